This design comes from an exercise in tuning for small area, a short achievable clock period and few clock cycles per item on the open sky130 flow, not from production work.
RTL that was checked went through simulation tests only; none was proved equivalent to the original.
The runs stand in the order in which they began. Some may have run side by side, so a run need not build on the results above it, and the first need not be the original design.
Some runs may be left out. An edit can pass the tests and still lose a function that they never use.
Only the layout flow was run in runs 3 to 6 and 11; the RTL was not checked for function there.

--- flow/run.sh ---
#!/bin/bash
# synth_recipe.tcl (not shown) runs the flow's synth.tcl, then flattens the netlist and writes it again
# the make line also repeats each setting of config.mk as NAME=value (left out here)
make -C /OpenROAD-flow-scripts/flow DESIGN_CONFIG=/design/flow/config.mk WORK_HOME=/design/flow/orfs CLKGATE_MAP_FILE= SYNTH_SCRIPT=/design/flow/synth_recipe.tcl finish
--- flow/config.mk ---
export PLATFORM = sky130hd
export DESIGN_NAME = pixel_window
export DESIGN_NICKNAME = pixel_window
export VERILOG_FILES = /design/flow/design.v
export SDC_FILE = /design/flow/constraint.sdc
export NUM_CORES = 4
export LEC_CHECK = 0
export CAP_MARGIN = 20
export CORE_MARGIN = 2
export CORE_UTILIZATION = 40
export SLEW_MARGIN = 20
--- flow/constraint.sdc ---
create_clock -name core_clock -period 5.0 [get_ports {clk}]
set_input_delay 1.0000 -clock core_clock [delete_from_list [all_inputs] [get_ports {clk}]]
set_output_delay 1.0000 -clock core_clock [all_outputs]
set_load 0.01 [all_outputs]
--- flow/design.v ---
package pixel_pkg;
    typedef logic [24-1:0] pixel_t;
    typedef logic [$clog2(16+1)-1:0] col_t;
    typedef logic [$clog2(8+4)-1:0] row_t;
endpackage
package ctrl_pkg;
    typedef logic [2:0] bank_t;
    typedef enum logic [1:0] {
        FILL = 2'd0,
        RUN  = 2'd1,
        DONE = 2'd2
    } seq_state_e;
endpackage
module row_sequencer (
    input  logic                     clk,
    input  logic                     rst_n,
    input  logic                     in_valid,
    output logic                     in_ready,
    input  logic                     row_done,
    output logic                     row_active,
    output logic                     frame_done,
    output logic                     wr_en,
    output ctrl_pkg::bank_t          wr_bank,
    output pixel_pkg::col_t          wr_col,
    output ctrl_pkg::bank_t [3:0]    rd_bank
);
    typedef pixel_pkg::row_t row_t;
    typedef pixel_pkg::col_t col_t;
    typedef ctrl_pkg::bank_t bank_t;
    localparam row_t  LAST_ROW  = row_t'(8 - 1);
    localparam col_t  LAST_COL  = col_t'(16 - 1);
    localparam bank_t LAST_BANK = bank_t'(5 - 1);
    ctrl_pkg::seq_state_e state;
    row_t       wr_row;
    col_t       wr_col_q;
    bank_t      wr_bank_q;
    row_t       out_row;
    bank_t      top_bank;
    row_t       need_row;
    row_t       top_row;
    row_t       span;
    logic       in_hs;
    logic       row_end;
    function automatic bank_t bank_add(bank_t base, logic [1:0] off);
        logic [3:0] sum;
        sum = {1'b0, base} + {2'b00, off};
        if (sum >= 4'(5)) begin
            sum = sum - 4'(5);
        end
        bank_add = sum[2:0];
    endfunction
    function automatic logic [1:0] row_off(row_t r, row_t sp, int j);
        logic [1:0] off;
        off = (r == '0 && j > 0) ? 2'(j - 1) : 2'(j);
        if (row_t'(off) > sp) begin
            off = sp[1:0];
        end
        row_off = off;
    endfunction
    assign in_ready = (wr_row < row_t'(8)) && (wr_row <= out_row + row_t'(3));
    assign in_hs    = in_valid && in_ready;
    assign row_end  = in_hs && (wr_col_q == LAST_COL);
    always_ff @(posedge clk or negedge rst_n) begin
        if (!rst_n) begin
            wr_row    <= '0;
            wr_col_q  <= '0;
            wr_bank_q <= '0;
        end else if (in_hs) begin
            wr_col_q <= row_end ? '0 : wr_col_q + col_t'(1);
            if (row_end) begin
                wr_row    <= wr_row + row_t'(1);
                wr_bank_q <= (wr_bank_q == LAST_BANK) ? '0 : wr_bank_q + bank_t'(1);
            end
        end
    end
    assign need_row = (out_row + row_t'(2) > LAST_ROW) ? LAST_ROW : out_row + row_t'(2);
    always_ff @(posedge clk or negedge rst_n) begin
        if (!rst_n) begin
            state    <= ctrl_pkg::FILL;
            out_row  <= '0;
            top_bank <= '0;
        end else begin
            case (state)
                ctrl_pkg::FILL: begin
                    if (wr_row > need_row) begin
                        state <= ctrl_pkg::RUN;
                    end
                end
                ctrl_pkg::RUN: begin
                    if (row_done) begin
                        if (out_row == LAST_ROW) begin
                            state <= ctrl_pkg::DONE;
                        end else begin
                            state   <= ctrl_pkg::FILL;
                            out_row <= out_row + row_t'(1);
                            if (out_row != '0) begin
                                top_bank <= bank_add(top_bank, 2'd1);
                            end
                        end
                    end
                end
                default: state <= state;
            endcase
        end
    end
    assign row_active = (state == ctrl_pkg::RUN);
    assign frame_done = (state == ctrl_pkg::DONE);
    assign top_row = (out_row == '0) ? '0 : out_row - row_t'(1);
    assign span    = LAST_ROW - top_row;
    always_comb begin
        for (int j = 0; j < 4; j++) begin
            rd_bank[j] = bank_add(top_bank, row_off(out_row, span, j));
        end
    end
    assign wr_en   = in_hs;
    assign wr_bank = wr_bank_q;
    assign wr_col  = wr_col_q;
endmodule
module line_store (
    input  logic                      clk,
    input  pixel_pkg::pixel_t         in_pixel,
    input  pixel_pkg::col_t           rd_col,
    output pixel_pkg::pixel_t [3:0]   row_data,
    input  logic                      wr_en,
    input  ctrl_pkg::bank_t           wr_bank,
    input  pixel_pkg::col_t           wr_col,
    input  ctrl_pkg::bank_t [3:0]     rd_bank
);
    typedef pixel_pkg::pixel_t pixel_t;
    typedef pixel_pkg::col_t   col_t;
    localparam int   ADDR_W  = $clog2(16);
    localparam col_t END_COL = col_t'(16);
    pixel_t [5-1:0] bank_q;
    for (genvar b = 0; b < 5; b++) begin : g_bank
        pixel_t mem [0:16-1];
        pixel_t rd_q;
        logic   wr_sel;
        assign wr_sel = wr_en && (wr_bank == ctrl_pkg::bank_t'(b));
        always_ff @(posedge clk) begin
            if (wr_sel) begin
                mem[wr_col[ADDR_W-1:0]] <= in_pixel;
            end else if (rd_col < END_COL) begin
                rd_q <= mem[rd_col[ADDR_W-1:0]];
            end
        end
        assign bank_q[b] = rd_q;
    end
    always_comb begin
        for (int j = 0; j < 4; j++) begin
            row_data[j] = (rd_bank[j] < ctrl_pkg::bank_t'(5)) ? bank_q[rd_bank[j]] : '0;
        end
    end
endmodule
module window_shift (
    input  logic                      clk,
    input  logic                      rst_n,
    input  logic                      row_active,
    input  pixel_pkg::pixel_t [3:0]   row_data,
    output pixel_pkg::col_t           rd_col,
    input  logic                      out_ready,
    output logic                      out_valid,
    output pixel_pkg::pixel_t [15:0]  out_window,
    output logic                      row_done
);
    typedef pixel_pkg::col_t col_t;
    localparam col_t END_COL = col_t'(16);
    col_t       col_ptr;
    logic [2:0] load_cnt;
    logic       primed;
    logic       out_hs;
    logic       shift;
    assign out_valid = (load_cnt == 3'd4);
    assign out_hs    = out_valid && out_ready;
    assign row_done  = out_hs && (col_ptr == END_COL);
    assign shift = primed && ((load_cnt < 3'd4) || (out_hs && (col_ptr != END_COL)));
    assign rd_col = shift ? col_t'(col_ptr + col_t'(1)) : col_ptr;
    always_ff @(posedge clk or negedge rst_n) begin
        if (!rst_n) begin
            primed   <= 1'b0;
            load_cnt <= '0;
            col_ptr  <= '0;
        end else if (row_done) begin
            primed   <= 1'b0;
            load_cnt <= '0;
            col_ptr  <= '0;
        end else begin
            if (row_active && !primed) begin
                primed <= 1'b1;
            end
            if (shift) begin
                col_ptr <= col_ptr + col_t'(1);
                if (load_cnt < 3'd4) begin
                    load_cnt <= load_cnt + 3'd1;
                end
            end
        end
    end
    always_ff @(posedge clk) begin
        if (shift) begin
            for (int i = 0; i < 4; i++) begin
                out_window[i*4]     <= out_window[i*4 + 1];
                out_window[i*4 + 1] <= out_window[i*4 + 2];
                out_window[i*4 + 2] <= out_window[i*4 + 3];
                out_window[i*4 + 3] <= row_data[i];
            end
        end
    end
endmodule
module pixel_window (
    input  logic                      clk,
    input  logic                      rst_n,
    input  logic                      in_valid,
    output logic                      in_ready,
    input  pixel_pkg::pixel_t         in_pixel,
    output logic                      out_valid,
    input  logic                      out_ready,
    output pixel_pkg::pixel_t [15:0]  out_window,
    output logic                      frame_done
);
    pixel_pkg::col_t              rd_col;
    pixel_pkg::pixel_t [3:0]      row_data;
    logic                         row_active;
    logic                         row_done;
    logic                         wr_en;
    ctrl_pkg::bank_t              wr_bank;
    pixel_pkg::col_t              wr_col;
    ctrl_pkg::bank_t [3:0]        rd_bank;
    row_sequencer row_sequencer_inst (
        .clk        (clk),
        .rst_n      (rst_n),
        .in_valid   (in_valid),
        .in_ready   (in_ready),
        .row_done   (row_done),
        .row_active (row_active),
        .frame_done (frame_done),
        .wr_en      (wr_en),
        .wr_bank    (wr_bank),
        .wr_col     (wr_col),
        .rd_bank    (rd_bank)
    );
    line_store line_store_inst (
        .clk      (clk),
        .in_pixel (in_pixel),
        .rd_col   (rd_col),
        .row_data (row_data),
        .wr_en    (wr_en),
        .wr_bank  (wr_bank),
        .wr_col   (wr_col),
        .rd_bank  (rd_bank)
    );
    window_shift window_shift_inst (
        .clk        (clk),
        .rst_n      (rst_n),
        .row_active (row_active),
        .row_data   (row_data),
        .rd_col     (rd_col),
        .out_ready  (out_ready),
        .out_valid  (out_valid),
        .out_window (out_window),
        .row_done   (row_done)
    );
endmodule
==> results of run 1 <==
==> per-stage QoR <==
step	utilization [%]	instance area, um2	setup slack, ps	std cells	hold slack, ps
after global routing	46.6	128000	8.59	10100	227
after CTS	46.5	127000	174	10000	179
final	46.6	128000	384	10100	209
after global placement	43.7	120000	258	9581	430
after detailed placement	43.7	120000	206	9581	432
after floorplan	-	110000	128	5786	474
==> cells in the final DEF (no fill, tap or decap), types with 57 or more instances in the layout <==
cell type           n
mux4_2            867
clkdlybuf4s50_1   389
a32oi_1           119
nand2_1           305
nand3_1            65
clkbuf_16         250
o221ai_1           70
clkinv_1           61
mux2i_1           392
o22ai_1           241
edfxtp_1         2424
nor2_2             80
buf_12             57
o21a_1            123
o21ai_0           134
mux2_2            241
buf_4             210
==> cell usage after synthesis (all sizes together), types with 15 or more instances <==
library cell / n / share of area [%]
a32oi: 119 / 0.95
a22o: 24 / 0.19
mux2i: 394 / 3.6
ha: 49 / 0.56
nand3: 67 / 0.30
o21a: 123 / 0.84
buf: 139 / 0.68
dfrtp: 30 / 0.68
o221ai: 70 / 0.56
mux2: 241 / 2.5
clkbuf: 294 / 1.0
o21ai: 138 / 0.63
edfxtp: 2424 / 66
nand2: 305 / 1.0
nor2: 109 / 0.37
a21oi: 26 / 0.12
mux4: 867 / 18
inv: 36 / 0.12
xnor2: 15 / 0.14
o22ai: 242 / 1.4
==> worst paths after layout <==
kind                                                endpoint  cells after the start  slack, ps
setup / recovery           window_shift_inst.out_window[177]                     19        380
max in group asynchronous       window_shift_inst.col_ptr[1]                      1       4120
hold / removal                  row_sequencer_inst.wr_row[2]                      1        210
setup reg to reg           window_shift_inst.out_window[177]                     19        380
min in group core_clock    window_shift_inst.out_window[329]                      0        430
hold reg to reg            window_shift_inst.out_window[329]                      0        430
==> flip-flops by register name (all words and copies together) (netlist names) <==
| name | flops |
|---|---|
| row_sequencer_inst.wr_bank_q | 3 |
| row_sequencer_inst.out_row | 4 |
| row_sequencer_inst.top_bank | 3 |
| line_store_inst.g_bank.mem | 1920 |
| row_sequencer_inst.wr_row | 4 |
| window_shift_inst.col_ptr | 5 |
| window_shift_inst.out_window | 384 |
| window_shift_inst.primed | 1 |
| window_shift_inst.load_cnt | 3 |
| line_store_inst.g_bank.rd_q | 120 |
| row_sequencer_inst.state | 2 |
| row_sequencer_inst.wr_col_q | 5 |
==> cell type report <==
type | count | area, um2 | share of cell area [%]
antenna | 19 | 47.5 | 0.0373
clock buffer | 305 | 6530 | 5.12
clock inverter | 144 | 1270 | 0.992
inverter | 36 | 150 | 0.118
multi-input combinational | 2863 | 34900 | 27.4
sequential | 2454 | 73500 | 57.6
tap | 3589 | 4490 | 3.52
timing repair buffer | 659 | 6660 | 5.21
==> metal layers <==
| layer | up-vias | wire length [um] |
|---|---|---|
| met1 | 32900 | 130000 |
| met3 | 489 | 27200 |
| li1 | 25500 | - |
| met5 | - | 60 |
| met2 | 2751 | 153000 |
| met4 | 10 | 14300 |
==> timing repair <==
action,4_1_cts,5_1_grt
endpoints found under the setup margin,0,45
gates resized for setup,0,3
hold endpoints to repair,0,0
setup buffers,0,15
==> cells by family (layout without fill, tap and decap cells) <==
kind of cell,count (synthesis),in the layout
AO/OA/AOI/OAI,760,760
XOR/XNOR,18,18
flip-flops,2454,2454
multiplexers,1502,1502
adder cells (fa/ha/maj),52,52
other,2,22
AND/OR/NAND/NOR,528,528
buffers and inverters,469,1144
==> worst register-to-register path, delay by kind of cell (launching register included) <==
family / cells / cell delay [ps]
multiplexers: 1 / 270
AND/OR/NAND/NOR: 3 / 610
flip-flops: 1 / 480
buffers and inverters: 5 / 860
adder cells (fa/ha/maj): 4 / 1270
XOR/XNOR: 1 / 150
AO/OA/AOI/OAI: 5 / 710
==> impl_metrics.csv, run 1 <==
group,metric,value,unit
synthesis,synth_xor_area_share,0.164,%
synthesis,muxShareOfSynthArea,23.8,%
worst_setup_path,critical_path.startpoint_type,"flop",
synthesis,synth_edf_count,2424,
synthesis,synthDistinctLibCells,56,
clock_network,ctsHoldBuffers,0,
die,fp.dieW,529,um
global_routing,busiest_layer,"met2",
drt,wirelength,324000,um
global_routing,grt_max_degree,165,
global_routing,grt_util_met3,3.97,%
die,coreArea,0.274,mm2
clock_network,clock-root-buffer,"clkbuf_16",
timing,setup_viol,0,
clock_network,tritoncts,"done",
placed_design,dp_hpwl,201000,um
synthesis,synth_area,0.110,mm2
worst_setup_path,r2r-start,"row_sequencer_inst.out_row[2]",
timing,relSlewSlack,23.0,%
synthesis,async_flop_share,1.22,%
drt,post_drt_wl_per_cell,32.2,um
drt,viasPerCell,6.12,
global_routing,grt_pass1_wl,457000,um
clock_network,cts.path.max_buffers,4,
synthesis,synth_comb_area_leader,"multiplexers",
die,row_count,192,
global_routing,antenna_found_initial,24,
global_routing,use_met1,31.1,%
clock_network,cts.sinks,2454,
worst_setup_path,required,5640,ps
die,ios,415,
die,fp.dieH,529,um
clock_network,htree_levels,4,
drt,first_iter_violations,6342,
worst_setup_path,cp_common_cell,"ha_1",
clock_network,insertion_delay,920,ps
drt,ant_nets,0,
global_routing,grtUsageMet2,36.3,%
global_routing,grt_use_total,22.8,%
timing,rsz0062_at_grt,"no",
timing,fmax,0.217,GHz
drt,routed-via-count,61600,
synthesis,ys_ff_latch,2454,
timing,finalMaxSlewViolations,0,
worst_setup_path,crit_chain,"inv_1 -> ha_1 -> a21boi_0 -> nor4_1 -> a31o_2 -> nor2b_1 -> a21oi_1 -> ha_1 -> fa_1 -> inv_1 -> ha_1 -> nor2b_1 -> o22ai_1 -> buf_4 -> xnor2_4 -> buf_12 -> buf_12 -> mux2i_1 -> o221ai_1",
final_layout,drive_gt1_share,28.4,%
placed_design,io_buffers,414,
worst_setup_path,crit_path_end_kind,"flop",
run,drv_cap,0,
worst_setup_path,worst_path_max_delay_cell,"fa_1",
timing,hold_viol,0,
drt,drc,0,
worst_setup_path,crit_path_max_incr_delay,600,ps
die,start_util,40.2,%
timing,fin_crit_sh,92.3,%
timing,tns,0,ps
final_layout,num-fill-cells,22700,
synthesis,synthCells,5785,
die,dieArea,0.279,mm2
drt,firstDrtPassIters,6,
final_layout,syn_to_final_growth,16.0,%
global_routing,grt_pass1_vias,61000,
status,outcome,"timing/DRC/antenna clean",
worst_setup_path,cp.arrival,5260,ps
worst_setup_path,critPathMaxFanout,31,
synthesis,yosys.area_share.adder,0.612,%
clock_network,numCtsBuffers,249,
timing,period_minus_slack,4620,ps
worst_setup_path,worst-setup-path-type,"flop to flop",
worst_setup_path,cp_top_family,"adder cells",
worst_setup_path,cp_num_buf_inv,5,
worst_setup_path,critPathLaunch,"row_sequencer_inst.out_row[2]",
synthesis,ys.flop_type,"edfxtp_1",
clock_network,cts.clk_slew.worst_paths,70,ps
timing,worst_slew_pin_slew,1160,ps
synthesis,ys_seq_area_share,66.8,%
global_routing,gr-total-overflow,0,
synthesis,synthSimpleGateAreaFrac,2.00,%
placed_design,place_congestion,0.914,
synthesis,yosys_warnings,3,
hold_path,hp-class,"primary input to async pin",
synthesis,synth-compound-area-share,4.81,%
timing,worst_clock_skew,65.2,ps
synthesis,synth_area_per_cell,19.0,um2
final_layout,final_nets,6343,
Testbench counts, summed over its fixed seeds: cycles 6,400, windows 3,328.
Power of run 1 is not shown: the default activity estimate is doubtful for this run.
==> inputs of run 2 (changes only) <==
==> flow/design.v (replaced) <==
package pixel_pkg;
    typedef logic [24-1:0] pixel_t;
    typedef logic [$clog2(16+1)-1:0] col_t;
    typedef logic [$clog2(8+4)-1:0] row_t;
endpackage
package ctrl_pkg;
    typedef logic [2:0] bank_t;
    typedef enum logic [1:0] {
        FILL = 2'd0,
        RUN  = 2'd1,
        DONE = 2'd2
    } seq_state_e;
endpackage
module pixel_window (
    input  logic                      clk,
    input  logic                      rst_n,
    input  logic                      in_valid,
    output logic                      in_ready,
    input  pixel_pkg::pixel_t         in_pixel,
    output logic                      out_valid,
    input  logic                      out_ready,
    output pixel_pkg::pixel_t [15:0]  out_window,
    output logic                      frame_done
);
    localparam int W     = 16;
    localparam int H     = 8;
    localparam int PB    = 24;
    localparam int NPIX  = W * H;
    localparam int NELEM = W * (H + 2);
    localparam int CLEN  = 3 * W + 4;
    localparam int CW    = $clog2(W);
    localparam int SW    = $clog2(NELEM + 1);
    localparam int AW    = $clog2(NPIX + 1);
    typedef logic [PB-1:0] pixel_t;
    pixel_t          chain [0:CLEN-1];
    pixel_t          skid;
    logic            skid_v;
    logic [AW-1:0]   acc_cnt;
    logic [SW-1:0]   elem;        
    logic            acc;
    logic            real_elem;
    logic            req;
    logic            shift;
    logic            top_row;
    logic            win_next;
    logic            skid_v_next;
    logic [AW-1:0]   acc_cnt_next;
    pixel_t          new_elem;
    assign acc       = in_valid && in_ready;
    assign real_elem = (elem < SW'(NPIX));
    assign req       = real_elem ? (skid_v || in_valid && in_ready) : (elem != SW'(NELEM));
    assign shift     = req && (!out_valid || out_ready);
    assign top_row   = (elem < SW'(W));
    assign new_elem  = !real_elem ? chain[W-1] : (skid_v ? skid : in_pixel);
    assign win_next  = (elem[SW-1:CW] >= (SW-CW)'(2)) && (elem[CW-1:0] >= CW'(3));
    assign skid_v_next  = skid_v ? !shift : (acc && !shift);
    assign acc_cnt_next = acc_cnt + AW'(acc);
    always_ff @(posedge clk or negedge rst_n) begin
        if (!rst_n) begin
            in_ready   <= 1'b1;
            skid_v     <= 1'b0;
            acc_cnt    <= '0;
            elem       <= '0;
            out_valid  <= 1'b0;
            frame_done <= 1'b0;
        end else begin
            skid_v    <= skid_v_next;
            acc_cnt   <= acc_cnt_next;
            in_ready  <= !skid_v_next && (acc_cnt_next != AW'(NPIX));
            if (shift) begin
                elem <= elem + SW'(1);
            end
            out_valid <= shift ? win_next : (out_valid && !out_ready);
            if (out_valid && out_ready && elem == SW'(NELEM)) begin
                frame_done <= 1'b1;
            end
        end
    end
    always_ff @(posedge clk) begin
        if (acc && !shift) begin
            skid <= in_pixel;
        end
    end
    always_ff @(posedge clk) begin
        if (shift) begin
            chain[0] <= new_elem;
            for (int p = 1; p < CLEN; p++) begin
                chain[p] <= (p == W && top_row) ? new_elem : chain[p-1];
            end
        end
    end
    always_comb begin
        for (int j = 0; j < 4; j++) begin
            for (int i = 0; i < 4; i++) begin
                out_window[j*4 + i] = chain[(3-j)*W + (3-i)];
            end
        end
    end
endmodule
==> impl_metrics.csv, run 2 <==
group,metric,value,unit
clock_network,htree_levels,4,
die,start_util,40.5,%
timing,fin_crit_sh,69.5,%
synthesis,yosys-top-cells-area,"edfxtp_1 96%, dfrtp_1 1.2%, mux2_2 0.65%",
die,fp.dieW,320,um
timing,tns,0,ps
worst_setup_path,crit_end,"chain[18][8]",
worst_setup_path,worst-setup-path-type,"flop to flop",
drt,ant_nets,0,
worst_setup_path,cp_common_cell,"buf_12",
timing,hold_viol,0,
global_routing,grt_pass1_vias,15800,
clock_network,cts.clk_slew.worst_paths,60,ps
placed_design,io_buffers,414,
worst_setup_path,r2r_slack,1530,ps
worst_setup_path,rr_worst_depth,4,
drt,routed-via-count,15500,
timing,rsz0062_at_grt,"no",
clock_network,cts_resized,0,
timing,worst_slew_pin_slew,1100,ps
drt,viasPerCell,4.55,
worst_setup_path,worst-path-stages,4,
placed_design,dp.cells,3176,
global_routing,grt_pass1_wl,91800,um
global_routing,gr-total-overflow,0,
die,ios,415,
clock_network,tritoncts,"done",
die,coreArea,0.0987,mm2
placed_design,place_congestion,0.739,
timing,setup_slack,1530,ps
synthesis,synthDistinctLibCells,33,
clock_network,post_cts_buffers,0,
timing,worst_clock_skew,35.4,ps
status,outcome,"timing/DRC/antenna clean",
final_layout,layout_commonest_cell,"edfxtp_1",
clock_network,clock-root-buffer,"clkbuf_16",
final_layout,final_nets,2054,
synthesis,async_flop_share,1.55,%
clock_network,insertion_delay,720,ps
synthesis,synthCells,1463,
placed_design,dp_slack,1110,ps
die,dieArea,0.102,mm2
synthesis,ys.flop_type,"edfxtp_1",
worst_setup_path,critical_path.startpoint_type,"flop",
die,row_count,115,
synthesis,synth_top_area_share,95.6,%
synthesis,yosys.area.top_type,"edfxtp_1",
worst_setup_path,cp_num_buf_inv,2,
final_layout,diodes,0,
worst_setup_path,required,5340,ps
worst_setup_path,crit_path_max_incr_delay,1010,ps
clock_network,numCtsBuffers,131,
worst_setup_path,cp_top_family,"compound AO/OA/AOI/OAI gates",
global_routing,antenna_found_initial,0,
clock_network,ctsHoldBuffers,0,
synthesis,ys_seq_area_share,96.9,%
timing,period_minus_slack,3470,ps
timing,finalMaxSlewViolations,0,
worst_setup_path,timing.rr.end,"chain[18][8]",
final_layout,num-fill-cells,7729,
synthesis,synth_edf_count,1272,
placed_design,dp_hpwl,34900,um
worst_setup_path,cp.arrival,3820,ps
final_layout,fin_cells,3405,
drt,post_drt_wl_per_cell,17.6,um
synthesis,synth_area_per_cell,27.3,um2
synthesis,synthTopCellsByCount,"1272 x edfxtp_1, 29 x nand2_1, 25 x o21ai_1, 24 x mux2i_1, 23 x mux2_2",
worst_setup_path,critPathLaunch,"elem[7]",
final_layout,largest_reg_flops,1248,
hold_path,hp-class,"flop to flop",
timing,fmax,0.288,GHz
run,drv_cap,0,
clock_network,cts.path.max_buffers,3,
die,fp.dieH,320,um
placed_design,placed_area,0.0460,mm2
final_layout,layout_common_cells,"1272 x edfxtp_1, 414 x clkdlybuf4s50_1, 135 x clkbuf_16, 30 x clkbuf_1, 29 x nand2_1",
timing,relSlewSlack,26.9,%
worst_setup_path,crit_path_end_kind,"flop",
final_layout,syn_to_final_growth,25.4,%
synthesis,yosys_warnings,2,
final_layout,drive_gt1_share,10.9,%
synthesis,synth_area,0.0399,mm2
worst_setup_path,crit_chain,"a211oi_1 -> a311oi_4 -> buf_12 -> buf_12",
global_routing,grt_max_degree,150,
drt,wirelength,60000,um
worst_setup_path,critPathMaxFanout,124,
global_routing,grt_use_total,11.6,%
synthesis,yosysMostFrequentCell,"edfxtp_1",
drt,drc,0,
drt,first_iter_violations,1492,
worst_setup_path,worst_path_max_delay_cell,"dfrtp_2",
drt,firstDrtPassIters,4,
final_layout,fin_area,0.0501,mm2
worst_setup_path,r2r-start,"elem[7]",
synthesis,ys_ff_latch,1292,
timing,setup_viol,0,
clock_network,cts.sinks,1292,
run 2: cell count changes after synthesis, sizes merged, moves of 242 or more:
cell and delta:
o22ai -242, mux2i -370, nand2 -276, edfxtp -1152
mux4 -867, clkbuf -288
run 2: per-stage QoR:
step / utilization, % / hold slack [ps]
3_5_place_dp: 46.6 / 405
5_1_grt: 50.7 / 415
4_1_cts: 50.7 / 398
3_3_place_gp: 46.6 / 400
6_report: 50.7 / 403
2_1_floorplan: - / 400
run 2: area by class of cell:
cell class                 instances  area, um2  share of cell area [%]
multi-input combinational        156       1190                    2.38
sequential                      1292      38700                    77.3
clock buffer                     165       3490                    6.97
timing repair buffer             439       4470                    8.92
clock inverter                    64        616                    1.23
inverter                           2       7.51                  0.0150
tap                             1287       1610                    3.22
run 2: kinds of logic after synthesis:
family          after synthesis  share of synthesized area (%)
compound gates               33                          0.486
xor+xnor                     14                          0.307
fa+ha+maj                     4                          0.125
buf+inv                      15                          0.185
flops                      1292                           96.9
mux                          48                           1.28
simple gates                 57                          0.721
run 2: worst min-delay path by stage:
stage               slack [ps]  cells past startpoint       endpoint          start
floorplan                  400                      0   chain[10][0]    chain[9][0]
global placement           400                      0   chain[27][6]   chain[26][6]
detailed placement         400                      0  chain[11][10]  chain[10][10]
CTS                        400                      0   chain[44][4]   chain[43][4]
global route               420                      0  chain[11][23]  chain[10][23]
finish                     400                      0   chain[44][4]   chain[43][4]
run 2: per-layer routing:
metal  vias to the layer above  wire [um]  share of wire, %  global-route usage (%)
met4                         0       1490               2.5                    4.71
li1                       7055          -                 -                       -
met5                         -          0                 0                       0
met1                      7798      27000                45                    16.0
met2                       512      27300                46                    17.2
met3                       114       4200               7.0                    3.77
Testbench counts for the RTL of run 2, summed over its fixed seeds: cycles 5,152, windows 3,328.
Power of run 2 is not shown: the default activity estimate is doubtful for this run.
==> inputs of run 3 (changes only) <==
--- a/flow/design.v
+++ b/flow/design.v
@@ -34,31 +34,35 @@
     typedef logic [PB-1:0] pixel_t;
     pixel_t          chain [0:CLEN-1];
     pixel_t          skid;
-    logic            skid_v;
+    logic            skid_v;      
+    logic            virt;        
+    logic            pend;        
+    logic            top_row;     
+    logic            win_flag;    
+    logic            last;        
     logic [AW-1:0]   acc_cnt;
     logic [SW-1:0]   elem;        
+    logic [SW-1:0]   elem_inc;
     logic            acc;
-    logic            real_elem;
-    logic            req;
     logic            shift;
-    logic            top_row;
-    logic            win_next;
     logic            skid_v_next;
     logic [AW-1:0]   acc_cnt_next;
     pixel_t          new_elem;
-    assign acc       = in_valid && in_ready;
-    assign real_elem = (elem < SW'(NPIX));
-    assign req       = real_elem ? (skid_v || in_valid && in_ready) : (elem != SW'(NELEM));
-    assign shift     = req && (!out_valid || out_ready);
-    assign top_row   = (elem < SW'(W));
-    assign new_elem  = !real_elem ? chain[W-1] : (skid_v ? skid : in_pixel);
-    assign win_next  = (elem[SW-1:CW] >= (SW-CW)'(2)) && (elem[CW-1:0] >= CW'(3));
+    assign acc      = in_valid && in_ready;
+    assign shift    = (pend || acc) && (!out_valid || out_ready);
+    assign new_elem = virt ? chain[W-1] : (skid_v ? skid : in_pixel);
     assign skid_v_next  = skid_v ? !shift : (acc && !shift);
     assign acc_cnt_next = acc_cnt + AW'(acc);
+    assign elem_inc     = elem + SW'(1);
     always_ff @(posedge clk or negedge rst_n) begin
         if (!rst_n) begin
             in_ready   <= 1'b1;
             skid_v     <= 1'b0;
+            virt       <= 1'b0;
+            pend       <= 1'b0;
+            top_row    <= 1'b1;
+            win_flag   <= 1'b0;
+            last       <= 1'b0;
             acc_cnt    <= '0;
             elem       <= '0;
             out_valid  <= 1'b0;
@@ -68,10 +72,16 @@
             acc_cnt   <= acc_cnt_next;
             in_ready  <= !skid_v_next && (acc_cnt_next != AW'(NPIX));
             if (shift) begin
-                elem <= elem + SW'(1);
+                elem     <= elem_inc;
+                virt     <= (elem_inc >= SW'(NPIX));
+                top_row  <= (elem_inc < SW'(W));
+                win_flag <= (elem_inc[SW-1:CW] >= (SW-CW)'(2)) && (elem_inc[CW-1:0] >= CW'(3));
+                last     <= (elem_inc == SW'(NELEM));
             end
-            out_valid <= shift ? win_next : (out_valid && !out_ready);
-            if (out_valid && out_ready && elem == SW'(NELEM)) begin
+            pend      <= skid_v_next || (shift ? (elem_inc >= SW'(NPIX) && elem_inc != SW'(NELEM))
+                                               : (virt && !last));
+            out_valid <= shift ? win_flag : (out_valid && !out_ready);
+            if (out_valid && out_ready && last) begin
                 frame_done <= 1'b1;
             end
         end
--- a/flow/config.mk
+++ b/flow/config.mk
@@ -8,4 +8,5 @@
 export CAP_MARGIN = 20
 export CORE_MARGIN = 2
 export CORE_UTILIZATION = 40
+export SETUP_SLACK_MARGIN = 2.5
 export SLEW_MARGIN = 20
==> impl_metrics.csv, run 3 <==
group,metric,value,unit
timing,rsz0062_at_grt,"yes",
worst_setup_path,critPathLaunch,"in_valid",
worst_setup_path,r2r-start,"in_ready",
synthesis,yosys_warnings,2,
global_routing,grt_use_total,11.9,%
worst_setup_path,worst-setup-path-type,"primary input to flop",
clock_network,cts.clk_slew.worst_paths,60,ps
global_routing,gr-total-overflow,0,
clock_network,insertion_delay,700,ps
drt,viasPerCell,4.58,
hold_path,hp-class,"primary input to async pin",
worst_setup_path,critPathMaxFanout,138,
final_layout,diodes,0,
drt,post_drt_wl_per_cell,17.7,um
synthesis,yosysMostFrequentCell,"edfxtp_1",
timing,tns,0,ps
drt,firstDrtPassIters,5,
synthesis,synth_area_per_cell,26.8,um2
timing,period_minus_slack,2460,ps
final_layout,num-fill-cells,7982,
synthesis,yosys-top-cells-area,"edfxtp_1 95%, dfrtp_1 1.4%, mux2_2 0.67%",
drt,ant_nets,0,
drt,first_iter_violations,1458,
global_routing,grt_max_degree,139,
synthesis,ys_ff_latch,1297,
synthesis,synth_top_area_share,95.0,%
clock_network,clock-root-buffer,"clkbuf_16",
run,drv_cap,0,
timing,hold_viol,0,
synthesis,synthDistinctLibCells,39,
placed_design,dp_hpwl,33100,um
global_routing,antenna_found_initial,3,
synthesis,synth_edf_count,1272,
clock_network,htree_levels,4,
timing,worst_clock_skew,23.9,ps
final_layout,drive_gt1_share,14.6,%
drt,wirelength,62000,um
synthesis,synth_area,0.0402,mm2
clock_network,ctsHoldBuffers,0,
drt,routed-via-count,16000,
final_layout,layout_common_cells,"1272 x edfxtp_1, 281 x dlygate4sd2_1, 139 x clkbuf_16, 86 x clkdlybuf4s15_1, 62 x buf_4",
die,start_util,40.3,%
final_layout,largest_reg_flops,1248,
timing,finalMaxSlewViolations,0,
worst_setup_path,crit_path_end_kind,"flop",
status,outcome,"timing/DRC/antenna clean",
final_layout,final_nets,2147,
clock_network,cts.sinks,1297,
timing,worst_slew_pin_slew,929,ps
synthesis,async_flop_share,1.93,%
die,dieArea,0.103,mm2
synthesis,ys_seq_area_share,96.6,%
die,coreArea,0.0999,mm2
timing,fmax,0.406,GHz
synthesis,ys.flop_type,"edfxtp_1",
die,ios,415,
die,fp.dieW,321,um
timing,relSlewSlack,38.1,%
placed_design,place_congestion,0.767,
final_layout,syn_to_final_growth,26.1,%
final_layout,layout_commonest_cell,"edfxtp_1",
final_layout,utilization,50.8,%
synthesis,yosys.area.top_type,"edfxtp_1",
die,fp.dieH,321,um
placed_design,io_buffers,414,
die,row_count,116,
worst_setup_path,required,5320,ps
clock_network,cts.path.max_buffers,3,
clock_network,numCtsBuffers,134,
global_routing,grt_pass1_wl,94800,um
worst_setup_path,critical_path.startpoint_type,"primary input",
timing,fin_crit_sh,49.3,%
clock_network,tritoncts,"done",
drt,drc,0,
global_routing,grt_pass1_vias,16400,
timing,setup_viol,0,
worst_setup_path,cp.arrival,2780,ps
synthesis,synthTopCellsByCount,"1272 x edfxtp_1, 38 x nand2_1, 28 x o21ai_0, 24 x mux2_2, 24 x mux2i_1",
synthesis,synthCells,1498,
[run 3: path summary, 6_finish.rpt]
path	end	slack [ps]	cells after the start
worst max-delay path	chain[38][17]	2540	7
worst min-delay path	acc_cnt[0]	300	1
worst max register to register	chain[38][17]	2830	6
worst min register to register	chain[24][22]	410	0
max in group asynchronous	virt	4280	1
min in group core_clock	chain[24][22]	410	0
[run 3: metal layers]
layer  share of wire (%)  wire [um]  track usage (%)
met1                  46      28300             16.6
met3                 7.6       4730             4.15
met2                  44      27300             17.2
met4                 2.6       1640             4.82
met5               0.021         13                0
[run 3: final cells by class]
cell class	instances	area (um2)	share of cell area, %
timing repair inverter	1	16.3	0.0321
clock inverter	60	544	1.07
timing repair buffer	496	4760	9.39
tap	1298	1620	3.20
inverter	4	43.8	0.0864
multi-input combinational	181	1300	2.56
sequential	1297	38800	76.6
clock buffer	170	3570	7.05
[run 3: metrics by stage]
stage / hold WS [ps] / cells / cell area (um2) / setup WS [ps]
finish: 296 / 3507 / 50700 / 2540
global route: 290 / 3507 / 50700 / 2490
CTS: 404 / 3500 / 50600 / 2490
floorplan: 400 / 1498 / 40300 / 621
detailed placement: 405 / 3209 / 46100 / 1130
global placement: 400 / 3209 / 46100 / 1200
[run 3: repair_timing]
action                                  CTS  global route
setup endpoints to repair              1564           531
pin swaps                                 1             0
cloned                                    9             1
resized for setup                       519            20
setup buffers                            52             6
endpoints found under the hold margin     0             0
[run 3: worst max-delay path: stages]
cell	delay, ps
clkdlybuf4s50_1	580
nand2_8	80
inv_4	80
o21ai_4	60
buf_12	150
clkinv_16	170
buf_16	440
[run 3: cells by family (layout without fill, tap and decap cells)]
family	after synthesis	in the layout	share of synthesized area, %
and+or+nand+nor	68	68	0.728
muxes	48	48	1.27
buffers and inverters	20	731	0.268
adders and majority gates	4	4	0.125
AOI/OAI and AO/OA	46	46	0.700
DFF	1297	1297	96.6
xor gates and xnor gates	15	15	0.327
Power of run 3 is not shown: the default activity estimate is doubtful for this run.
==> inputs of run 4 (changes only) <==
==> flow/flow/run.sh (new file) <==
#!/bin/bash
# The standard layout, with plain buffers on the ports instead of the delay cells that
# buffer_ports would otherwise pick.
set -euo pipefail
export BUFFER_PORTS_ARGS="-buffer_cell sky130_fd_sc_hd__buf_2"
bash standard.sh > standard.log 2>&1
==> flow/standard.sh (new file) <==
#!/bin/bash
# synth_recipe.tcl (not shown) runs the flow's synth.tcl, then flattens the netlist and writes it again
# the make line also repeats each setting of config.mk as NAME=value (left out here)
make -C /OpenROAD-flow-scripts/flow DESIGN_CONFIG=/design/flow/config.mk WORK_HOME=/design/flow/orfs CLKGATE_MAP_FILE= SYNTH_SCRIPT=/design/flow/synth_recipe.tcl "${@:-finish}"
removed: flow/run.sh
==> impl_metrics.csv, run 4 <==
group,metric,value,unit
status,outcome,"timing/DRC/antenna clean",
global_routing,antenna_found_initial,4,
final_layout,final_nets,2086,
worst_setup_path,worst_path_max_delay_cell,"edfxtp_1",
worst_setup_path,crit_path_end_kind,"output pin",
synthesis,synth_top_area_share,95.0,%
final_layout,drive_gt1_share,30.6,%
placed_design,dp_hpwl,32800,um
die,fp.dieH,321,um
die,row_count,116,
global_routing,grt_use_total,11.4,%
synthesis,ys_seq_area_share,96.6,%
timing,worst_slew_pin_slew,968,ps
worst_setup_path,cp_top_family,"flip-flops",
die,fp.dieW,321,um
clock_network,ctsHoldBuffers,0,
drt,wirelength,59500,um
final_layout,fin_cells,3457,
drt,post_drt_wl_per_cell,17.2,um
final_layout,layout_commonest_cell,"edfxtp_1",
synthesis,synthDistinctLibCells,39,
worst_setup_path,worst-setup-path-type,"flop to output pin",
worst_setup_path,r2r-start,"in_ready",
clock_network,numCtsBuffers,134,
synthesis,synthTopCellsByCount,"1272 x edfxtp_1, 38 x nand2_1, 28 x o21ai_0, 24 x mux2_2, 24 x mux2i_1",
drt,routed-via-count,15700,
synthesis,yosys_warnings,2,
timing,finalMaxSlewViolations,0,
clock_network,cts.path.max_buffers,3,
synthesis,synth_edf_count,1272,
worst_setup_path,required,4000,ps
global_routing,grt_pass1_wl,90900,um
drt,firstDrtPassIters,4,
final_layout,layout_common_cells,"1272 x edfxtp_1, 414 x buf_2, 135 x clkbuf_16, 37 x nand2_1, 31 x clkbuf_1",
timing,setup_viol,0,
die,coreArea,0.0999,mm2
timing,rsz0062_at_grt,"no",
die,dieArea,0.103,mm2
clock_network,clock-root-buffer,"clkbuf_16",
placed_design,place_congestion,0.741,
placed_design,dp.cells,3211,
final_layout,diodes,0,
synthesis,yosysMostFrequentCell,"edfxtp_1",
worst_setup_path,cp_num_buf_inv,1,
final_layout,syn_to_final_growth,20.4,%
clock_network,cts.clk_slew.worst_paths,60,ps
drt,ant_nets,0,
final_layout,largest_reg_flops,1248,
worst_setup_path,critPathMaxFanout,2,
synthesis,yosys.area.top_type,"edfxtp_1",
hold_path,hp-class,"primary input to async pin",
drt,drc,0,
synthesis,yosys-top-cells-area,"edfxtp_1 95%, dfrtp_1 1.4%, mux2_2 0.67%",
timing,fin_crit_sh,48.3,%
synthesis,ys_ff_latch,1297,
drt,viasPerCell,4.55,
worst_setup_path,critPathLaunch,"chain[19][4]",
run,drv_cap,0,
timing,tns,0,ps
timing,worst_clock_skew,31.5,ps
die,start_util,40.3,%
clock_network,cts.sinks,1297,
worst_setup_path,crit_path_max_incr_delay,500,ps
timing,hold_viol,0,
global_routing,grt_pass1_vias,15900,
clock_network,insertion_delay,730,ps
synthesis,synth_area,0.0402,mm2
worst_setup_path,cp.arrival,1410,ps
timing,fmax,0.414,GHz
global_routing,grt_max_degree,162,
die,ios,415,
final_layout,num-fill-cells,8053,
clock_network,htree_levels,4,
placed_design,io_buffers,414,
synthesis,synth_area_per_cell,26.8,um2
synthesis,synthCells,1498,
timing,period_minus_slack,2410,ps
timing,relSlewSlack,35.5,%
worst_setup_path,crit_chain,"buf_2",
global_routing,gr-total-overflow,0,
synthesis,async_flop_share,1.93,%
synthesis,ys.flop_type,"edfxtp_1",
worst_setup_path,critical_path.startpoint_type,"flop",
drt,first_iter_violations,1330,
clock_network,tritoncts,"done",
==> run 4: final timing paths <==
check | to | slack [ps] | depth (start not counted)
max | out_window[196] | 2590 | 1
min | out_valid | 270 | 1
max reg2reg | chain[35][9] | 2660 | 7
min reg2reg | chain[22][16] | 410 | 0
max in group asynchronous | virt | 4310 | 1
min in group core_clock | chain[22][16] | 410 | 0
==> run 4: what timing repair did <==
| action | in CTS | in global routing |
|---|---|---|
| endpoints found under the hold margin | 0 | 0 |
| setup buffers | 4 | 0 |
| endpoints found under the setup margin | 936 | 172 |
| gates cloned | 1 | 0 |
| gates resized for setup | 0 | 2 |
| pin swaps | 1 | 0 |
==> run 4: layout make-up <==
| class | instances | area, um2 | share of cell area (%) |
|---|---|---|---|
| clock buffers | 167 | 3510 | 7.25 |
| repair buffers | 435 | 2350 | 4.86 |
| clock inverters | 74 | 736 | 1.52 |
| inverters | 4 | 43.8 | 0.0905 |
| repair inverters | 1 | 16.3 | 0.0336 |
| multi-input cells | 181 | 1300 | 2.68 |
| well taps | 1298 | 1620 | 3.36 |
| flip-flops and latches | 1297 | 38800 | 80.2 |
==> run 4: kinds of logic after synthesis <==
| logic type | share of synthesized area [%] |
|---|---|
| compound gates | 0.700 |
| mux | 1.27 |
| buf+inv | 0.268 |
| flops | 96.6 |
| fa+ha+maj | 0.125 |
| simple gates | 0.728 |
| xor+xnor | 0.327 |
==> run 4: stage by stage <==
| stage | util [%] | instance area [um2] | hold WS [ps] | setup slack, ps |
|---|---|---|---|---|
| final | 48.5 | 48400 | 266 | 2590 |
| after global routing | 48.5 | 48400 | 261 | 2510 |
| after CTS | 48.5 | 48400 | 213 | 2500 |
| after detailed placement | 44.2 | 44100 | 405 | 1570 |
| after global placement | 44.2 | 44100 | 400 | 1640 |
| after floorplan | - | 40300 | 400 | 621 |
==> run 4: routing by layer <==
metal | GRT usage (%) | wire, um
met3 | 3.75 | 4280
met5 | 0 | 34
met2 | 16.4 | 26300
met4 | 5.12 | 1620
met1 | 15.9 | 27300
Power of run 4 is not shown: the default activity estimate is doubtful for this run.
==> inputs of run 5 (changes only) <==
--- a/flow/config.mk
+++ b/flow/config.mk
@@ -7,6 +7,9 @@
 export LEC_CHECK = 0
 export CAP_MARGIN = 20
 export CORE_MARGIN = 2
-export CORE_UTILIZATION = 40
+export CORE_UTILIZATION = 65
+export CTS_CLUSTER_DIAMETER = 60
+export CTS_CLUSTER_SIZE = 30
+export PLACE_DENSITY = 0.75
 export SETUP_SLACK_MARGIN = 2.5
 export SLEW_MARGIN = 20
==> impl_metrics.csv, run 5 <==
group,metric,value,unit
global_routing,grt_pass1_vias,14300,
drt,firstDrtPassIters,5,
global_routing,gr-total-overflow,0,
die,fp.dieH,253,um
timing,rsz0062_at_grt,"no",
worst_setup_path,cp.arrival,1420,ps
worst_setup_path,critical_path.startpoint_type,"flop",
status,outcome,"timing/DRC/antenna clean",
timing,fin_crit_sh,48.5,%
synthesis,ys.flop_type,"edfxtp_1",
final_layout,layout_common_cells,"1272 x edfxtp_1, 413 x buf_2, 57 x clkbuf_16, 37 x nand2_1, 28 x o21ai_0",
clock_network,cts.clk_slew.worst_paths,110,ps
synthesis,yosysMostFrequentCell,"edfxtp_1",
clock_network,insertion_delay,630,ps
synthesis,ys_seq_area_share,96.6,%
drt,wirelength,53600,um
drt,drc,0,
synthesis,synth_edf_count,1272,
die,ios,415,
worst_setup_path,worst-setup-path-type,"flop to output pin",
drt,first_iter_violations,1168,
synthesis,ys_ff_latch,1297,
timing,relSlewSlack,38.9,%
worst_setup_path,crit_chain,"clkbuf_4",
global_routing,grt_max_degree,182,
timing,worst_slew_pin_slew,917,ps
timing,hold_viol,0,
final_layout,largest_reg_flops,1248,
timing,worst_clock_skew,26.7,ps
clock_network,numCtsBuffers,56,
synthesis,yosys_warnings,2,
clock_network,ctsHoldBuffers,0,
synthesis,synth_area,0.0402,mm2
placed_design,placed_area,0.0434,mm2
clock_network,tritoncts,"done",
final_layout,fin_area,0.0453,mm2
synthesis,yosys.area.top_type,"edfxtp_1",
placed_design,dp.cells,2703,
drt,post_drt_wl_per_cell,19.1,um
final_layout,layout_commonest_cell,"edfxtp_1",
drt,routed-via-count,15100,
placed_design,io_buffers,414,
synthesis,muxShareOfSynthArea,1.27,%
synthesis,async_flop_share,1.93,%
die,dieArea,0.0638,mm2
die,coreArea,0.0614,mm2
hold_path,hp-class,"primary input to async pin",
die,fp.dieW,253,um
synthesis,synthCells,1498,
die,row_count,91,
final_layout,diodes,0,
worst_setup_path,crit_path_max_incr_delay,600,ps
worst_setup_path,worst_path_max_delay_cell,"dfstp_2",
clock_network,cts.sinks,1297,
worst_setup_path,crit_path_end_kind,"output pin",
placed_design,dp_hpwl,31600,um
synthesis,synth-compound-area-share,0.700,%
synthesis,yosys.area_share.adder,0.125,%
clock_network,cts.path.max_buffers,3,
drt,ant_nets,0,
synthesis,yosys-top-cells-area,"edfxtp_1 95%, dfrtp_1 1.4%, mux2_2 0.67%",
final_layout,fin_cells,2805,
global_routing,grt_use_total,16.3,%
synthesis,synth_area_per_cell,26.8,um2
synthesis,synthDistinctLibCells,39,
timing,finalHoldWorstSlack,337,ps
synthesis,synthTopCellsByCount,"1272 x edfxtp_1, 38 x nand2_1, 28 x o21ai_0, 24 x mux2_2, 24 x mux2i_1",
final_layout,drive_gt1_share,27.8,%
synthesis,synthSimpleGateAreaFrac,0.728,%
global_routing,grt_pass1_wl,79900,um
final_layout,syn_to_final_growth,12.8,%
worst_setup_path,cp_top_family,"flip-flops",
clock_network,htree_levels,2,
synthesis,synth_top_area_share,95.0,%
clock_network,clock-root-buffer,"clkbuf_16",
timing,fmax,0.413,GHz
synthesis,synth_comb_area_leader,"multiplexers",
final_layout,num-fill-cells,3283,
worst_setup_path,critPathMaxFanout,2,
synthesis,synth_xor_area_share,0.327,%
timing,tns,0,ps
final_layout,final_nets,2007,
global_routing,antenna_found_initial,0,
die,start_util,65.5,%
drt,viasPerCell,5.39,
placed_design,place_congestion,0.795,
timing,setup_viol,0,
run,drv_cap,0,
worst_setup_path,required,4000,ps
timing,finalMaxSlewViolations,0,
timing,period_minus_slack,2420,ps
worst_setup_path,cp_num_buf_inv,1,
## run 5: cell counts after synthesis
No cell type changed its count.
## run 5: what timing repair did
action,4_1_cts,5_1_grt
resized for setup,0,1
pin swaps,1,0
setup buffers,3,0
setup endpoints to repair,595,1
gates cloned,1,0
## run 5: layout make-up
cell class | count | area [um2] | share of cell area, %
Clock buffer | 62 | 1450 | 3.19
Clock inverter | 36 | 417 | 0.919
Inverter | 4 | 43.8 | 0.0966
Multi-Input combinational cell | 181 | 1290 | 2.85
Sequential cell | 1297 | 38800 | 85.6
Tap cell | 790 | 988 | 2.18
Timing Repair Buffer | 434 | 2310 | 5.10
Timing Repair inverter | 1 | 16.3 | 0.0359
## run 5: through the flow
stage | utilization, % | setup slack (ps)
finish | 73.9 | 2580
floorplan | - | 621
CTS | 73.9 | 2500
global placement | 70.8 | 1770
detailed placement | 70.8 | 1710
global route | 73.9 | 2500
## run 5: cells by family (layout without fill, tap and decap cells)
kind of cell | count (synthesis) | count (layout)
compound gates | 46 | 46
simple gates | 68 | 68
xor+xnor | 15 | 15
mux | 48 | 48
fa+ha+maj | 4 | 4
flops | 1297 | 1297
buf+inv | 20 | 537
## run 5: metal layers
layer  GRT usage [%]  vias to the layer above  part of all wire (%)
li1                -                     6916                     -
met1            24.8                     7697                    45
met2            25.0                      442                    47
met3            3.76                       73                   6.3
met4            3.74                        0                   1.8
met5               0                        -                     0
## run 5: final timing paths
check                             startpoint            end  slack, ps  depth (start not counted)
worst max-delay path                in_ready       in_ready       2580                          1
worst min-delay path                   rst_n           pend        340                          1
worst max register to register      in_ready  chain[42][12]       2620                          6
worst min register to register  chain[8][11]   chain[9][11]        410                          0
max in group asynchronous              rst_n        top_row       4290                          1
min in group core_clock         chain[8][11]   chain[9][11]        410                          0
Power of run 5 is not shown: the default activity estimate is doubtful for this run.
==> inputs of run 6 (changes only) <==
--- a/flow/config.mk
+++ b/flow/config.mk
@@ -8,8 +8,6 @@
 export CAP_MARGIN = 20
 export CORE_MARGIN = 2
 export CORE_UTILIZATION = 65
-export CTS_CLUSTER_DIAMETER = 60
-export CTS_CLUSTER_SIZE = 30
 export PLACE_DENSITY = 0.75
 export SETUP_SLACK_MARGIN = 2.5
 export SLEW_MARGIN = 20
==> impl_metrics.csv, run 6 <==
group,metric,value,unit
synthesis,yosys.area.top_type,"edfxtp_1",
die,dieArea,0.0638,mm2
placed_design,dp.cells,2703,
worst_setup_path,critPathMaxFanout,2,
die,coreArea,0.0614,mm2
drt,wirelength,58500,um
synthesis,synth_edf_count,1272,
worst_setup_path,critPathLaunch,"in_ready",
run,drv_cap,0,
clock_network,cts.sinks,1297,
global_routing,grt_use_total,18.3,%
global_routing,grtUsageMet2,27.6,%
timing,tns,0,ps
final_layout,final_nets,2068,
final_layout,fin_area,0.0474,mm2
clock_network,clock-root-buffer,"clkbuf_16",
die,fp.dieH,253,um
drt,drc,0,
clock_network,cts.clk_slew.worst_paths,70,ps
drt,firstDrtPassIters,5,
status,outcome,"timing/DRC/antenna clean",
die,fp.dieW,253,um
drt,routed-via-count,15700,
worst_setup_path,rr_worst_depth,6,
timing,hold_viol,0,
worst_setup_path,required,4000,ps
final_layout,largest_reg_flops,1248,
timing,rsz0062_at_grt,"no",
die,start_util,65.5,%
timing,setup_viol,0,
final_layout,drive_gt1_share,30.1,%
global_routing,use_met1,26.7,%
worst_setup_path,cp.arrival,1410,ps
worst_setup_path,r2r_slack,2590,ps
worst_setup_path,r2r-start,"in_ready",
die,ios,415,
worst_setup_path,worst_path_max_delay_cell,"dfstp_2",
synthesis,yosys_warnings,2,
placed_design,place_congestion,0.795,
synthesis,ys_ff_latch,1297,
worst_setup_path,worst-setup-path-type,"flop to output pin",
worst_setup_path,cp_num_buf_inv,1,
final_layout,layout_common_cells,"1272 x edfxtp_1, 413 x buf_2, 119 x clkbuf_16, 37 x nand2_1, 28 x o21ai_0",
worst_setup_path,crit_path_end_kind,"output pin",
worst_setup_path,timing.rr.end,"chain[1][3]",
clock_network,tritoncts,"done",
timing,finalMaxSlewViolations,0,
worst_setup_path,worst-path-stages,1,
global_routing,gr-total-overflow,0,
synthesis,synth_area_per_cell,26.8,um2
timing,fmax,0.414,GHz
worst_setup_path,critical_path.startpoint_type,"flop",
global_routing,grt_max_degree,182,
synthesis,ys.flop_type,"edfxtp_1",
global_routing,grt_pass1_wl,87900,um
synthesis,synth_top_area_share,95.0,%
worst_setup_path,crit_end,"in_ready",
global_routing,grt_util_met3,4.59,%
placed_design,placed_area,0.0434,mm2
clock_network,cts.path.max_buffers,3,
clock_network,insertion_delay,660,ps
synthesis,synthCells,1498,
timing,fin_crit_sh,48.3,%
timing,period_minus_slack,2410,ps
final_layout,fin_cells,2921,
synthesis,synthTopCellsByCount,"1272 x edfxtp_1, 38 x nand2_1, 28 x o21ai_0, 24 x mux2_2, 24 x mux2i_1",
final_layout,diodes,0,
worst_setup_path,crit_chain,"buf_4",
worst_setup_path,crit_path_max_incr_delay,590,ps
placed_design,io_buffers,414,
final_layout,layout_commonest_cell,"edfxtp_1",
drt,viasPerCell,5.37,
final_layout,syn_to_final_growth,17.8,%
hold_path,hp-class,"primary input to async pin",
drt,post_drt_wl_per_cell,20.0,um
clock_network,htree_levels,3,
timing,worst_clock_skew,19.7,ps
worst_setup_path,cp_top_family,"flip-flops",
synthesis,async_flop_share,1.93,%
die,row_count,91,
synthesis,ys_seq_area_share,96.6,%
synthesis,yosys-top-cells-area,"edfxtp_1 95%, dfrtp_1 1.4%, mux2_2 0.67%",
placed_design,dp_hpwl,31600,um
clock_network,numCtsBuffers,117,
drt,ant_nets,0,
global_routing,grt_pass1_vias,15400,
global_routing,antenna_found_initial,0,
timing,worst_slew_pin_slew,919,ps
global_routing,busiest_layer,"met2",
synthesis,synth_area,0.0402,mm2
synthesis,yosysMostFrequentCell,"edfxtp_1",
synthesis,synthDistinctLibCells,39,
drt,first_iter_violations,1183,
timing,relSlewSlack,38.8,%
-- run 6: cell counts after synthesis --
Identical to the previous run, type by type.
-- run 6: per-stage QoR --
stage	setup WS, ps	hold slack (ps)	util, %
global route	2520	345	77.2
finish	2590	325	77.2
CTS	2530	309	77.2
floorplan	621	400	-
detailed placement	1710	405	70.8
global placement	1770	400	70.8
-- run 6: worst min-delay path by stage --
stage	endpoint	slack, ps	depth (start not counted)
after floorplan	chain[10][0]	400	0
after global placement	chain[31][13]	400	0
final	last	330	1
after global routing	frame_done	350	1
after CTS	frame_done	310	1
after detailed placement	chain[11][2]	400	0
-- run 6: routing by layer --
metal	up-vias	wire, um
li1	7107	-
met1	7925	25300
met2	527	27800
met3	117	3870
met4	0	1520
met5	-	0
-- run 6: kinds of logic after synthesis --
| kind of cell | share of synthesized area [%] |
|---|---|
| flip-flops | 96.6 |
| AND/OR/NAND/NOR | 0.728 |
| multiplexers | 1.27 |
| AO/OA/AOI/OAI | 0.700 |
| buffers and inverters | 0.268 |
| XOR/XNOR | 0.327 |
| adder cells (fa/ha/maj) | 0.125 |
-- run 6: area by class of cell --
| class | instances | area [um2] |
|---|---|---|
| clock buffer | 141 | 3090 |
| tap | 790 | 988 |
| clock inverter | 73 | 783 |
| multi-input combinational | 181 | 1290 |
| inverter | 4 | 43.8 |
| fill | 3057 | 14000 |
| timing repair buffer | 434 | 2310 |
| timing repair inverter | 1 | 16.3 |
| sequential | 1297 | 38800 |
-- run 6: repair_timing --
| item | 4_1_cts | 5_1_grt |
|---|---|---|
| hold buffers | 0 | 0 |
| setup buffers | 3 | 0 |
| setup endpoints to repair | 596 | 0 |
| gates resized for setup | 1 | 0 |
Power of run 6 is not shown: the default activity estimate is doubtful for this run.
==> inputs of run 7 (changes only) <==
--- a/flow/design.v
+++ b/flow/design.v
@@ -44,11 +44,13 @@
     logic [SW-1:0]   elem;        
     logic [SW-1:0]   elem_inc;
     logic            acc;
+    logic            in_block;    
     logic            shift;
     logic            skid_v_next;
     logic [AW-1:0]   acc_cnt_next;
     pixel_t          new_elem;
-    assign acc      = in_valid && in_ready;
+    assign in_ready = !in_block;
+    assign acc      = in_valid && !in_block;
     assign shift    = (pend || acc) && (!out_valid || out_ready);
     assign new_elem = virt ? chain[W-1] : (skid_v ? skid : in_pixel);
     assign skid_v_next  = skid_v ? !shift : (acc && !shift);
@@ -56,7 +58,7 @@
     assign elem_inc     = elem + SW'(1);
     always_ff @(posedge clk or negedge rst_n) begin
         if (!rst_n) begin
-            in_ready   <= 1'b1;
+            in_block   <= 1'b0;
             skid_v     <= 1'b0;
             virt       <= 1'b0;
             pend       <= 1'b0;
@@ -70,7 +72,7 @@
         end else begin
             skid_v    <= skid_v_next;
             acc_cnt   <= acc_cnt_next;
-            in_ready  <= !skid_v_next && (acc_cnt_next != AW'(NPIX));
+            in_block  <= skid_v_next || (acc_cnt_next == AW'(NPIX));
             if (shift) begin
                 elem     <= elem_inc;
                 virt     <= (elem_inc >= SW'(NPIX));
--- a/flow/config.mk
+++ b/flow/config.mk
@@ -8,6 +8,8 @@
 export CAP_MARGIN = 20
 export CORE_MARGIN = 2
 export CORE_UTILIZATION = 65
+export CTS_CLUSTER_DIAMETER = 60
+export CTS_CLUSTER_SIZE = 30
 export PLACE_DENSITY = 0.75
 export SETUP_SLACK_MARGIN = 2.5
 export SLEW_MARGIN = 20
==> impl_metrics.csv, run 7 <==
group,metric,value,unit
drt,viasPerCell,5.42,
global_routing,grt_use_total,16.1,%
worst_setup_path,worst-setup-path-type,"primary input to flop",
timing,fmax,0.405,GHz
clock_network,cts.sinks,1297,
timing,hold_viol,0,
global_routing,grt_pass1_vias,14200,
clock_network,cts.clk_slew.worst_paths,110,ps
worst_setup_path,cp.arrival,2720,ps
worst_setup_path,r2r_slack,2620,ps
drt,firstDrtPassIters,5,
timing,finalMaxSlewViolations,0,
worst_setup_path,crit_path_end_kind,"flop",
final_layout,final_nets,2000,
worst_setup_path,critPathMaxFanout,168,
clock_network,clock-root-buffer,"clkbuf_16",
timing,relSlewSlack,41.7,%
global_routing,grt_max_degree,194,
timing,fin_crit_sh,49.3,%
worst_setup_path,rr_worst_depth,4,
timing,tns,0,ps
final_layout,syn_to_final_growth,12.6,%
drt,wirelength,53300,um
timing,rsz0062_at_grt,"no",
clock_network,tritoncts,"done",
synthesis,ys_ff_latch,1297,
status,outcome,"timing/DRC/antenna clean",
final_layout,num-fill-cells,3345,
worst_setup_path,required,5250,ps
clock_network,cts.path.max_buffers,3,
die,coreArea,0.0615,mm2
synthesis,ys.flop_type,"edfxtp_1",
die,fp.dieH,253,um
synthesis,yosys_warnings,2,
final_layout,layout_common_cells,"1272 x edfxtp_1, 414 x buf_2, 56 x clkbuf_16, 30 x nand2_1, 29 x o21ai_0",
clock_network,insertion_delay,650,ps
final_layout,drive_gt1_share,27.6,%
synthesis,yosys.area.top_type,"edfxtp_1",
synthesis,synthDistinctLibCells,46,
drt,routed-via-count,15100,
worst_setup_path,timing.rr.end,"chain[49][11]",
die,dieArea,0.0639,mm2
clock_network,ctsHoldBuffers,0,
drt,drc,0,
synthesis,async_flop_share,1.93,%
timing,period_minus_slack,2470,ps
placed_design,io_buffers,414,
timing,worst_slew_pin_slew,874,ps
synthesis,synth_edf_count,1272,
synthesis,yosysMostFrequentCell,"edfxtp_1",
final_layout,largest_reg_flops,1248,
synthesis,synthCells,1498,
die,ios,415,
die,start_util,65.5,%
synthesis,yosys-top-cells-area,"edfxtp_1 95%, dfrtp_1 1.5%, mux2_2 0.67%",
drt,first_iter_violations,1388,
placed_design,dp_hpwl,31300,um
drt,post_drt_wl_per_cell,19.1,um
run,drv_cap,0,
die,fp.dieW,253,um
worst_setup_path,critical_path.startpoint_type,"primary input",
global_routing,gr-total-overflow,0,
global_routing,antenna_found_initial,0,
synthesis,synthTopCellsByCount,"1272 x edfxtp_1, 30 x nand2_1, 29 x o21ai_0",
synthesis,synth_top_area_share,94.9,%
timing,setup_viol,0,
drt,ant_nets,0,
timing,worst_clock_skew,25.3,ps
synthesis,ys_seq_area_share,96.5,%
hold_path,hp-class,"primary input to async pin",
placed_design,place_congestion,0.771,
synthesis,synth_area,0.0402,mm2
worst_setup_path,r2r-start,"in_block",
clock_network,numCtsBuffers,55,
synthesis,synth_area_per_cell,26.9,um2
clock_network,htree_levels,2,
global_routing,grt_pass1_wl,79200,um
die,row_count,91,
final_layout,layout_commonest_cell,"edfxtp_1",
run 7: area by class of cell:
type	instances	area (um2)	share of cell area, %
Timing Repair inverter	1	11.3	0.0249
Tap cell	790	988	2.18
Multi-Input combinational cell	181	1350	2.98
Clock buffer	59	1390	3.07
Sequential cell	1297	38800	85.7
Timing Repair Buffer	427	2260	5.00
Antenna cell	2	5.00	0.0110
Inverter	5	45.0	0.0994
Clock inverter	33	412	0.909
run 7: timing repair:
action	CTS	global route
gates resized for setup	0	3
hold endpoints to repair	0	0
setup buffers	0	0
endpoints found under the setup margin	0	579
run 7: cells by family after synthesis:
| family | after synthesis | share of synthesized area, % |
|---|---|---|
| compound gates | 46 | 0.712 |
| xor+xnor | 15 | 0.326 |
| fa+ha+maj | 4 | 0.124 |
| buf+inv | 20 | 0.227 |
| flops | 1297 | 96.5 |
| mux | 48 | 1.27 |
| simple gates | 68 | 0.867 |
run 7: layer usage:
metal / up-vias / GRT usage (%) / share of wire [%]
met4: 0 / 5.36 / 2.8
met3: 82 / 3.39 / 6.2
li1: 6923 / - / -
met1: 7688 / 24.4 / 45
met2: 447 / 24.3 / 46
met5: - / 0 / 0
run 7: how the worst max path moves through the flow:
stage,end,cells after the start,start
2_1_floorplan,last,5,in_valid
3_3_place_gp,chain[4][23],5,in_valid
3_5_place_dp,chain[2][23],5,in_valid
4_1_cts,chain[2][23],4,in_block
5_1_grt,chain[48][2],5,in_valid
6_report,chain[49][11],5,in_valid
run 7: stage by stage:
| step | area [um2] | cells | setup WS [ps] | hold WS, ps | util (%) |
|---|---|---|---|---|---|
| 2_1_floorplan | 40300 | 1498 | 328 | 400 | - |
| 3_3_place_gp | 43400 | 2699 | 1910 | 400 | 70.6 |
| 3_5_place_dp | 43400 | 2699 | 1840 | 405 | 70.6 |
| 4_1_cts | 45200 | 2791 | 2520 | 295 | 73.6 |
| 5_1_grt | 45300 | 2793 | 2510 | 333 | 73.7 |
| 6_report | 45300 | 2795 | 2530 | 329 | 73.7 |
run 7: worst max-delay path, cell delays in order:
cell	delay, ps
buf_2	110
nor2b_4	140
o21ai_4	520
clkinv_16	350
buf_12	390
Testbench counts for the RTL of run 7, summed over its fixed seeds: cycles 5,152, windows 3,328.
Power of run 7 is not shown: the default activity estimate is doubtful for this run.
==> inputs of run 8 (changes only) <==
--- a/flow/config.mk
+++ b/flow/config.mk
@@ -11,5 +11,6 @@
 export CTS_CLUSTER_DIAMETER = 60
 export CTS_CLUSTER_SIZE = 30
 export PLACE_DENSITY = 0.75
-export SETUP_SLACK_MARGIN = 2.5
+export SETUP_SLACK_MARGIN = 3.0
 export SLEW_MARGIN = 20
+export TNS_END_PERCENT = 5
==> impl_metrics.csv, run 8 <==
group,metric,value,unit
status,outcome,"timing/DRC/antenna clean",
synthesis,yosys-top-cells-area,"edfxtp_1 95%, dfrtp_1 1.5%, mux2_2 0.67%",
synthesis,ys.flop_type,"edfxtp_1",
timing,hold_viol,0,
worst_setup_path,cp_top_family,"flip-flops",
worst_setup_path,crit_path_max_incr_delay,470,ps
worst_setup_path,critical_path.startpoint_type,"flop",
drt,ant_nets,0,
placed_design,place_congestion,0.771,
drt,routed-via-count,15200,
drt,viasPerCell,5.40,
synthesis,synth_area_per_cell,26.9,um2
clock_network,numCtsBuffers,55,
timing,worst_slew_pin_slew,868,ps
synthesis,yosysMostFrequentCell,"edfxtp_1",
timing,setup_slack,2710,ps
synthesis,ys_ff_latch,1297,
clock_network,insertion_delay,650,ps
clock_network,ctsHoldBuffers,0,
clock_network,htree_levels,2,
synthesis,async_flop_share,1.93,%
drt,post_drt_wl_per_cell,19.1,um
drt,first_iter_violations,1283,
die,start_util,65.5,%
worst_setup_path,cp_num_buf_inv,1,
die,fp.dieW,253,um
synthesis,synth_top_area_share,94.9,%
final_layout,final_nets,2019,
worst_setup_path,crit_chain,"buf_2",
timing,tns,0,ps
final_layout,layout_commonest_cell,"edfxtp_1",
worst_setup_path,worst-setup-path-type,"flop to output pin",
run,drv_cap,0,
final_layout,syn_to_final_growth,13.1,%
worst_setup_path,critPathMaxFanout,2,
timing,setup_viol,0,
drt,wirelength,53900,um
timing,fmax,0.437,GHz
final_layout,multi_input_area,0.00135,mm2
worst_setup_path,worst_path_max_delay_cell,"edfxtp_1",
synthesis,synth_edf_count,1272,
synthesis,yosys_warnings,2,
die,dieArea,0.0639,mm2
timing,finalMaxSlewViolations,0,
synthesis,ys_seq_area_share,96.5,%
synthesis,synthCells,1498,
final_layout,layout_common_cells,"1272 x edfxtp_1, 413 x buf_2, 57 x clkbuf_16, 30 x nand2_1, 29 x o21ai_0",
global_routing,grt_max_degree,170,
timing,rsz0062_at_grt,"yes",
global_routing,grt_pass1_wl,79900,um
synthesis,synthTopCellsByCount,"1272 x edfxtp_1, 30 x nand2_1, 29 x o21ai_0",
timing,period_minus_slack,2290,ps
global_routing,gr-total-overflow,0,
timing,fin_crit_sh,45.8,%
drt,drc,0,
die,ios,415,
synthesis,synthDistinctLibCells,46,
worst_setup_path,required,4000,ps
timing,relSlewSlack,42.1,%
global_routing,grt_use_total,16.3,%
placed_design,dp_hpwl,31300,um
synthesis,yosys.area.top_type,"edfxtp_1",
worst_setup_path,crit_path_end_kind,"output pin",
final_layout,regArea,0.0388,mm2
global_routing,grt_pass1_vias,14300,
final_layout,drive_gt1_share,28.2,%
clock_network,clock-root-buffer,"clkbuf_16",
clock_network,tritoncts,"done",
final_layout,largest_reg_flops,1248,
global_routing,antenna_found_initial,0,
timing,worst_clock_skew,26.2,ps
synthesis,synth_area,0.0402,mm2
die,fp.dieH,253,um
die,row_count,91,
worst_setup_path,cp.arrival,1290,ps
clock_network,cts.sinks,1297,
die,coreArea,0.0615,mm2
placed_design,io_buffers,414,
final_layout,num-fill-cells,3309,
clock_network,cts.path.max_buffers,3,
drt,firstDrtPassIters,5,
clock_network,cts.clk_slew.worst_paths,110,ps
placed_design,dp_slack,1840,ps
hold_path,hp-class,"primary input to async pin",
run 8: cells by family after synthesis:
family                   share of synthesized area (%)
XOR/XNOR                                         0.326
multiplexers                                      1.27
AO/OA/AOI/OAI                                    0.712
flip-flops                                        96.5
adder cells (fa/ha/maj)                          0.124
buffers and inverters                            0.227
AND/OR/NAND/NOR                                  0.867
run 8: layer usage:
| layer | up-vias | wire (um) | GRT usage, % |
|---|---|---|---|
| li1 | 6958 | - | - |
| met1 | 7716 | 24400 | 24.5 |
| met2 | 437 | 24900 | 24.7 |
| met3 | 82 | 3200 | 3.48 |
| met4 | 0 | 1330 | 4.99 |
| met5 | - | 0 | 0 |
run 8: path summary, 6_finish.rpt:
path	from	endpoint	slack, ps	cells past startpoint
worst max register to register	in_block	chain[18][21]	2800	5
worst max-delay path	chain[2][19]	out_window[331]	2710	1
min in group core_clock	chain[12][4]	chain[13][4]	400	0
worst min register to register	chain[12][4]	chain[13][4]	400	0
worst min-delay path	rst_n	virt	340	1
max in group asynchronous	rst_n	skid_v	4250	1
run 8: timing repair:
item / in CTS / in global routing
gates cloned: 2 / 2
setup buffers: 7 / 10
endpoints found under the setup margin: 1540 / 1361
pin swaps: 1 / 0
gates resized for setup: 5 / 3
run 8: through the flow:
stage	cell area (um2)	hold slack (ps)	utilization [%]	instances
floorplan	40300	400	-	1498
finish	45500	335	74.0	2814
global placement	43400	400	70.6	2699
CTS	45400	295	73.8	2800
detailed placement	43400	405	70.6	2699
global route	45500	340	74.0	2812
run 8: layout make-up:
class / count / share of cell area (%)
Timing Repair Buffer: 446 / 5.47
Sequential cell: 1297 / 85.3
Inverter: 5 / 0.0989
Antenna cell: 2 / 0.0110
Clock inverter: 33 / 0.904
Tap cell: 790 / 2.17
Multi-Input combinational cell: 181 / 2.97
Timing Repair inverter: 1 / 0.0357
Clock buffer: 59 / 3.06
Power of run 8 is not shown: the default activity estimate is doubtful for this run.
==> inputs of run 9 (changes only) <==
--- a/flow/config.mk
+++ b/flow/config.mk
@@ -11,6 +11,6 @@
 export CTS_CLUSTER_DIAMETER = 60
 export CTS_CLUSTER_SIZE = 30
 export PLACE_DENSITY = 0.75
-export SETUP_SLACK_MARGIN = 3.0
+export SETUP_SLACK_MARGIN = 2.8
 export SLEW_MARGIN = 20
 export TNS_END_PERCENT = 5
==> impl_metrics.csv, run 9 <==
group,metric,value,unit
worst_setup_path,critPathLaunch,"chain[0][20]",
synthesis,synth_area_per_cell,26.9,um2
synthesis,yosysMostFrequentCell,"edfxtp_1",
synthesis,yosys.area.top_type,"edfxtp_1",
die,coreArea,0.0615,mm2
final_layout,fin_area,0.0455,mm2
synthesis,synth_area,0.0402,mm2
final_layout,syn_to_final_growth,13.1,%
synthesis,ys_ff_latch,1297,
worst_setup_path,worst-setup-path-type,"flop to output pin",
drt,met2_wirelength,25000,um
die,dieArea,0.0639,mm2
synthesis,synth_top_area_share,94.9,%
synthesis,yosys-top-cells-area,"edfxtp_1 95%, dfrtp_1 1.5%, mux2_2 0.67%",
synthesis,synthDistinctLibCells,46,
worst_setup_path,r2r-start,"in_block",
global_routing,grt_pass1_wl,79900,um
worst_setup_path,rr_worst_depth,5,
timing,finalMaxSlewViolations,0,
timing,rsz0062_at_grt,"yes",
global_routing,grt_use_total,16.3,%
worst_setup_path,cp.arrival,1290,ps
drt,viasPerCell,5.38,
clock_network,insertion_delay,640,ps
die,row_count,91,
placed_design,placed_area,0.0434,mm2
die,fp.dieW,253,um
worst_setup_path,worst_path_max_delay_cell,"edfxtp_1",
final_layout,drive_gt1_share,28.3,%
drt,ant_nets,0,
synthesis,ys.flop_type,"edfxtp_1",
timing,worst_clock_skew,26.8,ps
worst_setup_path,critical_path.startpoint_type,"flop",
drt,wirelength,53800,um
final_layout,layout_commonest_cell,"edfxtp_1",
timing,worst_slew_pin_slew,857,ps
status,outcome,"timing/DRC/antenna clean",
clock_network,htree_levels,2,
placed_design,dp_hpwl,31300,um
synthesis,synthCells,1498,
synthesis,async_flop_share,1.93,%
clock_network,cts.path.max_buffers,3,
hold_path,hp-class,"primary input to async pin",
die,ios,415,
placed_design,place_congestion,0.771,
timing,tns,0,ps
drt,met3WireLength,3270,um
synthesis,ys_seq_area_share,96.5,%
timing,fin_crit_sh,45.8,%
synthesis,synthTopCellsByCount,"1272 x edfxtp_1, 30 x nand2_1, 29 x o21ai_0",
drt,firstDrtPassIters,5,
drt,routed-via-count,15100,
drt,drc,0,
timing,setup_viol,0,
timing,hold_viol,0,
clock_network,cts.clk_slew.worst_paths,110,ps
worst_setup_path,crit_path_max_incr_delay,470,ps
global_routing,grt_pass1_vias,14300,
clock_network,cts.sinks,1297,
final_layout,layout_common_cells,"1272 x edfxtp_1, 412 x buf_2, 57 x clkbuf_16, 30 x nand2_1, 29 x o21ai_0",
clock_network,tritoncts,"done",
run,drv_cap,0,
final_layout,final_nets,2020,
timing,relSlewSlack,42.8,%
worst_setup_path,crit_path_end_kind,"output pin",
die,fp.dieH,253,um
worst_setup_path,critPathMaxFanout,2,
drt,highest_layer,"met4",
placed_design,dp_slack,1840,ps
drt,wl_met1,24200,um
worst_setup_path,worst-path-stages,1,
clock_network,numCtsBuffers,55,
synthesis,synth_edf_count,1272,
drt,first_iter_violations,1354,
die,start_util,65.5,%
clock_network,clock-root-buffer,"clkbuf_16",
global_routing,antenna_found_initial,0,
worst_setup_path,cp_top_family,"flip-flops",
global_routing,gr-total-overflow,0,
placed_design,io_buffers,414,
placed_design,dp.cells,2699,
timing,period_minus_slack,2290,ps
worst_setup_path,crit_chain,"buf_2",
final_layout,largest_reg_flops,1248,
drt,post_drt_wl_per_cell,19.1,um
timing,fmax,0.437,GHz
synthesis,yosys_warnings,2,
worst_setup_path,required,4000,ps
final_layout,fin_cells,2815,
worst_setup_path,cp_num_buf_inv,1,
timing,setup_slack,2710,ps
global_routing,grt_max_degree,170,
-- run 9: worst paths after layout --
kind / endpoint / slack [ps]
max: out_window[380] / 2710
min: virt / 330
max reg2reg: chain[18][21] / 2810
min reg2reg: chain[13][4] / 400
max in group asynchronous: skid_v / 4260
min in group core_clock: chain[13][4] / 400
-- run 9: final cells by class --
class | count | area, um2
fill | 3312 | 16000
tap | 790 | 988
inverter | 5 | 45.0
timing repair inverter | 1 | 16.3
multi-input combinational | 181 | 1350
clock buffer | 59 | 1390
antenna | 2 | 5.00
sequential | 1297 | 38800
timing repair buffer | 447 | 2490
clock inverter | 33 | 412
-- run 9: repair_timing --
action | in CTS | in global routing
hold buffers | 0 | 0
setup endpoints to repair | 1492 | 1177
setup buffers | 7 | 11
resized for setup | 3 | 4
pin swaps | 1 | 0
gates cloned | 2 | 2
-- run 9: kinds of logic (layout without fill, tap and decap cells) --
family | Yosys count | in the layout | share of synthesized area, %
xor gates and xnor gates | 15 | 15 | 0.326
buffers and inverters | 20 | 545 | 0.227
muxes | 48 | 48 | 1.27
adders and majority gates | 4 | 4 | 0.124
and+or+nand+nor | 68 | 68 | 0.867
DFF | 1297 | 1297 | 96.5
AOI/OAI and AO/OA | 46 | 46 | 0.712
other | 0 | 2 | 0
-- run 9: layer usage --
metal,track usage [%],up-vias
met2,24.7,431
met4,4.99,0
met5,0,-
met1,24.5,7665
met3,3.48,81
li1,-,6960
-- run 9: per-stage QoR --
stage / util [%] / hold WS [ps]
global placement: 70.6 / 400
finish: 74.0 / 332
CTS: 73.8 / 295
floorplan: - / 400
detailed placement: 70.6 / 405
global route: 74.0 / 340
Power of run 9 is not shown: the default activity estimate is doubtful for this run.
==> inputs of run 10 (changes only) <==
--- a/flow/design.v
+++ b/flow/design.v
@@ -30,7 +30,6 @@
     localparam int CLEN  = 3 * W + 4;
     localparam int CW    = $clog2(W);
     localparam int SW    = $clog2(NELEM + 1);
-    localparam int AW    = $clog2(NPIX + 1);
     typedef logic [PB-1:0] pixel_t;
     pixel_t          chain [0:CLEN-1];
     pixel_t          skid;
@@ -40,22 +39,21 @@
     logic            top_row;     
     logic            win_flag;    
     logic            last;        
-    logic [AW-1:0]   acc_cnt;
     logic [SW-1:0]   elem;        
     logic [SW-1:0]   elem_inc;
     logic            acc;
     logic            in_block;    
     logic            shift;
     logic            skid_v_next;
-    logic [AW-1:0]   acc_cnt_next;
+    logic            virt_next;
     pixel_t          new_elem;
     assign in_ready = !in_block;
     assign acc      = in_valid && !in_block;
     assign shift    = (pend || acc) && (!out_valid || out_ready);
     assign new_elem = virt ? chain[W-1] : (skid_v ? skid : in_pixel);
     assign skid_v_next  = skid_v ? !shift : (acc && !shift);
-    assign acc_cnt_next = acc_cnt + AW'(acc);
     assign elem_inc     = elem + SW'(1);
+    assign virt_next    = shift ? (elem_inc >= SW'(NPIX)) : virt;
     always_ff @(posedge clk or negedge rst_n) begin
         if (!rst_n) begin
             in_block   <= 1'b0;
@@ -65,22 +63,20 @@
             top_row    <= 1'b1;
             win_flag   <= 1'b0;
             last       <= 1'b0;
-            acc_cnt    <= '0;
             elem       <= '0;
             out_valid  <= 1'b0;
             frame_done <= 1'b0;
         end else begin
             skid_v    <= skid_v_next;
-            acc_cnt   <= acc_cnt_next;
-            in_block  <= skid_v_next || (acc_cnt_next == AW'(NPIX));
+            in_block  <= skid_v_next || virt_next;
             if (shift) begin
                 elem     <= elem_inc;
-                virt     <= (elem_inc >= SW'(NPIX));
                 top_row  <= (elem_inc < SW'(W));
                 win_flag <= (elem_inc[SW-1:CW] >= (SW-CW)'(2)) && (elem_inc[CW-1:0] >= CW'(3));
                 last     <= (elem_inc == SW'(NELEM));
             end
-            pend      <= skid_v_next || (shift ? (elem_inc >= SW'(NPIX) && elem_inc != SW'(NELEM))
+            virt      <= virt_next;
+            pend      <= skid_v_next || (shift ? (virt_next && elem_inc != SW'(NELEM))
                                                : (virt && !last));
             out_valid <= shift ? win_flag : (out_valid && !out_ready);
             if (out_valid && out_ready && last) begin
--- a/flow/config.mk
+++ b/flow/config.mk
@@ -7,10 +7,10 @@
 export LEC_CHECK = 0
 export CAP_MARGIN = 20
 export CORE_MARGIN = 2
-export CORE_UTILIZATION = 65
+export CORE_UTILIZATION = 75
 export CTS_CLUSTER_DIAMETER = 60
 export CTS_CLUSTER_SIZE = 30
-export PLACE_DENSITY = 0.75
+export PLACE_DENSITY = 0.85
 export SETUP_SLACK_MARGIN = 2.8
 export SLEW_MARGIN = 20
 export TNS_END_PERCENT = 5
==> impl_metrics.csv, run 10 <==
group,metric,value,unit
synthesis,muxShareOfSynthArea,1.28,%
synthesis,synth_area_per_cell,27.1,um2
placed_design,dp_hpwl,34300,um
status,outcome,"did not finish",
placed_design,io_buffers,414,
synthesis,synthCells,1468,
synthesis,synth_area,0.0398,mm2
synthesis,synth_edf_count,1272,
clock_network,clock-root-buffer,"clkbuf_16",
synthesis,yosys.area.top_type,"edfxtp_1",
clock_network,htree_levels,2,
synthesis,yosys_warnings,2,
die,fp.dieH,234,um
clock_network,cts_resized,1,
status,failing_step,"clock tree synthesis (4_1_cts)",
clock_network,post_cts_buffers,16,
synthesis,yosys.area_share.adder,0.0628,%
synthesis,yosys-top-cells-area,"edfxtp_1 96%, dfrtp_1 1.0%, mux2_2 0.68%",
synthesis,synthTopCellsByCount,"1272 x edfxtp_1, 34 x nand2_1, 28 x o21ai_0, 24 x mux2_2, 24 x mux2i_1",
synthesis,synth_comb_area_leader,"multiplexers",
clock_network,ctsHoldBuffers,0,
placed_design,place_congestion,0.792,
synthesis,synth_xor_area_share,0.176,%
synthesis,synthSimpleGateAreaFrac,0.729,%
placed_design,placed_area,0.0429,mm2
clock_network,cts.path.max_buffers,3,
synthesis,synthDistinctLibCells,39,
die,fp.dieW,234,um
die,ios,415,
synthesis,yosysMostFrequentCell,"edfxtp_1",
clock_network,cts.sinks,1289,
clock_network,numCtsBuffers,54,
synthesis,synth-compound-area-share,0.575,%
synthesis,async_flop_share,1.32,%
status,firstError,"[ERROR DPL-0033] detailed placement checks failed during check placement.",
die,row_count,84,
synthesis,ys_ff_latch,1289,
synthesis,ys_seq_area_share,97.0,%
synthesis,ys.flop_type,"edfxtp_1",
die,start_util,75.8,%
synthesis,synth_top_area_share,95.9,%
run 10: cell families after synthesis:
group / after synthesis
compound gates: 39
xor+xnor: 8
fa+ha+maj: 2
buf+inv: 18
flops: 1289
mux: 48
simple gates: 64
run 10: per-stage QoR:
stage / worst slack [ps] / std cells
3_3_place_gp: 1850 / 2566
2_1_floorplan: 470 / 1468
3_5_place_dp: 1750 / 2566
run 10: worst max path at each step:
stage	endpoint	slack, ps	cells after the start
after detailed placement	chain[46][14]	1750	5
after global placement	chain[48][14]	1850	5
after floorplan	in_block	470	5
Testbench counts for the RTL of run 10, summed over its fixed seeds: cycles 5,152, windows 3,328.
==> inputs of run 11 (changes only) <==
--- a/flow/design.v
+++ b/flow/design.v
@@ -27,11 +27,9 @@
     localparam int PB    = 24;
     localparam int NPIX  = W * H;
     localparam int NELEM = W * (H + 2);
-    localparam int CLEN  = 3 * W + 4;
     localparam int CW    = $clog2(W);
     localparam int SW    = $clog2(NELEM + 1);
     typedef logic [PB-1:0] pixel_t;
-    pixel_t          chain [0:CLEN-1];
     pixel_t          skid;
     logic            skid_v;      
     logic            virt;        
@@ -47,10 +45,11 @@
     logic            skid_v_next;
     logic            virt_next;
     pixel_t          new_elem;
+    pixel_t          chain_last;   
     assign in_ready = !in_block;
     assign acc      = in_valid && !in_block;
     assign shift    = (pend || acc) && (!out_valid || out_ready);
-    assign new_elem = virt ? chain[W-1] : (skid_v ? skid : in_pixel);
+    assign new_elem = virt ? chain_last : (skid_v ? skid : in_pixel);
     assign skid_v_next  = skid_v ? !shift : (acc && !shift);
     assign elem_inc     = elem + SW'(1);
     assign virt_next    = shift ? (elem_inc >= SW'(NPIX)) : virt;
@@ -89,18 +88,48 @@
             skid <= in_pixel;
         end
     end
+    logic   shift_q;
+    pixel_t taps   [0:3][0:3];
+    pixel_t body   [0:2][4:W-1];
+    pixel_t tap_d  [0:2];
+    pixel_t seg_out[0:2];
+    always_ff @(posedge clk or negedge rst_n) begin
+        if (!rst_n) begin
+            shift_q <= 1'b0;
+        end else begin
+            shift_q <= shift;
+        end
+    end
+    for (genvar k = 0; k < 3; k++) begin : g_seg
+        assign seg_out[k] = shift_q ? body[k][W-2] : body[k][W-1];
+        always_ff @(posedge clk) begin
+            tap_d[k] <= taps[k][3];
+            if (shift_q) begin
+                body[k][4] <= tap_d[k];
+                for (int p = 5; p < W; p++) begin
+                    body[k][p] <= body[k][p-1];
+                end
+            end
+        end
+    end
+    assign chain_last = seg_out[0];
     always_ff @(posedge clk) begin
         if (shift) begin
-            chain[0] <= new_elem;
-            for (int p = 1; p < CLEN; p++) begin
-                chain[p] <= (p == W && top_row) ? new_elem : chain[p-1];
+            for (int k = 0; k < 4; k++) begin
+                for (int p = 1; p < 4; p++) begin
+                    taps[k][p] <= taps[k][p-1];
+                end
             end
+            taps[0][0] <= new_elem;
+            taps[1][0] <= top_row ? new_elem : seg_out[0];
+            taps[2][0] <= seg_out[1];
+            taps[3][0] <= seg_out[2];
         end
     end
     always_comb begin
         for (int j = 0; j < 4; j++) begin
             for (int i = 0; i < 4; i++) begin
-                out_window[j*4 + i] = chain[(3-j)*W + (3-i)];
+                out_window[j*4 + i] = taps[3-j][3-i];
             end
         end
     end
--- a/flow/config.mk
+++ b/flow/config.mk
@@ -7,10 +7,10 @@
 export LEC_CHECK = 0
 export CAP_MARGIN = 20
 export CORE_MARGIN = 2
-export CORE_UTILIZATION = 75
+export CORE_UTILIZATION = 65
 export CTS_CLUSTER_DIAMETER = 60
 export CTS_CLUSTER_SIZE = 30
-export PLACE_DENSITY = 0.85
+export PLACE_DENSITY = 0.75
 export SETUP_SLACK_MARGIN = 2.8
 export SLEW_MARGIN = 20
 export TNS_END_PERCENT = 5
==> impl_metrics.csv, run 11 <==
group,metric,value,unit
die,row_count,92,
placed_design,dp.cells,2925,
drt,viasPerCell,5.27,
worst_setup_path,cp_top_family,"flip-flops",
clock_network,htree_levels,2,
synthesis,ys.flop_type,"edfxtp_1",
worst_setup_path,crit_chain,"buf_6",
synthesis,yosysMostFrequentCell,"edfxtp_1",
drt,first_iter_violations,1399,
worst_setup_path,critical_path.startpoint_type,"flop",
clock_network,cts.clk_slew.worst_paths,110,ps
worst_setup_path,worst-setup-path-type,"flop to output pin",
synthesis,synth_area_per_cell,25.3,um2
final_layout,drive_gt1_share,28.9,%
timing,relSlewSlack,38.1,%
drt,post_drt_wl_per_cell,19.5,um
timing,hold_viol,0,
clock_network,insertion_delay,660,ps
die,fp.dieW,257,um
placed_design,place_congestion,0.803,
drt,routed-via-count,16100,
final_layout,fin_cells,3054,
global_routing,grt_use_total,17.7,%
timing,finalMaxSlewViolations,0,
die,dieArea,0.0660,mm2
drt,drc,0,
worst_setup_path,required,4000,ps
synthesis,yosys_warnings,5,
timing,fin_crit_sh,46.4,%
clock_network,cts.path.max_buffers,3,
synthesis,synthDistinctLibCells,49,
synthesis,yosys-top-cells-area,"edfxtp_1 87%, dfxtp_1 6.9%, mux2i_1 1.8%",
synthesis,async_flop_share,1.32,%
global_routing,gr-total-overflow,0,
synthesis,synthCells,1647,
clock_network,numCtsBuffers,60,
die,fp.dieH,257,um
clock_network,tritoncts,"done",
timing,worst_slew_pin_slew,929,ps
timing,fmax,0.431,GHz
final_layout,layout_common_cells,"1200 x edfxtp_1, 413 x buf_2, 144 x dfxtp_1, 73 x mux2i_1, 61 x clkbuf_16",
hold_path,hp-class,"primary input to async pin",
worst_setup_path,crit_path_max_incr_delay,510,ps
die,coreArea,0.0632,mm2
synthesis,synthTopCellsByCount,"1200 x edfxtp_1, 144 x dfxtp_1, 73 x mux2i_1, 48 x mux2_2, 30 x nand2_1",
worst_setup_path,cp.arrival,1320,ps
status,outcome,"timing/DRC/antenna clean",
final_layout,diodes,0,
synthesis,synth_area,0.0416,mm2
worst_setup_path,critPathMaxFanout,2,
timing,setup_viol,0,
run,drv_cap,0,
synthesis,synth_edf_count,1200,
die,start_util,65.8,%
global_routing,grt_pass1_wl,90300,um
timing,worst_clock_skew,32.5,ps
synthesis,ys_ff_latch,1362,
final_layout,largest_reg_flops,864,
worst_setup_path,crit_path_end_kind,"output pin",
worst_setup_path,cp_num_buf_inv,1,
global_routing,grt_pass1_vias,15800,
worst_setup_path,worst_path_max_delay_cell,"edfxtp_1",
die,ios,415,
drt,firstDrtPassIters,5,
timing,finalHoldWorstSlack,256,ps
clock_network,cts.sinks,1362,
synthesis,ys_seq_area_share,94.7,%
synthesis,yosys.area.top_type,"edfxtp_1",
placed_design,dp_hpwl,35900,um
synthesis,synth_top_area_share,86.6,%
drt,ant_nets,0,
clock_network,clock-root-buffer,"clkbuf_16",
final_layout,layout_commonest_cell,"edfxtp_1",
final_layout,utilization,74.8,%
final_layout,syn_to_final_growth,13.7,%
drt,wirelength,59400,um
placed_design,io_buffers,414,
worst_setup_path,r2r_slack,3030,ps
global_routing,grt_max_degree,145,
final_layout,final_nets,2189,
timing,rsz0062_at_grt,"yes",
timing,period_minus_slack,2320,ps
global_routing,antenna_found_initial,3,
-- run 11: changes by cell type after synthesis, moves of 6 or more --
| cell | change |
|---|---|
| dfxtp_1 | +144 |
| edfxtp_1 | -72 |
| mux2i_1 | +49 |
| inv_1 | +25 |
| mux2_2 | +24 |
| nor2_1 | -9 |
| buf_4 | +7 |
| clkbuf_1 | -6 |
-- run 11: worst paths after layout --
kind                                    to        start  depth (start not counted)
setup / recovery           out_window[123]  taps[10][3]                          1
hold / removal                    in_block        rst_n                          1
min in group core_clock        tap_d[0][0]   taps[3][0]                          0
setup reg to reg               taps[4][14]       skid_v                          4
max in group asynchronous             virt        rst_n                          1
hold reg to reg                tap_d[0][0]   taps[3][0]                          0
-- run 11: cells by family after synthesis --
group	after synthesis	synth area share (%)
mux	121	3.06
fa+ha+maj	3	0.0903
flops	1362	94.7
xor+xnor	8	0.168
buf+inv	52	0.644
compound gates	44	0.701
simple gates	57	0.683
-- run 11: area by class of cell --
type	count	area (um2)
clock buffer	79	1650
clock inverter	33	373
fill	3394	15900
inverter	29	135
multi-input combinational	233	1990
sequential	1362	39400
tap	846	1060
timing repair buffer	471	2680
timing repair inverter	1	11.3
-- run 11: per-layer routing --
metal	share of wire, %	global-route usage [%]
met5	0	0
met4	2.4	5.31
met3	6.3	3.54
met2	47	27.6
met1	44	26.3
-- run 11: stage by stage --
stage / cell area, um2 / setup TNS, ps / worst slack [ps]
floorplan: 41700 / -4757480 / -6060
global placement: 45000 / 0 / 1940
detailed placement: 45000 / 0 / 1860
CTS: 47200 / 0 / 2630
global route: 47300 / 0 / 2620
finish: 47300 / 0 / 2680
-- run 11: repair_timing --
action	in CTS	in global routing
setup buffers	9	7
setup endpoints to repair	1125	584
hold buffers	0	0
pin swaps	0	1
gates cloned	0	1
resized for setup	2	4
Power of run 11 is not shown: the default activity estimate is doubtful for this run.
==> inputs of run 12 (changes only) <==
==> flow/design.v: back to that of run 10 <==
==> flow/flow/run.sh (replaced) <==
#!/bin/bash
# The standard layout, with plain buffers on the ports instead of the delay cells that
# buffer_ports would otherwise pick.
set -euo pipefail
export BUFFER_PORTS_ARGS="-buffer_cell sky130_fd_sc_hd__buf_1"
bash standard.sh > standard.log 2>&1
==> impl_metrics.csv, run 12 <==
group,metric,value,unit
status,outcome,"timing/DRC/antenna clean",
synthesis,ys.flop_type,"edfxtp_1",
timing,hold_viol,0,
timing,worst_slew_pin_slew,984,ps
die,row_count,90,
synthesis,async_flop_share,1.32,%
synthesis,yosys_warnings,2,
final_layout,layout_commonest_cell,"edfxtp_1",
global_routing,grt_pass1_wl,80000,um
synthesis,synthCells,1468,
timing,fmax,0.437,GHz
die,dieArea,0.0633,mm2
die,fp.dieH,252,um
synthesis,yosys-top-cells-area,"edfxtp_1 96%, dfrtp_1 1.0%, mux2_2 0.68%",
synthesis,yosys.area_share.adder,0.0628,%
die,start_util,65.9,%
drt,met2_wirelength,25500,um
worst_setup_path,cp.arrival,1290,ps
global_routing,grt_max_degree,138,
drt,routed-via-count,15100,
die,coreArea,0.0605,mm2
synthesis,synth_xor_area_share,0.176,%
run,drv_cap,0,
synthesis,ys_seq_area_share,97.0,%
global_routing,antenna_found_initial,1,
worst_setup_path,worst_path_max_delay_cell,"edfxtp_1",
drt,wl_met1,24000,um
worst_setup_path,critical_path.startpoint_type,"flop",
drt,drc,0,
clock_network,ctsHoldBuffers,0,
worst_setup_path,crit_chain,"clkbuf_2",
synthesis,synthDistinctLibCells,39,
final_layout,layout_common_cells,"1272 x edfxtp_1, 389 x buf_1, 57 x clkbuf_16, 34 x nand2_1",
global_routing,grt_use_total,16.5,%
final_layout,drive_gt1_share,9.10,%
clock_network,cts.sinks,1289,
final_layout,largest_reg_flops,1248,
drt,first_iter_violations,1151,
synthesis,synthSimpleGateAreaFrac,0.729,%
timing,rsz0062_at_grt,"yes",
drt,viasPerCell,5.42,
placed_design,io_buffers,414,
die,fp.dieW,252,um
synthesis,muxShareOfSynthArea,1.28,%
clock_network,cts.path.max_buffers,3,
synthesis,synth_comb_area_leader,"multiplexers",
synthesis,yosys.area.top_type,"edfxtp_1",
synthesis,synthTopCellsByCount,"1272 x edfxtp_1, 34 x nand2_1, 28 x o21ai_0, 24 x mux2_2, 24 x mux2i_1",
synthesis,yosysMostFrequentCell,"edfxtp_1",
synthesis,synth_area,0.0398,mm2
worst_setup_path,required,4000,ps
drt,highest_layer,"met4",
worst_setup_path,worst-setup-path-type,"flop to output pin",
timing,period_minus_slack,2290,ps
global_routing,gr-total-overflow,0,
global_routing,grt_pass1_vias,14200,
final_layout,diodes,0,
worst_setup_path,cp_num_buf_inv,1,
worst_setup_path,critPathMaxFanout,2,
final_layout,final_nets,1993,
timing,tns,0,ps
timing,fin_crit_sh,45.7,%
drt,post_drt_wl_per_cell,19.6,um
synthesis,synth_area_per_cell,27.1,um2
drt,met3WireLength,3720,um
clock_network,clock-root-buffer,"clkbuf_16",
hold_path,hp-class,"flop to flop",
clock_network,insertion_delay,640,ps
placed_design,dp_hpwl,31400,um
clock_network,htree_levels,2,
worst_setup_path,cp_top_family,"flip-flops",
clock_network,numCtsBuffers,56,
placed_design,place_congestion,0.836,
timing,relSlewSlack,34.4,%
worst_setup_path,crit_path_max_incr_delay,480,ps
drt,ant_nets,0,
final_layout,num-fill-cells,3254,
timing,finalMaxSlewViolations,0,
synthesis,ys_ff_latch,1289,
timing,setup_viol,0,
final_layout,syn_to_final_growth,12.1,%
clock_network,tritoncts,"done",
synthesis,synth_top_area_share,95.9,%
drt,firstDrtPassIters,5,
clock_network,cts.clk_slew.worst_paths,110,ps
synthesis,synth_edf_count,1272,
drt,wirelength,54400,um
timing,worst_clock_skew,26.7,ps
worst_setup_path,crit_path_end_kind,"output pin",
synthesis,synth-compound-area-share,0.575,%
die,ios,415,
==> run 12: cell types whose count changed after synthesis, sizes merged, moves of 16 or more <==
| cell | previous run | this run |
|---|---|---|
| dfxtp | 144 | 0 |
| edfxtp | 1200 | 1272 |
| mux2i | 73 | 24 |
| inv | 29 | 3 |
| mux2 | 48 | 24 |
| buf | 20 | 4 |
==> run 12: per-layer routing <==
layer	vias to the layer above	GRT usage, %
met1	7657	24.8
met3	81	4.10
met4	0	4.46
met5	-	0
met2	486	25.1
li1	6850	-
==> run 12: logic make-up after synthesis <==
| kind of cell | count (synthesis) |
|---|---|
| and+or+nand+nor | 64 |
| DFF | 1289 |
| xor gates and xnor gates | 8 |
| muxes | 48 |
| buffers and inverters | 18 |
| adders and majority gates | 2 |
| AOI/OAI and AO/OA | 39 |
==> run 12: worst paths after layout <==
kind	startpoint	endpoint	slack, ps	depth (start not counted)
hold reg to reg	chain[24][18]	chain[25][18]	410	0
min in group asynchronous	rst_n	in_block	480	1
max in group asynchronous	rst_n	elem[2]	3920	1
setup / recovery	chain[16][18]	out_window[282]	2710	1
setup reg to reg	in_block	elem[2]	2870	7
hold / removal	chain[24][18]	chain[25][18]	410	0
==> run 12: layout make-up <==
cell class	instances	area, um2	share of cell area [%]
Timing Repair Buffer	450	2000	4.49
Inverter	4	41.3	0.0925
Clock inverter	31	368	0.824
Multi-Input combinational cell	161	1150	2.57
Clock buffer	63	1450	3.25
Sequential cell	1289	38600	86.5
Timing Repair inverter	1	16.3	0.0364
Tap cell	782	978	2.19
==> run 12: repair_timing <==
action                                  in CTS  in global routing
endpoints found under the setup margin    1471                542
pin swaps                                    1                  0
gates resized for setup                      2                 42
setup buffers                                2                 15
cloned                                       1                  0
==> run 12: per-stage QoR <==
stage	hold WS (ps)	utilization, %	instance area, um2	setup slack, ps	std cells
after CTS	412	73.5	44400	2650	2766
final	411	73.8	44600	2710	2781
after global routing	419	73.8	44600	2640	2781
after global placement	401	70.4	42600	1630	2669
after detailed placement	405	70.4	42600	1590	2669
after floorplan	400	-	39900	470	1468
Testbench counts for the RTL of run 12, summed over its fixed seeds: cycles 5,152, windows 3,328.
Power of run 12 is not shown: the default activity estimate is doubtful for this run.
==> inputs of run 13 (changes only) <==
--- a/flow/config.mk
+++ b/flow/config.mk
@@ -7,10 +7,10 @@
 export LEC_CHECK = 0
 export CAP_MARGIN = 20
 export CORE_MARGIN = 2
-export CORE_UTILIZATION = 65
+export CORE_UTILIZATION = 70
 export CTS_CLUSTER_DIAMETER = 60
 export CTS_CLUSTER_SIZE = 30
-export PLACE_DENSITY = 0.75
+export PLACE_DENSITY = 0.8
 export SETUP_SLACK_MARGIN = 2.8
 export SLEW_MARGIN = 20
 export TNS_END_PERCENT = 5
==> impl_metrics.csv, run 13 <==
group,metric,value,unit
synthesis,synth_area,0.0398,mm2
final_layout,layout_common_cells,"1272 x edfxtp_1, 413 x buf_1, 56 x clkbuf_16, 34 x nand2_1, 27 x o21ai_0",
synthesis,synthDistinctLibCells,39,
placed_design,place_congestion,0.831,
run,drv_cap,0,
clock_network,ctsHoldBuffers,0,
synthesis,yosysMostFrequentCell,"edfxtp_1",
worst_setup_path,cp_top_family,"flip-flops",
drt,first_iter_violations,1398,
final_layout,num-fill-cells,2668,
timing,fmax,0.433,GHz
worst_setup_path,worst-setup-path-type,"flop to output pin",
final_layout,layout_commonest_cell,"edfxtp_1",
final_layout,largest_reg_flops,1248,
clock_network,clock-root-buffer,"clkbuf_16",
clock_network,numCtsBuffers,53,
timing,period_minus_slack,2310,ps
synthesis,synth_top_area_share,95.9,%
worst_setup_path,crit_path_end_kind,"output pin",
clock_network,insertion_delay,640,ps
worst_setup_path,required,4000,ps
placed_design,dp_hpwl,32300,um
synthesis,ys_seq_area_share,97.0,%
drt,drc,0,
drt,wirelength,57700,um
die,dieArea,0.0588,mm2
global_routing,grt_pass1_wl,85800,um
clock_network,cts.sinks,1289,
synthesis,ys_ff_latch,1289,
clock_network,cts.clk_slew.worst_paths,110,ps
worst_setup_path,cp_num_buf_inv,1,
global_routing,grt_pass1_vias,14600,
die,row_count,87,
die,fp.dieW,243,um
final_layout,final_nets,1972,
die,coreArea,0.0563,mm2
global_routing,antenna_found_initial,0,
timing,setup_viol,0,
drt,firstDrtPassIters,5,
synthesis,synth_area_per_cell,27.1,um2
timing,relSlewSlack,46.0,%
worst_setup_path,critical_path.startpoint_type,"flop",
die,fp.dieH,243,um
die,start_util,70.8,%
clock_network,tritoncts,"done",
worst_setup_path,critPathLaunch,"chain[35][7]",
synthesis,async_flop_share,1.32,%
global_routing,grt_use_total,19.4,%
timing,rsz0062_at_grt,"yes",
synthesis,synthTopCellsByCount,"1272 x edfxtp_1, 34 x nand2_1, 28 x o21ai_0, 24 x mux2_2, 24 x mux2i_1",
synthesis,synthCells,1468,
status,outcome,"timing/DRC/antenna clean",
placed_design,io_buffers,414,
synthesis,yosys-top-cells-area,"edfxtp_1 96%, dfrtp_1 1.0%, mux2_2 0.68%",
worst_setup_path,crit_path_max_incr_delay,520,ps
final_layout,syn_to_final_growth,11.3,%
drt,viasPerCell,5.54,
global_routing,gr-total-overflow,0,
drt,ant_nets,0,
worst_setup_path,r2r-start,"out_valid",
timing,hold_viol,0,
synthesis,ys.flop_type,"edfxtp_1",
synthesis,synth_edf_count,1272,
worst_setup_path,critPathMaxFanout,2,
worst_setup_path,crit_chain,"buf_1",
hold_path,hp-class,"primary input to async pin",
synthesis,yosys_warnings,2,
drt,routed-via-count,15100,
timing,fin_crit_sh,46.1,%
synthesis,yosys.area.top_type,"edfxtp_1",
final_layout,drive_gt1_share,6.68,%
worst_setup_path,cp.arrival,1310,ps
clock_network,htree_levels,2,
timing,worst_clock_skew,28.1,ps
worst_setup_path,worst_path_max_delay_cell,"edfxtp_1",
timing,finalMaxSlewViolations,0,
final_layout,diodes,0,
drt,post_drt_wl_per_cell,21.1,um
timing,tns,0,ps
clock_network,cts.path.max_buffers,3,
global_routing,grt_max_degree,190,
timing,worst_slew_pin_slew,810,ps
die,ios,415,
==> run 13: cell counts after synthesis <==
No cell type changed its count.
==> run 13: cell families after synthesis <==
logic type               share of synthesized area [%]
AND/OR/NAND/NOR                                  0.729
buffers and inverters                            0.185
flip-flops                                        97.0
XOR/XNOR                                         0.176
adder cells (fa/ha/maj)                         0.0628
AO/OA/AOI/OAI                                    0.575
multiplexers                                      1.28
==> run 13: layout make-up <==
class / count / area [um2] / share of cell area (%)
repair inverters: 1 / 16.3 / 0.0367
flip-flops and latches: 1289 / 38600 / 87.2
multi-input cells: 161 / 1150 / 2.59
repair buffers: 432 / 1850 / 4.17
well taps: 756 / 946 / 2.13
clock buffers: 61 / 1400 / 3.16
clock inverters: 27 / 297 / 0.669
inverters: 4 / 41.3 / 0.0932
==> run 13: routing by layer <==
| layer | global-route usage, % | share of wire [%] |
|---|---|---|
| met5 | 0 | 0 |
| met4 | 6.25 | 2.7 |
| met3 | 3.98 | 6.4 |
| met2 | 31.3 | 49 |
| met1 | 27.6 | 42 |
==> run 13: worst paths after layout <==
path	to	slack, ps	cells after the start
max	out_window[103]	2690	1
min	pend	290	1
max reg2reg	chain[49][3]	2830	5
min reg2reg	chain[42][19]	410	0
max in group asynchronous	top_row	4370	1
min in group core_clock	chain[42][19]	410	0
==> run 13: metrics by stage <==
stage | std cells | worst slack, ps | area [um2] | hold WS (ps) | utilization, %
6_report | 2731 | 2690 | 44300 | 291 | 78.7
5_1_grt | 2731 | 2640 | 44300 | 301 | 78.7
4_1_cts | 2729 | 2640 | 44300 | 416 | 78.7
3_5_place_dp | 2637 | 1620 | 42500 | 405 | 75.5
3_3_place_gp | 2637 | 1690 | 42500 | 400 | 75.5
2_1_floorplan | 1468 | 470 | 39900 | 400 | -
==> run 13: what timing repair did <==
item,CTS,global route
gates cloned,2,1
setup buffers,2,1
resized for setup,1,1
pin swaps,1,0
setup endpoints to repair,1494,728
Power of run 13 is not shown: the default activity estimate is doubtful for this run.
==> inputs of run 14 (changes only) <==
--- a/flow/config.mk
+++ b/flow/config.mk
@@ -7,10 +7,10 @@
 export LEC_CHECK = 0
 export CAP_MARGIN = 20
 export CORE_MARGIN = 2
-export CORE_UTILIZATION = 70
-export CTS_CLUSTER_DIAMETER = 60
+export CORE_UTILIZATION = 65
+export CTS_CLUSTER_DIAMETER = 120
 export CTS_CLUSTER_SIZE = 30
-export PLACE_DENSITY = 0.8
+export PLACE_DENSITY = 0.75
 export SETUP_SLACK_MARGIN = 2.8
 export SLEW_MARGIN = 20
 export TNS_END_PERCENT = 5
==> impl_metrics.csv, run 14 <==
group,metric,value,unit
worst_setup_path,crit_path_end_kind,"output pin",
synthesis,yosys-top-cells-area,"edfxtp_1 96%, dfrtp_1 1.0%, mux2_2 0.68%",
worst_setup_path,cp_num_buf_inv,1,
clock_network,cts.sinks,1289,
die,fp.dieH,252,um
drt,post_drt_wl_per_cell,19.6,um
synthesis,synth_edf_count,1272,
worst_setup_path,critical_path.startpoint_type,"flop",
synthesis,yosys.area.top_type,"edfxtp_1",
drt,viasPerCell,5.44,
placed_design,io_buffers,414,
final_layout,num-fill-cells,3282,
timing,finalHoldWorstSlack,418,ps
global_routing,grt_pass1_wl,79500,um
run,drv_cap,0,
final_layout,drive_gt1_share,8.50,%
synthesis,synthCells,1468,
timing,hold_viol,0,
drt,drc,0,
clock_network,cts.clk_slew.worst_paths,110,ps
placed_design,place_congestion,0.836,
die,start_util,65.9,%
final_layout,syn_to_final_growth,11.0,%
drt,first_iter_violations,1313,
die,fp.dieW,252,um
hold_path,hp-class,"flop to flop",
timing,relSlewSlack,33.5,%
timing,setup_viol,0,
synthesis,ys_ff_latch,1289,
drt,ant_nets,0,
final_layout,fin_cells,2759,
final_layout,layout_commonest_cell,"edfxtp_1",
timing,period_minus_slack,2270,ps
timing,tns,0,ps
clock_network,htree_levels,2,
global_routing,gr-total-overflow,0,
global_routing,grt_pass1_vias,14100,
synthesis,synth_area_per_cell,27.1,um2
synthesis,ys_seq_area_share,97.0,%
die,ios,415,
synthesis,async_flop_share,1.32,%
clock_network,insertion_delay,610,ps
synthesis,synthTopCellsByCount,"1272 x edfxtp_1, 34 x nand2_1, 28 x o21ai_0, 24 x mux2_2, 24 x mux2i_1",
worst_setup_path,cp_top_family,"flip-flops",
timing,fin_crit_sh,45.5,%
synthesis,synth_top_area_share,95.9,%
drt,wirelength,54000,um
final_layout,layout_common_cells,"1272 x edfxtp_1, 377 x buf_1, 50 x clkbuf_16, 37 x buf_4, 34 x nand2_1",
die,coreArea,0.0605,mm2
die,row_count,90,
placed_design,dp_hpwl,31400,um
timing,worst_clock_skew,27.5,ps
worst_setup_path,crit_path_max_incr_delay,490,ps
drt,routed-via-count,15000,
placed_design,dp_slack,1590,ps
placed_design,dp.cells,2669,
clock_network,numCtsBuffers,48,
clock_network,clock-root-buffer,"clkbuf_16",
drt,firstDrtPassIters,5,
status,outcome,"timing/DRC/antenna clean",
global_routing,grt_max_degree,138,
worst_setup_path,crit_chain,"clkbuf_2",
synthesis,synthDistinctLibCells,39,
timing,setup_slack,2730,ps
timing,fmax,0.440,GHz
timing,rsz0062_at_grt,"yes",
synthesis,yosysMostFrequentCell,"edfxtp_1",
worst_setup_path,required,4000,ps
worst_setup_path,worst_path_max_delay_cell,"edfxtp_1",
synthesis,yosys_warnings,2,
worst_setup_path,critPathMaxFanout,2,
timing,worst_slew_pin_slew,997,ps
die,dieArea,0.0633,mm2
global_routing,grt_use_total,16.4,%
worst_setup_path,cp.arrival,1270,ps
timing,finalMaxSlewViolations,0,
final_layout,final_nets,1996,
clock_network,cts.path.max_buffers,3,
clock_network,tritoncts,"done",
synthesis,synth_area,0.0398,mm2
final_layout,largest_reg_flops,1248,
worst_setup_path,worst-setup-path-type,"flop to output pin",
synthesis,ys.flop_type,"edfxtp_1",
global_routing,antenna_found_initial,1,
==> run 14: cell families (layout without fill, tap and decap cells) <==
group	after synthesis	after routing	share of synthesized area, %
multiplexers	48	48	1.28
AO/OA/AOI/OAI	39	39	0.575
XOR/XNOR	8	8	0.176
AND/OR/NAND/NOR	64	64	0.729
other	0	1	0
buffers and inverters	18	526	0.185
adder cells (fa/ha/maj)	2	2	0.0628
flip-flops	1289	1289	97.0
==> run 14: path summary, 6_finish.rpt <==
kind,to,slack [ps],cells after the start,start
max,out_window[282],2730,1,chain[16][18]
min,chain[40][3],420,0,chain[39][3]
max reg2reg,chain[32][20],2860,5,in_block
min reg2reg,chain[40][3],420,0,chain[39][3]
max in group asynchronous,elem[2],3880,1,rst_n
min in group asynchronous,in_block,510,1,rst_n
==> run 14: timing repair <==
action | CTS | global route
cloned | 1 | 1
setup buffers | 2 | 25
hold buffers | 0 | 0
endpoints found under the setup margin | 1380 | 830
pin swaps | 1 | 0
resized for setup | 2 | 62
==> run 14: cell type report <==
cell class                 count  area (um2)  area share [%]
tap                          782         978            2.21
clock buffer                  60        1270            2.87
timing repair buffer         461        2140            4.84
antenna                        1        2.50         0.00566
timing repair inverter         1        16.3          0.0368
multi-input combinational    161        1150            2.59
inverter                       4        41.3          0.0934
sequential                  1289       38600            87.4
==> run 14: metrics by stage <==
| step | area, um2 | util (%) |
|---|---|---|
| final | 44200 | 73.1 |
| after global routing | 44200 | 73.1 |
| after CTS | 43900 | 72.6 |
| after detailed placement | 42600 | 70.4 |
| after global placement | 42600 | 70.4 |
| after floorplan | 39900 | - |
==> run 14: per-layer routing <==
metal  wire length [um]  up-vias  track usage, %
li1                   -     6811               -
met1              24200     7670            24.9
met2              25400      459            25.0
met3               3330       78            3.61
met4               1070        0            4.18
met5                  0        -               0
Power of run 14 is not shown: the default activity estimate is doubtful for this run.
==> inputs of run 15 (changes only) <==
--- a/flow/config.mk
+++ b/flow/config.mk
@@ -6,6 +6,7 @@
 export NUM_CORES = 4
 export LEC_CHECK = 0
 export CAP_MARGIN = 20
+export CORE_ASPECT_RATIO = 0.5
 export CORE_MARGIN = 2
 export CORE_UTILIZATION = 65
 export CTS_CLUSTER_DIAMETER = 120
==> impl_metrics.csv, run 15 <==
group,metric,value,unit
die,fp.dieH,179,um
die,dieArea,0.0634,mm2
worst_setup_path,crit_path_end_kind,"output pin",
timing,hold_viol,0,
status,outcome,"timing/DRC/antenna clean",
final_layout,syn_to_final_growth,10.6,%
clock_network,tritoncts,"done",
die,coreArea,0.0609,mm2
synthesis,yosys-top-cells-area,"edfxtp_1 96%, dfrtp_1 1.0%, mux2_2 0.68%",
run,drv_cap,0,
global_routing,grt_max_degree,145,
worst_setup_path,cp.arrival,1290,ps
timing,fmax,0.437,GHz
die,fp.dieW,354,um
synthesis,yosysMostFrequentCell,"edfxtp_1",
clock_network,insertion_delay,610,ps
clock_network,clock-root-buffer,"clkbuf_16",
die,start_util,65.4,%
synthesis,synthDistinctLibCells,39,
timing,tns,0,ps
worst_setup_path,cp_top_family,"flip-flops",
drt,ant_nets,0,
placed_design,place_congestion,0.800,
timing,worst_clock_skew,27.9,ps
synthesis,synth_area,0.0398,mm2
worst_setup_path,crit_chain,"buf_1",
worst_setup_path,critPathMaxFanout,2,
global_routing,gr-total-overflow,0,
clock_network,numCtsBuffers,48,
die,row_count,64,
global_routing,grt_pass1_wl,75600,um
timing,finalMaxSlewViolations,0,
timing,period_minus_slack,2290,ps
final_layout,drive_gt1_share,5.82,%
worst_setup_path,crit_path_max_incr_delay,510,ps
synthesis,synthTopCellsByCount,"1272 x edfxtp_1, 34 x nand2_1, 28 x o21ai_0, 24 x mux2_2, 24 x mux2i_1",
final_layout,layout_common_cells,"1272 x edfxtp_1, 414 x buf_1, 50 x clkbuf_16, 34 x nand2_1, 27 x o21ai_0",
final_layout,multi_input_area,0.00115,mm2
clock_network,cts.path.max_buffers,3,
global_routing,antenna_found_initial,1,
clock_network,cts.clk_slew.worst_paths,110,ps
synthesis,yosys.area.top_type,"edfxtp_1",
drt,viasPerCell,5.26,
placed_design,dp_hpwl,30600,um
synthesis,async_flop_share,1.32,%
global_routing,grt_use_total,15.6,%
clock_network,cts.sinks,1289,
die,ios,415,
synthesis,ys.flop_type,"edfxtp_1",
drt,firstDrtPassIters,5,
hold_path,hp-class,"flop to flop",
synthesis,ys_ff_latch,1289,
drt,wirelength,51700,um
drt,drc,0,
final_layout,layout_commonest_cell,"edfxtp_1",
synthesis,yosys_warnings,2,
worst_setup_path,worst-setup-path-type,"flop to output pin",
timing,relSlewSlack,40.7,%
final_layout,final_nets,1979,
placed_design,io_buffers,414,
synthesis,synth_edf_count,1272,
synthesis,synthCells,1468,
synthesis,synth_top_area_share,95.9,%
synthesis,synth_area_per_cell,27.1,um2
final_layout,regArea,0.0386,mm2
clock_network,htree_levels,2,
drt,routed-via-count,14600,
drt,first_iter_violations,1126,
timing,rsz0062_at_grt,"yes",
worst_setup_path,cp_num_buf_inv,1,
timing,worst_slew_pin_slew,890,ps
timing,setup_viol,0,
synthesis,ys_seq_area_share,97.0,%
clock_network,ctsHoldBuffers,0,
timing,fin_crit_sh,45.7,%
worst_setup_path,worst_path_max_delay_cell,"edfxtp_1",
global_routing,grt_pass1_vias,13600,
final_layout,num-fill-cells,3483,
drt,post_drt_wl_per_cell,18.6,um
worst_setup_path,critical_path.startpoint_type,"flop",
final_layout,largest_reg_flops,1248,
worst_setup_path,required,4000,ps
run 15: logic make-up after synthesis:
family                     Yosys count  synth area share, %
DFF                               1289                 97.0
and+or+nand+nor                     64                0.729
muxes                               48                 1.28
AOI/OAI and AO/OA                   39                0.575
buffers and inverters               18                0.185
xor gates and xnor gates             8                0.176
adders and majority gates            2               0.0628
run 15: worst paths after layout:
path                       depth (start not counted)         start         endpoint  slack (ps)
max                                                1  chain[0][17]  out_window[377]        2710
min                                                0  chain[8][20]     chain[9][20]         420
max reg2reg                                        6      in_block    chain[44][12]        2730
min reg2reg                                        0  chain[8][20]     chain[9][20]         420
max in group asynchronous                          1         rst_n             pend        3980
min in group asynchronous                          1         rst_n          elem[3]         470
run 15: routing by layer:
layer	part of all wire, %	global-route usage, %	vias to the layer above	wire (um)
met2	50	25.4	307	25700
met1	44	22.3	7467	22700
li1	-	-	6792	-
met4	2.2	4.11	0	1130
met3	4.2	2.98	79	2190
met5	0	0	-	0
run 15: timing repair:
action                                  4_1_cts  5_1_grt
cloned                                        1        1
setup buffers                                 4        1
gates resized for setup                       1        1
pin swaps                                     1        0
endpoints found under the setup margin     1469      625
run 15: cell type report:
cell class	instances	share of cell area (%)
Timing Repair inverter	1	0.0369
Sequential cell	1289	87.7
Clock buffer	60	2.88
Tap cell	825	2.34
Inverter	4	0.0938
Multi-Input combinational cell	161	2.60
Antenna cell	1	0.00568
Timing Repair Buffer	444	4.33
run 15: stage by stage:
stage / worst slack [ps] / hold slack (ps) / utilization, % / instance area [um2] / cells
2_1_floorplan: 470 / 400 / - / 39900 / 1468
3_3_place_gp: 1650 / 400 / 70.1 / 42700 / 2717
3_5_place_dp: 1590 / 405 / 70.1 / 42700 / 2717
4_1_cts: 2690 / 415 / 72.3 / 44000 / 2782
5_1_grt: 2670 / 431 / 72.4 / 44000 / 2785
6_report: 2710 / 419 / 72.4 / 44000 / 2785
Power of run 15 is not shown: the default activity estimate is doubtful for this run.

static timing again, ports no longer ideal:
In the flow no input, the clock included, has a driving cell. The finished layouts below were timed again as built, in two steps.
Step 1, drivers: a clkbuf_16 drives clk and a buf_2 each remaining input, both assumed.
Step 2 also shifts input and output timing later by t, the mid clock arrival at the registers, as if the neighbouring blocks saw the same clock.
Three values: ideal, step 1, step 2; two values: the first two.
| run | t (ns) | setup slack, ns | worst slew at a driven data input, ns | pins driven straight from the clock port |
|---|---|---|---|---|
| run 1 | 1.000 | 0.384 / 0.384 / 0.384 | 0.11 | 1 |
| run 2 | 0.765 | 1.526 / 1.526 / 1.130 | 0.07 | 1 |
| run 3 | 0.759 | 2.537 / 2.508 / 1.800 | 0.06 | 1 |
| run 4 | 0.777 | 2.585 / 2.521 / 2.061 | 0.10 | 1 |
| run 5 | 0.681 | 2.577 / 2.518 / 2.003 | 0.06 | 1 |
| run 6 | 0.705 | 2.586 / 2.529 / 1.968 | 0.06 | 1 |
| run 7 | 0.692 | 2.533 / 2.538 / 1.846 | 0.07 | 1 |
| run 8 | 0.689 | 2.711 / 2.653 / 2.078 | 0.07 | 1 |
| run 9 | 0.688 | 2.711 / 2.654 / 2.085 | 0.07 | 1 |
| run 11 | 0.702 | 2.680 / 2.620 / 2.433 | 0.05 | 1 |
| run 12 | 0.692 | 2.713 / 2.650 / 2.140 | 0.05 | 1 |
| run 13 | 0.684 | 2.693 / 2.632 / 2.070 | 0.06 | 1 |
| run 14 | 0.659 | 2.726 / 2.668 / 2.123 | 0.05 | 1 |
| run 15 | 0.659 | 2.714 / 2.653 / 2.109 | 0.10 | 1 |
After both steps every run listed still meets setup and hold. The setup slack of run 3, which loses most, moves by -0.029 ns with the drivers and by -0.737 ns with both steps.
